Background: an optimization exercise with open tools, aiming at small area. Do not read the settings as production practice.
Where RTL was checked, it was by simulation tests only, not by an equivalence proof against the original.
The runs stand in the order in which they began. Some may have run side by side, so a run need not build on the results above it, and the first need not be the original design.
The series may have gaps, and a smaller design here may also do less where the tests do not look.
Function not checked in runs 3 to 5: the RTL went through the layout flow alone.
No activity file was given, so power comes from the tool's default toggle rates.

[flow/config.mk]
export PLATFORM = sky130hd
export DESIGN_NAME = robotIoController
export DESIGN_NICKNAME = robotIoController
export VERILOG_FILES = /design/flow/design.v
export SDC_FILE = /design/flow/constraint.sdc
export NUM_CORES = 4
export LEC_CHECK = 0
export CAP_MARGIN = 20
export CORE_MARGIN = 2
export CORE_UTILIZATION = 40
export SLEW_MARGIN = 20
[flow/design.v]
package hostBusPkg;
	localparam int busAddrWidth = 4;
	localparam int busDataWidth = 32;
	localparam logic [busAddrWidth-1:0] addrControl           = 4'd0;
	localparam logic [busAddrWidth-1:0] addrSetpoints         = 4'd1;
	localparam logic [busAddrWidth-1:0] addrEncoderLeft       = 4'd2;
	localparam logic [busAddrWidth-1:0] addrEncoderRight      = 4'd3;
	localparam logic [busAddrWidth-1:0] addrTicksSinceCommand = 4'd4;
	localparam logic [busAddrWidth-1:0] addrIdentity          = 4'd5;
	localparam logic [busDataWidth-1:0] identityWord = 32'hBA5EBA11;
	typedef struct packed
	{
		logic [busDataWidth-4:0] reserved;
		logic alarm;
		logic cameraOverride;
		logic motorOverride;
	} controlViewT;
	typedef struct packed
	{
		logic [7:0] camTilt;
		logic [7:0] camPan;
		logic [7:0] leftMotor;
		logic [7:0] rightMotor;
	} setpointViewT;
	typedef union packed
	{
		controlViewT control;
		setpointViewT setpoint;
	} commandWordT;
endpackage
package motionPkg;
	localparam int percentWidth = 8;
	localparam logic [percentWidth-1:0] percentMax    = 8'd200;
	localparam logic [percentWidth-1:0] percentCenter = 8'd100;
	localparam int unsigned pulseLowLimitUs = 1000;
	localparam int unsigned pulseStepUs = 5;
	localparam int unsigned frameLengthUs = 22000;
	localparam int widthTicksWidth = 32;
	localparam int encoderCountWidth = 32;
	localparam logic [encoderCountWidth-1:0] encoderStartCount = 32'h80000000;
endpackage
`timescale 1ns/1ps
import hostBusPkg::*;
import motionPkg::*;
module commandRegisters
(
	input  logic OSC_FPGA,
	input  logic reset_i,
	input  logic PSEL_i,
	input  logic PENABLE_i,
	input  logic PWRITE_i,
	input  logic [hostBusPkg::busAddrWidth-1:0] PADDR_i,
	input  logic [hostBusPkg::busDataWidth-1:0] PWDATA_i,
	input  logic [motionPkg::encoderCountWidth-1:0] encoderLeftCount_i,
	input  logic [motionPkg::encoderCountWidth-1:0] encoderRightCount_i,
	output logic [hostBusPkg::busDataWidth-1:0] PRDATA_o,
	output logic motorOverride_o,
	output logic cameraOverride_o,
	output logic alarm_o,
	output logic [motionPkg::percentWidth-1:0] leftMotorPercent_o,
	output logic [motionPkg::percentWidth-1:0] rightMotorPercent_o,
	output logic [motionPkg::percentWidth-1:0] camPanPercent_o,
	output logic [motionPkg::percentWidth-1:0] camTiltPercent_o
);
	hostBusPkg::commandWordT writeWord;
	hostBusPkg::commandWordT controlView;
	hostBusPkg::commandWordT setpointView;
	logic writeAccess;
	logic setpointWrite;
	logic [widthTicksWidth-1:0] ticksSinceCommand;
	assign writeWord = PWDATA_i;
	assign writeAccess = PSEL_i & PENABLE_i & PWRITE_i;
	assign setpointWrite = writeAccess && (PADDR_i == addrSetpoints);
	always_ff @(posedge OSC_FPGA)
	begin
		if (reset_i)
		begin
			motorOverride_o <= 1'b0;
			cameraOverride_o <= 1'b0;
			alarm_o <= 1'b0;
			leftMotorPercent_o <= percentCenter;
			rightMotorPercent_o <= percentCenter;
			camPanPercent_o <= percentCenter;
			camTiltPercent_o <= percentCenter;
		end
		else if (writeAccess)
		begin
			case (PADDR_i)
				addrControl:
				begin
					motorOverride_o <= writeWord.control.motorOverride;
					cameraOverride_o <= writeWord.control.cameraOverride;
					alarm_o <= writeWord.control.alarm;
				end
				addrSetpoints:
				begin
					leftMotorPercent_o <= writeWord.setpoint.leftMotor;
					rightMotorPercent_o <= writeWord.setpoint.rightMotor;
					camPanPercent_o <= writeWord.setpoint.camPan;
					camTiltPercent_o <= writeWord.setpoint.camTilt;
				end
				default: ;
			endcase
		end
	end
	always_ff @(posedge OSC_FPGA)
	begin
		if (reset_i || setpointWrite)
			ticksSinceCommand <= '0;
		else
			ticksSinceCommand <= ticksSinceCommand + 1'b1;
	end
	always_comb
	begin
		controlView = '0;
		controlView.control.motorOverride = motorOverride_o;
		controlView.control.cameraOverride = cameraOverride_o;
		controlView.control.alarm = alarm_o;
		setpointView.setpoint.leftMotor = leftMotorPercent_o;
		setpointView.setpoint.rightMotor = rightMotorPercent_o;
		setpointView.setpoint.camPan = camPanPercent_o;
		setpointView.setpoint.camTilt = camTiltPercent_o;
	end
	always_comb
	begin
		case (PADDR_i)
			addrControl: PRDATA_o = controlView;
			addrSetpoints: PRDATA_o = setpointView;
			addrEncoderLeft: PRDATA_o = encoderLeftCount_i;
			addrEncoderRight: PRDATA_o = encoderRightCount_i;
			addrTicksSinceCommand: PRDATA_o = ticksSinceCommand;
			addrIdentity: PRDATA_o = identityWord;
			default: PRDATA_o = '0;
		endcase
	end
endmodule
`timescale 1ns/1ps
import motionPkg::*;
module rcServoChannel
#(
	parameter int unsigned ticksPerMicrosecond = 50
)
(
	input  logic OSC_FPGA,
	input  logic reset_i,
	input  logic [motionPkg::percentWidth-1:0] percent_i,
	input  logic override_i,
	input  logic rcPassthrough_i,
	output logic ppm_o
);
	localparam logic [widthTicksWidth-1:0] lowLimitTicks =
		widthTicksWidth'(pulseLowLimitUs * ticksPerMicrosecond);
	localparam logic [widthTicksWidth-1:0] stepTicks =
		widthTicksWidth'(pulseStepUs * ticksPerMicrosecond);
	localparam logic [widthTicksWidth-1:0] frameTicks =
		widthTicksWidth'(frameLengthUs * ticksPerMicrosecond);
	localparam logic [widthTicksWidth-1:0] centerTicks =
		lowLimitTicks + stepTicks * widthTicksWidth'(percentCenter);
	logic [percentWidth-1:0] clampedPercent;
	logic [widthTicksWidth-1:0] targetWidth;
	logic [widthTicksWidth-1:0] activeWidth;
	logic [widthTicksWidth-1:0] frameCount;
	logic frameEnd;
	logic pulseGen;
	assign clampedPercent = (percent_i > percentMax) ? percentMax : percent_i;
	always_ff @(posedge OSC_FPGA)
	begin
		if (reset_i)
			targetWidth <= centerTicks;
		else
			targetWidth <= lowLimitTicks + stepTicks * widthTicksWidth'(clampedPercent);
	end
	assign frameEnd = (frameCount == frameTicks - 1'b1);
	always_ff @(posedge OSC_FPGA)
	begin
		if (reset_i)
		begin
			frameCount <= '0;
			activeWidth <= centerTicks;
		end
		else if (frameEnd)
		begin
			frameCount <= '0;
			activeWidth <= targetWidth;
		end
		else
			frameCount <= frameCount + 1'b1;
	end
	assign pulseGen = (frameCount < activeWidth);
	assign ppm_o = override_i ? pulseGen : rcPassthrough_i;
endmodule
`timescale 1ns/1ps
import motionPkg::*;
module quadratureCounter
(
	input  logic OSC_FPGA,
	input  logic reset_i,
	input  logic encoderA_i,
	input  logic encoderB_i,
	output logic [motionPkg::encoderCountWidth-1:0] count_o,
	output logic direction_o
);
	logic [1:0] aSync;
	logic [1:0] bSync;
	logic [1:0] currState;
	logic [1:0] prevState;
	logic stepValid;
	logic stepForward;
	assign currState = {aSync[1], bSync[1]};
	assign stepValid = ^(currState ^ prevState);
	assign stepForward = prevState[0] ^ currState[1];
	always_ff @(posedge OSC_FPGA)
	begin
		if (reset_i)
		begin
			aSync <= '0;
			bSync <= '0;
			prevState <= '0;
			count_o <= encoderStartCount;
			direction_o <= 1'b0;
		end
		else
		begin
			aSync <= {aSync[0], encoderA_i};
			bSync <= {bSync[0], encoderB_i};
			prevState <= currState;
			if (stepValid)
			begin
				count_o <= stepForward ? count_o + 1'b1 : count_o - 1'b1;
				direction_o <= stepForward;
			end
		end
	end
endmodule
`timescale 1ns/1ps
import motionPkg::*;
module robotIoController
#(
	parameter int unsigned ticksPerMicrosecond = 50
)
(
	input  logic OSC_FPGA,
	input  logic reset_i,
	input  logic PSEL_i,
	input  logic PENABLE_i,
	input  logic PWRITE_i,
	input  logic [hostBusPkg::busAddrWidth-1:0] PADDR_i,
	input  logic [hostBusPkg::busDataWidth-1:0] PWDATA_i,
	output logic [hostBusPkg::busDataWidth-1:0] PRDATA_o,
	input  logic rcLeftMotor_i,
	input  logic rcRightMotor_i,
	input  logic rcCamPan_i,
	input  logic rcCamTilt_i,
	input  logic encoderLeftA_i,
	input  logic encoderLeftB_i,
	input  logic encoderRightA_i,
	input  logic encoderRightB_i,
	output logic motorLeftPpm_o,
	output logic motorRightPpm_o,
	output logic camPanPpm_o,
	output logic camTiltPpm_o,
	output logic alarm_o
);
	logic motorOverride;
	logic cameraOverride;
	logic [percentWidth-1:0] leftMotorPercent;
	logic [percentWidth-1:0] rightMotorPercent;
	logic [percentWidth-1:0] camPanPercent;
	logic [percentWidth-1:0] camTiltPercent;
	logic [encoderCountWidth-1:0] encoderLeftCount;
	logic [encoderCountWidth-1:0] encoderRightCount;
	commandRegisters commandRegs
	(
		.OSC_FPGA(OSC_FPGA),
		.reset_i(reset_i),
		.PSEL_i(PSEL_i),
		.PENABLE_i(PENABLE_i),
		.PWRITE_i(PWRITE_i),
		.PADDR_i(PADDR_i),
		.PWDATA_i(PWDATA_i),
		.encoderLeftCount_i(encoderLeftCount),
		.encoderRightCount_i(encoderRightCount),
		.PRDATA_o(PRDATA_o),
		.motorOverride_o(motorOverride),
		.cameraOverride_o(cameraOverride),
		.alarm_o(alarm_o),
		.leftMotorPercent_o(leftMotorPercent),
		.rightMotorPercent_o(rightMotorPercent),
		.camPanPercent_o(camPanPercent),
		.camTiltPercent_o(camTiltPercent)
	);
	rcServoChannel #(.ticksPerMicrosecond(ticksPerMicrosecond)) leftMotorChannel
	(
		.OSC_FPGA(OSC_FPGA),
		.reset_i(reset_i),
		.percent_i(leftMotorPercent),
		.override_i(motorOverride),
		.rcPassthrough_i(rcLeftMotor_i),
		.ppm_o(motorLeftPpm_o)
	);
	rcServoChannel #(.ticksPerMicrosecond(ticksPerMicrosecond)) rightMotorChannel
	(
		.OSC_FPGA(OSC_FPGA),
		.reset_i(reset_i),
		.percent_i(rightMotorPercent),
		.override_i(motorOverride),
		.rcPassthrough_i(rcRightMotor_i),
		.ppm_o(motorRightPpm_o)
	);
	rcServoChannel #(.ticksPerMicrosecond(ticksPerMicrosecond)) camPanChannel
	(
		.OSC_FPGA(OSC_FPGA),
		.reset_i(reset_i),
		.percent_i(camPanPercent),
		.override_i(cameraOverride),
		.rcPassthrough_i(rcCamPan_i),
		.ppm_o(camPanPpm_o)
	);
	rcServoChannel #(.ticksPerMicrosecond(ticksPerMicrosecond)) camTiltChannel
	(
		.OSC_FPGA(OSC_FPGA),
		.reset_i(reset_i),
		.percent_i(camTiltPercent),
		.override_i(cameraOverride),
		.rcPassthrough_i(rcCamTilt_i),
		.ppm_o(camTiltPpm_o)
	);
	quadratureCounter leftEncoder
	(
		.OSC_FPGA(OSC_FPGA),
		.reset_i(reset_i),
		.encoderA_i(encoderLeftA_i),
		.encoderB_i(encoderLeftB_i),
		.count_o(encoderLeftCount),
		.direction_o()
	);
	quadratureCounter rightEncoder
	(
		.OSC_FPGA(OSC_FPGA),
		.reset_i(reset_i),
		.encoderA_i(encoderRightA_i),
		.encoderB_i(encoderRightB_i),
		.count_o(encoderRightCount),
		.direction_o()
	);
endmodule
[flow/constraint.sdc]
create_clock -name core_clock -period 10.0 [get_ports {OSC_FPGA}]
set_input_delay 2.0000 -clock core_clock [delete_from_list [all_inputs] [get_ports {OSC_FPGA}]]
set_output_delay 2.0000 -clock core_clock [all_outputs]
set_load 0.01 [all_outputs]
[flow/run.sh]
#!/bin/bash
# synth_recipe.tcl (not shown) runs the flow's synth.tcl, then flattens the netlist and writes it again
# the make line also repeats each setting of config.mk as NAME=value (left out here)
make -C /OpenROAD-flow-scripts/flow DESIGN_CONFIG=/design/flow/config.mk WORK_HOME=/design/flow/orfs CLKGATE_MAP_FILE= SYNTH_SCRIPT=/design/flow/synth_recipe.tcl finish
==> results.json, run 1 <==
{
  "instances_no_fill": 4118,
  "rr_endpoint": "camPanChannel.targetWidth[15]$_SDFF_PP0_",
  "finalHoldViolCount": 0,
  "cts_sinks": 399,
  "seq_area_um2": 7990,
  "rsz0062_at_grt": "no",
  "synth_edf_count": 0,
  "synth-seq-cells": 399,
  "period_needed_ns": 7.11,
  "finalSetupViolCount": 0,
  "postLayoutCellArea_um2": 29800,
  "root_buffer": "clkbuf_16",
  "die_area_um2": 68500,
  "r2r_slack_ns": 4.26,
  "initial_core_util_pct": 40.4,
  "endpoint_kind": "output pin",
  "start_kind": "primary input",
  "fp.dieW_um": 262,
  "synth_cell_types": 88,
  "tns_ns": 0,
  "place_area_um2": 28100,
  "synthArstFlopShare_pct": 0,
  "finalClockSkew_ns": 0.0236,
  "p_leak_uw": 0.0127,
  "post_cts_resized": 0,
  "n_fill_cell": 6480,
  "ctsHoldBuffers": 0,
  "antenna_found_initial": 5,
  "drcViolationCount": 0,
  "clk_latency_ns": 0.59,
  "crit_path_end": "PRDATA_o[6]",
  "clk_pin_slew_ns": 0.06,
  "drive_above_1_share_pct": 4.70,
  "critPathLaunch": "PADDR_i[0]",
  "yosysTopAreaCell": "dfxtp_1",
  "cap_violations": 0,
  "slew_viol_final": 0,
  "dr.pass1.iters": 7,
  "dp_hpwl_um": 48000,
  "max_freq_ghz": 0.141,
  "crit_required_ns": 8.00,
  "p_total_uw": 5030,
  "detail-route-antenna-nets": 0,
  "wl_um": 64200,
  "multi_input_area_um2": 17200,
  "path_max_fanout": 23,
  "syn_inst": 3192,
  "synth_ff_type": "dfxtp_1",
  "hp-class": "reg -> reg",
  "grt_pass1_wl_um": 105000,
  "cts_tree": "done",
  "finalNetCount": 3618,
  "vias": 21500,
  "port_buffers": 85,
  "gp_congestion": 0.937,
  "drtIter0Drc": 1268,
  "worst_slew_pin_slew_ns": 1.01,
  "num_rows": 94,
  "numCtsBuffers": 48,
  "whs_ns": 0.440,
  "wire_per_inst_um": 15.6,
  "clock_path_buffers": 3,
  "irDropWorstVdd_mv": 0.131,
  "track_usage_pct": 18.8,
  "coreArea_um2": 65700,
  "syn_nets": 3594,
  "pin_count": 86,
  "cts_htree_levels": 2,
  "yosys.area.top_type_share_pct": 30.1,
  "post_cts_buffers": 0,
  "yosysSeqAreaShare_pct": 30.1,
  "synth_area_per_cell_um2": 8.32,
  "die_h_um": 262,
  "timing.rr.start": "commandRegs.camPanPercent_o[6]$_SDFFE_PP1P_",
  "grt_max_degree": 76,
  "synth_area_um2": 26600,
  "power_density_nw_per_um2": 169,
  "period_share_pct": 71.1,
  "outcome": "no timing/DRC/antenna violations",
  "ys_top_cells_by_area": "dfxtp_1 30%, ha_1 13%, fa_1 6.0%",
  "yosys_warnings": 3,
  "diodes": 0,
  "syn_to_final_growth_pct": 12.3,
  "routed_via_density": 5.23,
  "critical_path_class": "in -> out",
  "r2r_cells": 19,
  "relSlewSlack_pct": 32.6,
  "arrival_ns": 5.11,
  "dp.cells": 4029,
  "grt_overflow": 0,
  "grt_pass1_vias": 20100
}
## sequential cells by signal, indices dropped and copies added, names as in the netlist, 8 cells and up
signal                           count
rightMotorChannel.activeWidth       16
commandRegs.ticksSinceCommand       32
rightEncoder.count_o                32
rightMotorChannel.frameCount        32
camPanChannel.frameCount            32
commandRegs.camTiltPercent_o         8
camTiltChannel.targetWidth          16
leftMotorChannel.targetWidth        16
rightMotorChannel.targetWidth       16
camPanChannel.activeWidth           16
camPanChannel.targetWidth           16
commandRegs.camPanPercent_o          8
camTiltChannel.activeWidth          16
camTiltChannel.frameCount           32
leftMotorChannel.activeWidth        16
leftEncoder.count_o                 32
commandRegs.leftMotorPercent_o       8
leftMotorChannel.frameCount         32
commandRegs.rightMotorPercent_o      8
## where the power goes
part	switching, µW	leakage [µW]	total [µW]	internal [µW]
clock network	707	0.000817	1800	1090
logic	801	0.00861	1430	625
registers	114	0.00324	1800	1690
total	1620	0.0127	5030	3410
## area by class of cell
cell class,instances,share of cell area [%]
Sequential cell,399,26.8
Clock buffer,63,4.59
Timing Repair Buffer,108,3.50
Tap cell,864,3.63
Multi-Input combinational cell,2422,57.6
Inverter,237,2.99
Clock inverter,25,0.906
## worst max-delay path, cell delays in order
cell and delay [ns]:
clkdlybuf4s50_1 1.00, nor4bb_4 0.88, buf_4 0.37, a222oi_1 0.14, nand2_1 0.15, clkdlybuf4s50_1 0.55
## how the worst min path moves through the flow
| stage | startpoint | to | slack (ns) | depth (start not counted) |
|---|---|---|---|---|
| finish | rightEncoder.aSync[0]$_SDFF_PP0_ | rightEncoder.aSync[1]$_SDFF_PP0_ | 0.44 | 1 |
| global route | camPanChannel.targetWidth[5]$_SDFF_PP1_ | camPanChannel.activeWidth[5]$_SDFFE_PP1P_ | 0.46 | 2 |
| CTS | rightEncoder.aSync[0]$_SDFF_PP0_ | rightEncoder.aSync[1]$_SDFF_PP0_ | 0.45 | 1 |
| detailed placement | rightEncoder.bSync[0]$_SDFF_PP0_ | rightEncoder.bSync[1]$_SDFF_PP0_ | 0.43 | 1 |
| global placement | rightEncoder.aSync[0]$_SDFF_PP0_ | rightEncoder.aSync[1]$_SDFF_PP0_ | 0.42 | 1 |
| floorplan | rightMotorChannel.frameCount[0]$_SDFF_PP0_ | rightMotorChannel.frameCount[0]$_SDFF_PP0_ | 0.41 | 1 |
## synth_stat cells, types with 8 or more instances
library cell  number
dfxtp_1          399
nand2_1          357
nor2_1           351
ha_1             274
inv_1            236
a21oi_1          196
xnor2_1          141
xor2_1           128
o21ai_0          124
clkbuf_1         109
nand3_1           93
fa_1              79
nand4_1           52
nor3_1            52
a21o_1            51
and3_1            46
mux2i_1           46
nor2b_1           45
o211ai_1          37
a211oi_1          33
or3_1             29
and2_1            25
nor4_1            24
a22oi_1           23
nand2b_1          17
a222oi_1          15
o21a_1            15
o31a_1            14
buf_2             13
and4_1            12
o21bai_1          12
or2_2             10
a31oi_1            9
nor4b_1            9
nor3b_1            8
o31ai_1            8
## stage by stage
stage	utilization, %	setup slack (ns)
2_1_floorplan	-	4.43
3_3_place_gp	42.8	2.92
3_5_place_dp	42.8	2.95
4_1_cts	45.3	2.94
5_1_grt	45.4	2.75
6_report	45.4	2.89
## logic make-up (layout without fill, tap and decap cells)
kind of cell / count (synthesis) / in the layout / synth area share, %
AND/OR/NAND/NOR: 1156 / 1156 / 20.4
AO/OA/AOI/OAI: 598 / 598 / 14.6
flip-flops: 399 / 399 / 30.1
buffers and inverters: 371 / 433 / 5.45
adder cells (fa/ha/maj): 353 / 353 / 18.9
XOR/XNOR: 269 / 269 / 8.87
multiplexers: 46 / 46 / 1.73
## layer usage
| metal | vias to the layer above | share of wire [%] | wire (µm) | track usage [%] |
|---|---|---|---|---|
| met2 | 436 | 43 | 27900 | 29.7 |
| met5 | - | 0.042 | 27 | 0 |
| met1 | 9960 | 48 | 31100 | 26.6 |
| met3 | 98 | 5.8 | 3750 | 3.02 |
| li1 | 11000 | - | - | - |
| met4 | 4 | 2.3 | 1490 | 4.94 |
## cell usage in the layout (no fill, tap or decap), types with 7 or more instances in the layout
cell               n
clkdlybuf4s50_1   84
mux2i_1           46
clkbuf_16         49
a22oi_1           23
buf_4             22
a211oi_1          33
and2_1            25
nor2_1           350
ha_1             274
nand2b_1          17
inv_1            236
a222oi_1          15
dfxtp_1          399
and4_1            11
or3_1             29
a31oi_1            9
or2_2             11
nor4_1            24
and3_1            46
o211ai_1          37
a21oi_1          196
o21a_1            15
clkinv_2          15
nand3_1           93
fa_1              79
nor3_1            52
xnor2_1          140
o31a_1            14
o21bai_1          12
nand2_1          354
nor4b_1            7
nor2b_1           45
xor2_1           128
o21ai_0          124
nand4_1           52
a21o_1            51
o31ai_1            8
nor3b_1            8
clkbuf_8           9
==> run 2, diff against run 1 <==
--- a/flow/design.v
+++ b/flow/design.v
@@ -65,9 +65,13 @@
 	hostBusPkg::commandWordT writeWord;
-	hostBusPkg::commandWordT controlView;
-	hostBusPkg::commandWordT setpointView;
 	logic writeAccess;
+	logic controlWrite;
 	logic setpointWrite;
+	logic ticksClear;
 	logic [widthTicksWidth-1:0] ticksSinceCommand;
+	logic [widthTicksWidth:0] ticksCarry;
+	logic [widthTicksWidth-1:0] ticksNext;
+	logic selControl, selSetpoint, selLeft, selRight, selTicks, selIdentity;
 	assign writeWord = PWDATA_i;
 	assign writeAccess = PSEL_i & PENABLE_i & PWRITE_i;
+	assign controlWrite = writeAccess && (PADDR_i == addrControl);
 	assign setpointWrite = writeAccess && (PADDR_i == addrSetpoints);
@@ -80,2 +84,14 @@
 			alarm_o <= 1'b0;
+		end
+		else if (controlWrite)
+		begin
+			motorOverride_o <= writeWord.control.motorOverride;
+			cameraOverride_o <= writeWord.control.cameraOverride;
+			alarm_o <= writeWord.control.alarm;
+		end
+	end
+	always_ff @(posedge OSC_FPGA)
+	begin
+		if (reset_i)
+		begin
 			leftMotorPercent_o <= percentCenter;
@@ -85,52 +101,40 @@
 		end
-		else if (writeAccess)
+		else if (setpointWrite)
 		begin
-			case (PADDR_i)
-				addrControl:
-				begin
-					motorOverride_o <= writeWord.control.motorOverride;
-					cameraOverride_o <= writeWord.control.cameraOverride;
-					alarm_o <= writeWord.control.alarm;
-				end
-				addrSetpoints:
-				begin
-					leftMotorPercent_o <= writeWord.setpoint.leftMotor;
-					rightMotorPercent_o <= writeWord.setpoint.rightMotor;
-					camPanPercent_o <= writeWord.setpoint.camPan;
-					camTiltPercent_o <= writeWord.setpoint.camTilt;
-				end
-				default: ;
-			endcase
+			leftMotorPercent_o <= writeWord.setpoint.leftMotor;
+			rightMotorPercent_o <= writeWord.setpoint.rightMotor;
+			camPanPercent_o <= writeWord.setpoint.camPan;
+			camTiltPercent_o <= writeWord.setpoint.camTilt;
 		end
 	end
+	assign ticksClear = reset_i | setpointWrite;
+	assign ticksCarry[0] = 1'b1;
+	genvar i;
+	generate
+		for (i = 0; i < widthTicksWidth; i++)
+		begin : g_ticks
+			assign ticksNext[i] = ticksSinceCommand[i] ^ ticksCarry[i];
+			assign ticksCarry[i+1] = ticksCarry[i] & ticksSinceCommand[i];
+		end
+	endgenerate
 	always_ff @(posedge OSC_FPGA)
 	begin
-		if (reset_i || setpointWrite)
+		if (ticksClear)
 			ticksSinceCommand <= '0;
 		else
-			ticksSinceCommand <= ticksSinceCommand + 1'b1;
-	end
-	always_comb
-	begin
-		controlView = '0;
-		controlView.control.motorOverride = motorOverride_o;
-		controlView.control.cameraOverride = cameraOverride_o;
-		controlView.control.alarm = alarm_o;
-		setpointView.setpoint.leftMotor = leftMotorPercent_o;
-		setpointView.setpoint.rightMotor = rightMotorPercent_o;
-		setpointView.setpoint.camPan = camPanPercent_o;
-		setpointView.setpoint.camTilt = camTiltPercent_o;
-	end
-	always_comb
-	begin
-		case (PADDR_i)
-			addrControl: PRDATA_o = controlView;
-			addrSetpoints: PRDATA_o = setpointView;
-			addrEncoderLeft: PRDATA_o = encoderLeftCount_i;
-			addrEncoderRight: PRDATA_o = encoderRightCount_i;
-			addrTicksSinceCommand: PRDATA_o = ticksSinceCommand;
-			addrIdentity: PRDATA_o = identityWord;
-			default: PRDATA_o = '0;
-		endcase
+			ticksSinceCommand <= ticksNext;
 	end
+	assign selControl  = (PADDR_i == addrControl);
+	assign selSetpoint = (PADDR_i == addrSetpoints);
+	assign selLeft     = (PADDR_i == addrEncoderLeft);
+	assign selRight    = (PADDR_i == addrEncoderRight);
+	assign selTicks    = (PADDR_i == addrTicksSinceCommand);
+	assign selIdentity = (PADDR_i == addrIdentity);
+	assign PRDATA_o =
+		({busDataWidth{selControl}} & {29'b0, alarm_o, cameraOverride_o, motorOverride_o}) |
+		({busDataWidth{selSetpoint}} & {camTiltPercent_o, camPanPercent_o, leftMotorPercent_o, rightMotorPercent_o}) |
+		({busDataWidth{selLeft}} & encoderLeftCount_i) |
+		({busDataWidth{selRight}} & encoderRightCount_i) |
+		({busDataWidth{selTicks}} & ticksSinceCommand) |
+		({busDataWidth{selIdentity}} & identityWord);
 endmodule
@@ -138,6 +142,60 @@
 import motionPkg::*;
+module rcFrameTimer
+(
+	input  logic OSC_FPGA,
+	input  logic reset_i,
+	output logic [7:0] unitLow_o,
+	output logic pulseEarly_o,
+	output logic pulseWindow_o,
+	output logic widthLoad_o
+);
+	localparam logic [7:0] lastTick = 8'd249;
+	localparam logic [12:0] firstUnit = 13'd56;
+	localparam logic [12:0] lastUnit = 13'd4455;
+	logic [7:0] tickInUnit;
+	logic [12:0] unitCount;
+	logic unitEnd;
+	logic lastUnitOfFrame;
+	logic [8:0] tickCarry;
+	logic [13:0] unitCarry;
+	logic [7:0] tickNext;
+	logic [12:0] unitNext;
+	assign unitEnd = (tickInUnit == lastTick);
+	assign lastUnitOfFrame = (unitCount == lastUnit);
+	assign tickCarry[0] = 1'b1;
+	assign unitCarry[0] = 1'b1;
+	genvar i;
+	generate
+		for (i = 0; i < 8; i++)
+		begin : g_tick
+			assign tickNext[i] = tickInUnit[i] ^ tickCarry[i];
+			assign tickCarry[i+1] = tickCarry[i] & tickInUnit[i];
+		end
+		for (i = 0; i < 13; i++)
+		begin : g_unit
+			assign unitNext[i] = unitCount[i] ^ unitCarry[i];
+			assign unitCarry[i+1] = unitCarry[i] & unitCount[i];
+		end
+	endgenerate
+	always_ff @(posedge OSC_FPGA)
+	begin
+		if (reset_i)
+		begin
+			tickInUnit <= '0;
+			unitCount <= firstUnit;
+		end
+		else if (unitEnd)
+		begin
+			tickInUnit <= '0;
+			unitCount <= lastUnitOfFrame ? firstUnit : unitNext;
+		end
+		else
+			tickInUnit <= tickNext;
+	end
+	assign unitLow_o = unitCount[7:0];
+	assign pulseEarly_o = (unitCount[12:8] == 5'd0);
+	assign pulseWindow_o = (unitCount[12:8] == 5'd1) && !(unitCount[7] && unitCount[6] && (unitCount[5] || unitCount[4] || unitCount[3]));
+	assign widthLoad_o = lastUnitOfFrame && (tickInUnit == lastTick - 1'b1);
+endmodule
 module rcServoChannel
-#(
-	parameter int unsigned ticksPerMicrosecond = 50
-)
 (
@@ -146,2 +204,6 @@
 	input  logic [motionPkg::percentWidth-1:0] percent_i,
+	input  logic [7:0] unitLow_i,
+	input  logic pulseEarly_i,
+	input  logic pulseWindow_i,
+	input  logic widthLoad_i,
 	input  logic override_i,
@@ -150,17 +212,5 @@
 );
-	localparam logic [widthTicksWidth-1:0] lowLimitTicks =
-		widthTicksWidth'(pulseLowLimitUs * ticksPerMicrosecond);
-	localparam logic [widthTicksWidth-1:0] stepTicks =
-		widthTicksWidth'(pulseStepUs * ticksPerMicrosecond);
-	localparam logic [widthTicksWidth-1:0] frameTicks =
-		widthTicksWidth'(frameLengthUs * ticksPerMicrosecond);
-	localparam logic [widthTicksWidth-1:0] centerTicks =
-		lowLimitTicks + stepTicks * widthTicksWidth'(percentCenter);
-	logic [percentWidth-1:0] clampedPercent;
-	logic [widthTicksWidth-1:0] targetWidth;
-	logic [widthTicksWidth-1:0] activeWidth;
-	logic [widthTicksWidth-1:0] frameCount;
-	logic frameEnd;
+	logic [percentWidth-1:0] activePercent;
+	logic [percentWidth:0] below;
 	logic pulseGen;
-	assign clampedPercent = (percent_i > percentMax) ? percentMax : percent_i;
 	always_ff @(posedge OSC_FPGA)
@@ -168,23 +218,15 @@
 		if (reset_i)
-			targetWidth <= centerTicks;
-		else
-			targetWidth <= lowLimitTicks + stepTicks * widthTicksWidth'(clampedPercent);
+			activePercent <= percentCenter;
+		else if (widthLoad_i)
+			activePercent <= percent_i;
 	end
-	assign frameEnd = (frameCount == frameTicks - 1'b1);
-	always_ff @(posedge OSC_FPGA)
-	begin
-		if (reset_i)
-		begin
-			frameCount <= '0;
-			activeWidth <= centerTicks;
-		end
-		else if (frameEnd)
-		begin
-			frameCount <= '0;
-			activeWidth <= targetWidth;
+	assign below[0] = 1'b0;
+	genvar i;
+	generate
+		for (i = 0; i < percentWidth; i++)
+		begin : g_cmp
+			assign below[i+1] = (~unitLow_i[i] & activePercent[i]) | (~unitLow_i[i] & below[i]) | (activePercent[i] & below[i]);
 		end
-		else
-			frameCount <= frameCount + 1'b1;
-	end
-	assign pulseGen = (frameCount < activeWidth);
+	endgenerate
+	assign pulseGen = pulseEarly_i | (pulseWindow_i & below[percentWidth]);
 	assign ppm_o = override_i ? pulseGen : rcPassthrough_i;
@@ -199,4 +241,3 @@
 	input  logic encoderB_i,
-	output logic [motionPkg::encoderCountWidth-1:0] count_o,
-	output logic direction_o
+	output logic [motionPkg::encoderCountWidth-1:0] count_o
 );
@@ -208,2 +249,4 @@
 	logic stepForward;
+	logic [encoderCountWidth:0] carry;
+	logic [encoderCountWidth-1:0] countNext;
 	assign currState = {aSync[1], bSync[1]};
@@ -211,2 +254,11 @@
 	assign stepForward = prevState[0] ^ currState[1];
+	assign carry[0] = stepValid;
+	genvar i;
+	generate
+		for (i = 0; i < encoderCountWidth; i++)
+		begin : g_bit
+			assign countNext[i] = count_o[i] ^ carry[i];
+			assign carry[i+1] = carry[i] & (count_o[i] ~^ stepForward);
+		end
+	endgenerate
 	always_ff @(posedge OSC_FPGA)
@@ -219,3 +271,2 @@
 			count_o <= encoderStartCount;
-			direction_o <= 1'b0;
 		end
@@ -226,7 +277,3 @@
 			prevState <= currState;
-			if (stepValid)
-			begin
-				count_o <= stepForward ? count_o + 1'b1 : count_o - 1'b1;
-				direction_o <= stepForward;
-			end
+			count_o <= countNext;
 		end
@@ -271,2 +318,6 @@
 	logic [encoderCountWidth-1:0] encoderRightCount;
+	logic [7:0] unitLow;
+	logic pulseEarly;
+	logic pulseWindow;
+	logic widthLoad;
 	commandRegisters commandRegs
@@ -291,3 +342,12 @@
 	);
-	rcServoChannel #(.ticksPerMicrosecond(ticksPerMicrosecond)) leftMotorChannel
+	rcFrameTimer frameTimer
+	(
+		.OSC_FPGA(OSC_FPGA),
+		.reset_i(reset_i),
+		.unitLow_o(unitLow),
+		.pulseEarly_o(pulseEarly),
+		.pulseWindow_o(pulseWindow),
+		.widthLoad_o(widthLoad)
+	);
+	rcServoChannel leftMotorChannel
 	(
@@ -295,2 +355,6 @@
 		.reset_i(reset_i),
+		.unitLow_i(unitLow),
+		.pulseEarly_i(pulseEarly),
+		.pulseWindow_i(pulseWindow),
+		.widthLoad_i(widthLoad),
 		.percent_i(leftMotorPercent),
@@ -300,3 +364,3 @@
 	);
-	rcServoChannel #(.ticksPerMicrosecond(ticksPerMicrosecond)) rightMotorChannel
+	rcServoChannel rightMotorChannel
 	(
@@ -304,2 +368,6 @@
 		.reset_i(reset_i),
+		.unitLow_i(unitLow),
+		.pulseEarly_i(pulseEarly),
+		.pulseWindow_i(pulseWindow),
+		.widthLoad_i(widthLoad),
 		.percent_i(rightMotorPercent),
@@ -309,3 +377,3 @@
 	);
-	rcServoChannel #(.ticksPerMicrosecond(ticksPerMicrosecond)) camPanChannel
+	rcServoChannel camPanChannel
 	(
@@ -313,2 +381,6 @@
 		.reset_i(reset_i),
+		.unitLow_i(unitLow),
+		.pulseEarly_i(pulseEarly),
+		.pulseWindow_i(pulseWindow),
+		.widthLoad_i(widthLoad),
 		.percent_i(camPanPercent),
@@ -318,3 +390,3 @@
 	);
-	rcServoChannel #(.ticksPerMicrosecond(ticksPerMicrosecond)) camTiltChannel
+	rcServoChannel camTiltChannel
 	(
@@ -322,2 +394,6 @@
 		.reset_i(reset_i),
+		.unitLow_i(unitLow),
+		.pulseEarly_i(pulseEarly),
+		.pulseWindow_i(pulseWindow),
+		.widthLoad_i(widthLoad),
 		.percent_i(camTiltPercent),
@@ -333,4 +409,3 @@
 		.encoderB_i(encoderLeftB_i),
-		.count_o(encoderLeftCount),
-		.direction_o()
+		.count_o(encoderLeftCount)
 	);
@@ -342,4 +417,3 @@
 		.encoderB_i(encoderRightB_i),
-		.count_o(encoderRightCount),
-		.direction_o()
+		.count_o(encoderRightCount)
 	);
--- a/flow/config.mk
+++ b/flow/config.mk
@@ -9,3 +9,3 @@
 export CORE_MARGIN = 2
-export CORE_UTILIZATION = 40
+export CORE_UTILIZATION = 60
 export SLEW_MARGIN = 20
==> results.json, run 2 <==
{
  "p_sw_uw": 505,
  "yosys_warnings": 4,
  "synthArstFlopShare_pct": 0,
  "crit_required_ns": 8.00,
  "period_share_pct": 70.8,
  "multi_input_area_um2": 5560,
  "n_fill_cell": 1334,
  "pwr-share-comb_pct": 12.5,
  "mostFrequentLayoutCells": "196 x dfxtp_1, 176 x nand2_1, 84 x clkdlybuf4s50_1",
  "pwr-share-clk_pct": 39.0,
  "synth_cell_types": 56,
  "critical_path_class": "in -> out",
  "grt_overflow": 0,
  "grt_max_degree": 68,
  "reg_top3": "commandRegs.ticksSinceCommand (32), leftEncoder.count_o (32), rightEncoder.count_o (32)",
  "cts_sinks": 196,
  "synth_ff_type": "dfxtp_1",
  "power_density_nw_per_um2": 154,
  "antenna_found_initial": 0,
  "synth-seq-cells": 196,
  "synth_most_common_cell": "dfxtp_1",
  "path_max_fanout": 22,
  "post_cts_resized": 0,
  "start_kind": "primary input",
  "numCtsBuffers": 17,
  "diodes": 0,
  "syn_nets": 1287,
  "irDropWorstVdd_mv": 0.123,
  "finalHoldViolCount": 0,
  "finalClockSkew_ns": 0.0101,
  "synth_area_um2": 9810,
  "die_h_um": 132,
  "whs_path_depth": 1,
  "r2r_cells": 32,
  "routed_via_density": 6.04,
  "seq_power_share_pct": 48.5,
  "final_util_pct": 71.1,
  "dp_hpwl_um": 18400,
  "finalNetCount": 1320,
  "grt_pass1_wl_um": 42000,
  "detail-route-antenna-nets": 0,
  "synth_area_per_cell_um2": 8.25,
  "ctsHoldBuffers": 0,
  "cts_tree": "done",
  "port_buffers": 85,
  "clk_latency_ns": 0.44,
  "drcViolationCount": 0,
  "syn_inst": 1189,
  "drtIter0Drc": 777,
  "grt_pass1_vias": 7960,
  "yosysSeqAreaShare_pct": 40.0,
  "clock_path_buffers": 2,
  "setup_ws_ns": 2.92,
  "internal_power_uw": 1240,
  "dr.pass1.iters": 5,
  "cts_htree_levels": 4,
  "endpoint_kind": "output pin",
  "finalSetupViolCount": 0,
  "vias": 8757,
  "clk_pin_slew_ns": 0.08,
  "wl_um": 26400,
  "netSwitchingFraction_pct": 28.9,
  "gp_congestion": 0.878,
  "relSlewSlack_pct": 29.2,
  "rsz0062_at_grt": "no",
  "fp.dieW_um": 132,
  "cap_violations": 0,
  "pre_cts_slack_ns": 3.10,
  "period_needed_ns": 7.08,
  "track_usage_pct": 30.3,
  "final_common_cell": "dfxtp_1",
  "coreArea_um2": 15900,
  "worst_slew_pin_slew_ns": 1.05,
  "synth_edf_count": 0,
  "yosys.area.top_type_share_pct": 40.0,
  "initial_core_util_pct": 61.5,
  "pin_count": 86,
  "yosysTopAreaCell": "dfxtp_1",
  "outcome": "no timing/DRC/antenna violations",
  "synth_common_cells": "196 x dfxtp_1, 176 x nand2_1, 75 x a21oi_1",
  "post_cts_buffers": 0,
  "root_buffer": "clkbuf_16",
  "drive_above_1_share_pct": 5.02,
  "ys_top_cells_by_area": "dfxtp_1 40%, nand2_1 6.7%, ha_1 6.3%",
  "num_rows": 46,
  "hp-class": "reg -> reg",
  "seq_area_um2": 3920,
  "die_area_um2": 17400,
  "max_freq_ghz": 0.141,
  "slew_viol_final": 0,
  "p_leak_uw": 0.00460,
  "tns_ns": 0,
  "whs_ns": 0.444,
  "syn_to_final_growth_pct": 15.6,
  "arrival_ns": 5.08,
  "wire_per_inst_um": 18.2
}
==> run 2: cell types whose count changed in the layout (fill, tap and decap cells not counted), sizes merged, moves of 51 or more <==
cell,previous run,this run
nor2,352,73
ha,274,49
inv,238,19
dfxtp,399,196
nand2,357,176
a21oi,197,75
xnor2,141,44
xor2,128,31
fa,79,0
o21ai,128,58
a21o,51,0
==> run 2: area by class of cell <==
cell class	instances	area share, %
tap	216	2.38
timing repair buffer	100	8.47
sequential	196	34.6
multi-input combinational	896	49.1
clock inverter	15	1.38
inverter	11	0.364
clock buffer	17	3.75
==> run 2: cells by family (layout without fill, tap and decap cells) <==
kind of cell               Yosys count  after routing  share of synthesized area (%)
muxes                               12             12                           1.26
and+or+nand+nor                    522            522                           26.6
AOI/OAI and AO/OA                  231            231                           14.6
DFF                                196            196                           40.0
buffers and inverters               97            143                           3.83
adders and majority gates           56             56                           6.97
xor gates and xnor gates            75             75                           6.77
==> run 2: stage by stage <==
| stage | std cells | instance area [µm²] | power, µW |
|---|---|---|---|
| 5_1_grt | 1451 | 11300 | 1810 |
| 2_1_floorplan | 1189 | 9810 | 1000 |
| 4_1_cts | 1451 | 11300 | 1750 |
| 6_report | 1451 | 11300 | 1740 |
| 3_3_place_gp | 1419 | 10800 | 1070 |
| 3_5_place_dp | 1419 | 10800 | 1080 |
==> run 2: critical path, stage by stage <==
cell and delay (ns):
clkdlybuf4s50_1 0.76, buf_4 0.40, nor4_1 0.82, nand2_1 0.15, o21ai_0 0.20, a221o_1 0.19
clkdlybuf4s50_1 0.54
==> run 2: final timing paths <==
path,end,startpoint,slack (ns)
max,PRDATA_o[0],PADDR_i[2],2.92
min reg2reg,rightEncoder.aSync[1]$_SDFF_PP0_,rightEncoder.aSync[0]$_SDFF_PP0_,0.44
min,rightEncoder.aSync[1]$_SDFF_PP0_,rightEncoder.aSync[0]$_SDFF_PP0_,0.44
max reg2reg,commandRegs.ticksSinceCommand[31]$_SDFF_PP0_,commandRegs.ticksSinceCommand[0]$_SDFF_PP0_,3.19
==> run 2: layer usage <==
metal / routed length [µm] / vias to the layer above / GRT usage [%]
met2: 11700 / 353 / 46.0
met1: 12200 / 4079 / 43.3
met5: 0 / - / 0
li1: - / 4276 / -
met4: 748 / 0 / 10.9
met3: 1780 / 49 / 5.15
==> run 2: power by group through the flow <==
stage | registers [µW] | logic (µW) | clock network (µW)
5_1_grt | 850 | 241 | 717
3_3_place_gp | 864 | 209 | 0
2_1_floorplan | 842 | 159 | 0
6_report | 847 | 218 | 680
4_1_cts | 845 | 216 | 686
3_5_place_dp | 863 | 214 | 0
==> run 3, diff against run 2 <==
--- a/flow/design.v
+++ b/flow/design.v
@@ -245,4 +245,5 @@
 	logic [1:0] bSync;
-	logic [1:0] currState;
-	logic [1:0] prevState;
+	logic prevA;
+	logic prevB;
+	logic jumpOdd;
 	logic stepValid;
@@ -251,5 +252,6 @@
 	logic [encoderCountWidth-1:0] countNext;
-	assign currState = {aSync[1], bSync[1]};
-	assign stepValid = ^(currState ^ prevState);
-	assign stepForward = prevState[0] ^ currState[1];
+	assign prevB = count_o[1] ^ jumpOdd;
+	assign prevA = prevB ^ count_o[0];
+	assign stepValid = aSync[1] ^ bSync[1] ^ count_o[0];
+	assign stepForward = prevB ^ aSync[1];
 	assign carry[0] = stepValid;
@@ -269,3 +271,3 @@
 			bSync <= '0;
-			prevState <= '0;
+			jumpOdd <= 1'b0;
 			count_o <= encoderStartCount;
@@ -276,3 +278,3 @@
 			bSync <= {bSync[0], encoderB_i};
-			prevState <= currState;
+			jumpOdd <= jumpOdd ^ (~stepValid & (bSync[1] ^ prevB));
 			count_o <= countNext;
==> flow/flow/run.sh (new file) <==
#!/bin/bash
# Standard ORFS layout with three changes:
#  - ABC maps for area (strash; dch -f; amap) instead of the stock scripts,
#    and full/half adders are not pre-extracted (ADDER_MAP_FILE empty);
#    flip-flop mapping and everything else in synthesis is unchanged.
#  - port buffers use sky130_fd_sc_hd__buf_1
#  - CTS options from flow/cts_args.txt when present
set -eo pipefail
HERE=$(pwd)
mkdir -p logs
rm -rf scripts
cp -r "$FLOW_HOME/scripts" scripts
cp flow/abc_area.script scripts/abc_area.script
EXTRA=()
if [[ -f flow/cts_args.txt ]]; then
  EXTRA+=("CTS_ARGS=$(cat flow/cts_args.txt)")
fi
bash standard.sh SCRIPTS_DIR="$HERE/scripts" ABC_AREA=1 ADDER_MAP_FILE= \
  BUFFER_PORTS_ARGS="-buffer_cell sky130_fd_sc_hd__buf_1" "${EXTRA[@]}" finish > logs/standard.log 2>&1
==> flow/flow/abc_area.script (new file) <==
strash
dch -f
amap
==> flow/standard.sh (new file) <==
#!/bin/bash
# synth_recipe.tcl (not shown) runs the flow's synth.tcl, then flattens the netlist and writes it again
# the make line also repeats each setting of config.mk as NAME=value (left out here)
make -C /OpenROAD-flow-scripts/flow DESIGN_CONFIG=/design/flow/config.mk WORK_HOME=/design/flow/orfs CLKGATE_MAP_FILE= SYNTH_SCRIPT=/design/flow/synth_recipe.tcl "${@:-finish}"
--- a/flow/config.mk
+++ b/flow/config.mk
@@ -9,3 +9,3 @@
 export CORE_MARGIN = 2
-export CORE_UTILIZATION = 60
+export CORE_UTILIZATION = 40
 export SLEW_MARGIN = 20
removed: flow/run.sh
==> results.json, run 3 <==
{
  "outcome": "no timing/DRC/antenna violations",
  "power_density_nw_per_um2": 166,
  "track_usage_pct": 20.8,
  "synth_edf_count": 0,
  "rr_endpoint": "leftEncoder.count_o[31]$_SDFF_PP1_",
  "drtIter0Drc": 496,
  "seq_area_um2": 3880,
  "final_common_cell": "dfxtp_1",
  "instances_no_fill": 1339,
  "routed_via_density": 5.67,
  "coreArea_um2": 20200,
  "vias": 7588,
  "crit_required_ns": 10.32,
  "cts_tree": "done",
  "final_util_pct": 48.3,
  "max_freq_ghz": 0.111,
  "yosysTopAreaCell": "dfxtp_1",
  "grt-busiest-layer": "met2",
  "postLayoutCellArea_um2": 9780,
  "period_needed_ns": 8.98,
  "clock_path_buffers": 2,
  "finalHoldViolCount": 0,
  "yosysSeqAreaShare_pct": 47.0,
  "path_max_fanout": 3,
  "syn_nets": 988,
  "dr.pass1.iters": 7,
  "synth_most_common_cell": "dfxtp_1",
  "clk_latency_ns": 0.44,
  "timing.rr.start": "leftEncoder.bSync[1]$_SDFF_PP0_",
  "reg_top3": "commandRegs.ticksSinceCommand (32), leftEncoder.count_o (32), rightEncoder.count_o (32)",
  "detail-route-antenna-nets": 0,
  "yosys_warnings": 4,
  "finalSetupViolCount": 0,
  "synth_cell_types": 32,
  "port_buffers": 85,
  "drive_above_1_share_pct": 6.45,
  "synth_comb_area_leader": "compound AO/OA/AOI/OAI gates",
  "grt_pass1_vias": 6820,
  "yosys.area_share.simple_pct": 11.4,
  "hp-class": "reg -> reg",
  "mostFrequentLayoutCells": "194 x dfxtp_1, 150 x clkinv_1, 120 x nor2_1",
  "synth_xor_area_share_pct": 0,
  "clk_pin_slew_ns": 0.07,
  "slowest_delay_ns": 0.36,
  "drcViolationCount": 0,
  "cap_violations": 0,
  "r2r_cells": 49,
  "arrival_ns": 9.30,
  "synth_area_um2": 8270,
  "diodes": 0,
  "grt_max_degree": 69,
  "multi_input_area_um2": 3970,
  "setup_ws_ns": 1.02,
  "r2r_slack_ns": 1.02,
  "yosys.area.top_type_share_pct": 47.0,
  "die_h_um": 148,
  "muxShareOfSynthArea_pct": 0,
  "period_share_pct": 89.8,
  "wl_um": 22500,
  "irDropWorstVdd_mv": 0.105,
  "start_kind": "flip-flop",
  "initial_core_util_pct": 40.9,
  "pre_cts_slack_ns": 0.270,
  "n_fill_cell": 1978,
  "num_rows": 52,
  "crit_path_end": "leftEncoder.count_o[31]$_SDFF_PP1_",
  "synth_common_cells": "194 x dfxtp_1, 150 x clkinv_1, 121 x nor2_1",
  "gp_congestion": 0.796,
  "worst_slew_pin_slew_ns": 0.929,
  "slew_viol_final": 0,
  "grtUsageMet3_pct": 4.17,
  "synthAdderAreaFrac_pct": 0,
  "gr-usage-met1_pct": 29.9,
  "fp.dieW_um": 148,
  "post_cts_buffers": 0,
  "crit_slowest_cell": "dfxtp_1",
  "endpoint_kind": "flip-flop",
  "critical_path_class": "reg -> reg",
  "dp.cells": 1307,
  "syn_inst": 939,
  "dp_hpwl_um": 14900,
  "synth_compound_area_share_pct": 34.8,
  "wire_per_inst_um": 16.8,
  "pin_count": 86,
  "critPathLaunch": "leftEncoder.bSync[1]$_SDFF_PP0_",
  "grt_pass1_wl_um": 36100,
  "root_buffer": "clkbuf_16",
  "die_area_um2": 21800,
  "crit_top_cell": "o221ai_1",
  "place_area_um2": 9060,
  "relSlewSlack_pct": 37.7,
  "finalClockSkew_ns": 0.0114,
  "grt_overflow": 0,
  "synth_area_per_cell_um2": 8.81,
  "synth_ff_type": "dfxtp_1",
  "cts_sinks": 194,
  "ys_top_cells_by_area": "dfxtp_1 47%, o221ai_1 7.9%, clkinv_1 6.8%",
  "syn_to_final_growth_pct": 18.2,
  "finalNetCount": 1105,
  "p_leak_uw": 0.00304,
  "synthArstFlopShare_pct": 0,
  "p_total_uw": 1630,
  "grt_use_met2_pct": 32.2,
  "numCtsBuffers": 17,
  "cts_htree_levels": 4,
  "synth-seq-cells": 194,
  "antenna_found_initial": 0
}
[run 3: changes by cell type in the layout (fill, tap and decap cells not counted), sizes merged, moves of 62 or more]
cell | previous run | this run
clkinv | 6 | 152
nand2 | 176 | 49
clkdlybuf4s50 | 84 | 0
buf | 16 | 97
o221ai | 3 | 75
nand3 | 66 | 4
[run 3: through the flow]
stage               hold WS (ns)  TNS, ns
finish                     0.446        0
global route               0.473  -0.0755
CTS                        0.452        0
detailed placement         0.428        0
global placement           0.426        0
floorplan                  0.414        0
[run 3: cell type report]
cell class              count  share of cell area (%)
multi-input cells         595                    40.6
flip-flops and latches    194                    39.7
well taps                 270                    3.46
repair buffers             98                    4.30
clock inverters            12                    1.61
clock buffers              20                    4.57
inverters                 150                    5.76
[run 3: report_power, final]
group	leakage, µW	internal [µW]	switching, µW
combinational	0.00119	31.2	93.8
sequential	0.00157	784	9.12
clock	0.000275	401	307
total	0.00304	1220	410
[run 3: how the worst min path moves through the flow]
| stage | startpoint | endpoint | slack (ns) | cells past startpoint |
|---|---|---|---|---|
| after floorplan | leftEncoder.aSync[0]$_SDFF_PP0_ | leftEncoder.aSync[1]$_SDFF_PP0_ | 0.41 | 1 |
| after global placement | commandRegs.ticksSinceCommand[0]$_SDFF_PP0_ | commandRegs.ticksSinceCommand[0]$_SDFF_PP0_ | 0.43 | 1 |
| after detailed placement | rightEncoder.aSync[0]$_SDFF_PP0_ | rightEncoder.aSync[1]$_SDFF_PP0_ | 0.43 | 1 |
| after CTS | commandRegs.ticksSinceCommand[0]$_SDFF_PP0_ | commandRegs.ticksSinceCommand[0]$_SDFF_PP0_ | 0.45 | 1 |
| after global routing | rightEncoder.aSync[0]$_SDFF_PP0_ | rightEncoder.aSync[1]$_SDFF_PP0_ | 0.47 | 1 |
| final | commandRegs.ticksSinceCommand[0]$_SDFF_PP0_ | commandRegs.ticksSinceCommand[0]$_SDFF_PP0_ | 0.45 | 1 |
[run 3: repair_timing]
item / in CTS / in global routing
endpoints found under the setup margin: 0 / 7
resized for setup: 0 / 18
hold buffers: 0 / 0
[run 3: cell families after synthesis]
group / after synthesis
buf+inv: 150
compound gates: 373
flops: 194
simple gates: 222
[run 3: critical path: cells and delay by family (launching register included)]
family / cells / cell delay [ns]
compound gates: 34 / 6.94
flops: 1 / 0.36
buf+inv: 14 / 1.36
simple gates: 1 / 0.20
[run 3: metal layers]
layer	routed length (µm)	vias up	share of wire, %
met3	1000	19	4.5
met4	216	0	0.96
li1	-	3896	-
met1	11200	3504	50
met2	10100	169	45
met5	0	-	0
==> run 4, diff against run 3 <==
==> flow/flow/cts_args.txt (new file) <==
-sink_clustering_enable -repair_clock_nets -dont_use_dummy_load -buf_list sky130_fd_sc_hd__clkbuf_8
==> results.json, run 4 <==
{
  "cap_violations": 0,
  "antenna_found_initial": 0,
  "outcome": "no timing/DRC/antenna violations",
  "dr.pass1.iters": 5,
  "cts_sinks": 194,
  "max_freq_ghz": 0.112,
  "grt_pass1_wl_um": 35800,
  "clock_path_buffers": 2,
  "root_buffer": "clkbuf_8",
  "synth_common_cells": "194 x dfxtp_1, 150 x clkinv_1, 121 x nor2_1",
  "yosys.area.top_type_share_pct": 47.0,
  "yosysSeqAreaShare_pct": 47.0,
  "finalNetCount": 1105,
  "syn_inst": 939,
  "num_rows": 52,
  "start_kind": "flip-flop",
  "synthArstFlopShare_pct": 0,
  "worst_slew_pin_slew_ns": 0.937,
  "seq_area_um2": 3880,
  "p_leak_uw": 0.00289,
  "period_share_pct": 89.7,
  "slew_viol_final": 0,
  "p_total_uw": 1310,
  "dp.cells": 1307,
  "crit_top_cell": "o221ai_1",
  "multi_input_area_um2": 3970,
  "tns_ns": 0,
  "timing.rr.start": "leftEncoder.bSync[1]$_SDFF_PP0_",
  "post_cts_buffers": 0,
  "min_from": "commandRegs.ticksSinceCommand[0]$_SDFF_PP0_",
  "die_h_um": 148,
  "postLayoutCellArea_um2": 9410,
  "slowest_delay_ns": 0.36,
  "clk_pin_slew_ns": 0.10,
  "relSlewSlack_pct": 37.1,
  "yosysTopAreaCell": "dfxtp_1",
  "crit_slowest_cell": "dfxtp_1",
  "port_buffers": 85,
  "syn_nets": 988,
  "path_max_fanout": 3,
  "synth-seq-cells": 194,
  "place_area_um2": 9060,
  "cts_htree_levels": 4,
  "wire_per_inst_um": 16.8,
  "cts_tree": "done",
  "critPathLaunch": "leftEncoder.bSync[1]$_SDFF_PP0_",
  "fp.dieW_um": 148,
  "dp_hpwl_um": 14900,
  "synth_edf_count": 0,
  "critical_path_class": "reg -> reg",
  "syn_to_final_growth_pct": 13.8,
  "ys_top_cells_by_area": "dfxtp_1 47%, o221ai_1 7.9%, clkinv_1 6.8%",
  "synth_ff_type": "dfxtp_1",
  "pin_count": 86,
  "whs_path_depth": 1,
  "synth_cell_types": 32,
  "instances_no_fill": 1324,
  "clk_latency_ns": 0.46,
  "diodes": 0,
  "finalSetupViolCount": 0,
  "n_fill_cell": 2015,
  "synth_most_common_cell": "dfxtp_1",
  "drtIter0Drc": 507,
  "arrival_ns": 9.32,
  "detail-route-antenna-nets": 0,
  "synth_area_per_cell_um2": 8.81,
  "initial_core_util_pct": 40.9,
  "final_util_pct": 46.5,
  "drive_above_1_share_pct": 5.31,
  "yosys_warnings": 4,
  "irDropWorstVdd_mv": 0.0747,
  "numCtsBuffers": 17,
  "finalClockSkew_ns": 0.0293,
  "vias": 7559,
  "grt_max_degree": 69,
  "die_area_um2": 21800,
  "drcViolationCount": 0,
  "grt_overflow": 0,
  "final_common_cell": "dfxtp_1",
  "wl_um": 22300,
  "post_cts_resized": 0,
  "gp_congestion": 0.796,
  "routed_via_density": 5.71,
  "finalHoldViolCount": 0,
  "synth_area_um2": 8270,
  "grt_pass1_vias": 6740,
  "crit_required_ns": 10.35,
  "r2r_cells": 49,
  "period_needed_ns": 8.97,
  "track_usage_pct": 20.6,
  "coreArea_um2": 20200,
  "power_density_nw_per_um2": 140,
  "ctsHoldBuffers": 0,
  "hp-class": "reg -> reg",
  "reg_top3": "commandRegs.ticksSinceCommand (32), leftEncoder.count_o (32), rightEncoder.count_o (32)",
  "endpoint_kind": "flip-flop",
  "mostFrequentLayoutCells": "194 x dfxtp_1, 150 x clkinv_1, 120 x nor2_1"
}
==> run 4: changes by cell type in the layout (fill, tap and decap cells not counted) <==
cell        before  now
inv_6            1    0
clkinvlp_4       6    0
clkbuf_1         2    0
clkbuf_16       17    0
bufinv_16        3    0
clkinv_4         1    0
clkinv_2         1    0
clkbuf_8         1   17
==> run 4: cell families after synthesis <==
group	Yosys count	synth area share [%]
DFF	194	47.0
and+or+nand+nor	222	11.4
AOI/OAI and AO/OA	373	34.8
buffers and inverters	150	6.81
==> run 4: worst paths after layout <==
path | to | slack [ns]
setup / recovery | leftEncoder.count_o[31]$_SDFF_PP1_ | 1.03
hold / removal | commandRegs.ticksSinceCommand[0]$_SDFF_PP0_ | 0.45
setup reg to reg | leftEncoder.count_o[31]$_SDFF_PP1_ | 1.03
hold reg to reg | commandRegs.ticksSinceCommand[0]$_SDFF_PP0_ | 0.45
==> run 4: layout make-up <==
cell class | count | area share (%)
multi-input cells | 595 | 42.2
clock buffers | 17 | 2.49
inverters | 150 | 5.99
flip-flops and latches | 194 | 41.3
repair buffers | 98 | 4.47
well taps | 270 | 3.59
==> run 4: layer usage <==
metal | track usage [%] | part of all wire, %
met2 | 31.7 | 45
met4 | 4.52 | 0.80
met1 | 29.9 | 49
met3 | 3.98 | 5.0
met5 | 0 | 0
==> run 4: metrics by stage <==
stage / setup WS (ns) / hold WS, ns
after global placement: 0.352 / 0.426
after detailed placement: 0.270 / 0.428
after global routing: -0.0517 / 0.478
final: 1.03 / 0.450
after floorplan: 0.440 / 0.414
after CTS: 0.183 / 0.454
==> run 4: critical path, delay by kind of cell, from the launching register on <==
kind,cells,cell delay [ns]
and+or+nand+nor,1,0.20
DFF,1,0.36
AOI/OAI and AO/OA,34,6.94
buffers and inverters,14,1.36
==> run 4: power by group <==
part / switching, µW / internal, µW
Sequential: 9.10 / 784
Combinational: 93.1 / 31.2
Clock: 244 / 151
==> run 5, diff against run 4 <==
==> flow/flow/cts_args.txt (replaced) <==
-sink_clustering_enable -repair_clock_nets -dont_use_dummy_load -buf_list sky130_fd_sc_hd__clkbuf_8 -sink_clustering_size 30 -sink_clustering_max_diameter 100
==> results.json, run 5 <==
{
  "coreArea_um2": 20200,
  "port_buffers": 85,
  "wl_um": 22300,
  "power_density_nw_per_um2": 140,
  "grt_max_degree": 69,
  "p_total_uw": 1310,
  "critical_path_class": "reg -> reg",
  "root_buffer": "clkbuf_8",
  "die_area_um2": 21800,
  "period_share_pct": 89.7,
  "ctsHoldBuffers": 0,
  "post_cts_buffers": 0,
  "pin_count": 86,
  "cap_violations": 0,
  "syn_inst": 939,
  "p_sw_uw": 346,
  "drtIter0Drc": 507,
  "dp_hpwl_um": 14900,
  "start_kind": "flip-flop",
  "clock_path_buffers": 2,
  "diodes": 0,
  "mostFrequentLayoutCells": "194 x dfxtp_1, 150 x clkinv_1, 120 x nor2_1",
  "wire_per_inst_um": 16.8,
  "endpoint_kind": "flip-flop",
  "crit_slowest_cell": "dfxtp_1",
  "numCtsBuffers": 17,
  "fp.dieW_um": 148,
  "grt_overflow": 0,
  "crit_required_ns": 10.35,
  "cts_sinks": 194,
  "antenna_found_initial": 0,
  "hp-class": "reg -> reg",
  "detail-route-antenna-nets": 0,
  "final_common_cell": "dfxtp_1",
  "finalNetCount": 1105,
  "track_usage_pct": 20.6,
  "path_max_fanout": 3,
  "synth_area_per_cell_um2": 8.81,
  "finalHoldViolCount": 0,
  "pre_cts_slack_ns": 0.270,
  "synth_most_common_cell": "dfxtp_1",
  "crit_buf_inv": 14,
  "slew_viol_final": 0,
  "synth-seq-cells": 194,
  "relSlewSlack_pct": 37.1,
  "drive_above_1_share_pct": 5.31,
  "synth_area_um2": 8270,
  "irDropWorstVdd_mv": 0.0747,
  "slowest_delay_ns": 0.36,
  "cts_tree": "done",
  "yosys_warnings": 4,
  "pwr-share-comb_pct": 9.5,
  "finalClockSkew_ns": 0.0293,
  "synth_edf_count": 0,
  "gp_congestion": 0.796,
  "ys_top_cells_by_area": "dfxtp_1 47%, o221ai_1 7.9%, clkinv_1 6.8%",
  "grt_pass1_wl_um": 35800,
  "worst_slew_pin_slew_ns": 0.937,
  "clk_pin_slew_ns": 0.10,
  "reg_top3": "commandRegs.ticksSinceCommand (32), leftEncoder.count_o (32), rightEncoder.count_o (32)",
  "yosysSeqAreaShare_pct": 47.0,
  "clk_latency_ns": 0.46,
  "finalSetupViolCount": 0,
  "period_needed_ns": 8.97,
  "p_leak_uw": 0.00289,
  "post_cts_resized": 0,
  "synth_common_cells": "194 x dfxtp_1, 150 x clkinv_1, 121 x nor2_1",
  "num_rows": 52,
  "netSwitchingFraction_pct": 26.4,
  "die_h_um": 148,
  "synth_ff_type": "dfxtp_1",
  "drcViolationCount": 0,
  "crit_top_cell": "o221ai_1",
  "grt_pass1_vias": 6740,
  "internal_power_uw": 966,
  "seq_power_share_pct": 60.4,
  "syn_to_final_growth_pct": 13.8,
  "synthArstFlopShare_pct": 0,
  "pwr-share-clk_pct": 30.1,
  "yosys.area.top_type_share_pct": 47.0,
  "outcome": "no timing/DRC/antenna violations",
  "routed_via_density": 5.71,
  "yosysTopAreaCell": "dfxtp_1",
  "max_freq_ghz": 0.112,
  "arrival_ns": 9.32,
  "crit_family": "compound AO/OA/AOI/OAI gates",
  "syn_nets": 988,
  "setup_ws_ns": 1.03,
  "synth_cell_types": 32,
  "dr.pass1.iters": 5,
  "initial_core_util_pct": 40.9,
  "final_util_pct": 46.5,
  "vias": 7559,
  "n_fill_cell": 2015,
  "cts_htree_levels": 4
}
[run 5: cell counts after synthesis]
Identical to the previous run, type by type.
[run 5: stage by stage]
step                      std cells  hold WS (ns)  TNS [ns]  cell area, µm²
final                          1324         0.450         0            9410
after global routing           1324         0.478   -0.0517            9410
after CTS                      1324         0.454         0            9290
after detailed placement       1307         0.428         0            9060
after global placement         1307         0.426         0            9050
after floorplan                 939         0.414         0            8280
[run 5: worst register-to-register path, delay by kind of cell, from the launching register on]
| family | cells | cell delay [ns] |
|---|---|---|
| AO/OA/AOI/OAI | 34 | 6.95 |
| buffers and inverters | 14 | 1.37 |
| flip-flops | 1 | 0.36 |
| AND/OR/NAND/NOR | 1 | 0.20 |
[run 5: kinds of logic (layout without fill, tap and decap cells)]
| family | count (synthesis) | count (layout) | share of synthesized area, % |
|---|---|---|---|
| DFF | 194 | 194 | 47.0 |
| AOI/OAI and AO/OA | 373 | 373 | 34.8 |
| and+or+nand+nor | 222 | 222 | 11.4 |
| buffers and inverters | 150 | 265 | 6.81 |
[run 5: final cells by class]
| type | count | area [µm²] | share of cell area (%) |
|---|---|---|---|
| clock buffers | 17 | 234 | 2.49 |
| inverters | 150 | 563 | 5.99 |
| multi-input cells | 595 | 3970 | 42.2 |
| flip-flops and latches | 194 | 3880 | 41.3 |
| repair buffers | 98 | 420 | 4.47 |
| well taps | 270 | 338 | 3.59 |
[run 5: power groups by stage]
stage                     logic (µW)  clock network, µW  registers [µW]
after floorplan                 65.2                  0             809
after global placement           116                  0             810
after detailed placement         117                  0             810
after CTS                        118                411             793
after global routing             138                444             794
final                            124                395             793
[run 5: final timing paths]
check	to	depth (start not counted)	slack, ns	startpoint
setup reg to reg	leftEncoder.count_o[31]$_SDFF_PP1_	49	1.03	leftEncoder.bSync[1]$_SDFF_PP0_
hold / removal	commandRegs.ticksSinceCommand[0]$_SDFF_PP0_	1	0.45	commandRegs.ticksSinceCommand[0]$_SDFF_PP0_
hold reg to reg	commandRegs.ticksSinceCommand[0]$_SDFF_PP0_	1	0.45	commandRegs.ticksSinceCommand[0]$_SDFF_PP0_
setup / recovery	leftEncoder.count_o[31]$_SDFF_PP1_	49	1.03	leftEncoder.bSync[1]$_SDFF_PP0_
[run 5: routing by layer]
layer / global-route usage, % / share of wire (%)
met3: 3.98 / 5.0
met1: 29.9 / 49
met5: 0 / 0
met4: 4.52 / 0.80
met2: 31.7 / 45
==> run 6, diff against run 5 <==
--- a/flow/design.v
+++ b/flow/design.v
@@ -151,3 +151,4 @@
 );
-	localparam logic [7:0] lastTick = 8'd249;
+	localparam logic [7:0] tick248 = 8'hF6;
+	localparam logic [7:0] tick249 = 8'hEC;
 	localparam logic [12:0] firstUnit = 13'd56;
@@ -158,9 +159,6 @@
 	logic lastUnitOfFrame;
-	logic [8:0] tickCarry;
 	logic [13:0] unitCarry;
-	logic [7:0] tickNext;
 	logic [12:0] unitNext;
-	assign unitEnd = (tickInUnit == lastTick);
+	assign unitEnd = (tickInUnit == tick249);
 	assign lastUnitOfFrame = (unitCount == lastUnit);
-	assign tickCarry[0] = 1'b1;
 	assign unitCarry[0] = 1'b1;
@@ -168,7 +166,2 @@
 	generate
-		for (i = 0; i < 8; i++)
-		begin : g_tick
-			assign tickNext[i] = tickInUnit[i] ^ tickCarry[i];
-			assign tickCarry[i+1] = tickCarry[i] & tickInUnit[i];
-		end
 		for (i = 0; i < 13; i++)
@@ -181,14 +174,13 @@
 	begin
-		if (reset_i)
-		begin
+		if (reset_i || unitEnd)
 			tickInUnit <= '0;
+		else
+			tickInUnit <= {tickInUnit[6:0], ~(tickInUnit[7] ^ tickInUnit[5] ^ tickInUnit[4] ^ tickInUnit[3])};
+	end
+	always_ff @(posedge OSC_FPGA)
+	begin
+		if (reset_i)
 			unitCount <= firstUnit;
-		end
 		else if (unitEnd)
-		begin
-			tickInUnit <= '0;
 			unitCount <= lastUnitOfFrame ? firstUnit : unitNext;
-		end
-		else
-			tickInUnit <= tickNext;
 	end
@@ -197,3 +189,3 @@
 	assign pulseWindow_o = (unitCount[12:8] == 5'd1) && !(unitCount[7] && unitCount[6] && (unitCount[5] || unitCount[4] || unitCount[3]));
-	assign widthLoad_o = lastUnitOfFrame && (tickInUnit == lastTick - 1'b1);
+	assign widthLoad_o = lastUnitOfFrame && (tickInUnit == tick248);
 endmodule
--- a/flow/flow/run.sh
+++ b/flow/flow/run.sh
@@ -2,3 +2,3 @@
 # Standard ORFS layout with three changes:
-#  - ABC maps for area (strash; dch -f; amap) instead of the stock scripts,
+#  - ABC maps for area (strash; dch -f; amap -m) instead of the stock scripts,
 #    and full/half adders are not pre-extracted (ADDER_MAP_FILE empty);
==> flow/flow/abc_area.script (replaced) <==
strash
dch -f
amap -m
==> flow/flow/cts_args.txt (replaced) <==
-sink_clustering_enable -repair_clock_nets -dont_use_dummy_load -buf_list sky130_fd_sc_hd__clkbuf_8
--- a/flow/config.mk
+++ b/flow/config.mk
@@ -9,3 +9,3 @@
 export CORE_MARGIN = 2
-export CORE_UTILIZATION = 40
+export CORE_UTILIZATION = 55
 export SLEW_MARGIN = 20
==> results.json, run 6 <==
{
  "pin_count": 86,
  "r2r_cells": 53,
  "hp-class": "reg -> reg",
  "critical_path_class": "reg -> reg",
  "cap_violations": 0,
  "clk_latency_ns": 0.47,
  "tns_ns": 0,
  "initial_core_util_pct": 56.2,
  "detail-route-antenna-nets": 0,
  "critPathLaunch": "rightEncoder.aSync[1]$_SDFF_PP0_",
  "synth_edf_count": 0,
  "synth_area_per_cell_um2": 8.69,
  "crit_top_cell": "o221ai_1",
  "period_share_pct": 89.2,
  "yosys_warnings": 4,
  "cts_sinks": 194,
  "crit_required_ns": 10.33,
  "pwr-share-comb_pct": 9.3,
  "path_max_fanout": 9,
  "fp.dieW_um": 126,
  "postLayoutCellArea_um2": 9190,
  "grt_overflow": 0,
  "slew_viol_final": 0,
  "wl_met3_um": 1650,
  "highest_layer": "met4",
  "clock_path_buffers": 2,
  "p_sw_uw": 334,
  "internal_power_uw": 963,
  "syn_to_final_growth_pct": 12.9,
  "gp_congestion": 0.816,
  "synth_area_um2": 8140,
  "synth-seq-cells": 194,
  "arrival_ns": 9.25,
  "worst_slew_pin_slew_ns": 1.05,
  "final_util_pct": 63.5,
  "endpoint_kind": "flip-flop",
  "port_buffers": 85,
  "period_needed_ns": 8.92,
  "routed_via_density": 6.17,
  "cts_htree_levels": 4,
  "track_usage_pct": 28.2,
  "coreArea_um2": 14500,
  "mostFrequentLayoutCells": "194 x dfxtp_1, 147 x clkinv_1, 117 x nor2_1",
  "synth_common_cells": "194 x dfxtp_1, 147 x clkinv_1, 118 x nor2_1",
  "final_common_cell": "dfxtp_1",
  "whs_path_depth": 2,
  "die_h_um": 126,
  "drive_above_1_share_pct": 5.22,
  "num_rows": 44,
  "max_freq_ghz": 0.112,
  "irDropWorstVdd_mv": 0.124,
  "whs_endpoint": "frameTimer.tickInUnit[2]$_SDFF_PP0_",
  "wire_per_inst_um": 17.9,
  "wl_met2_um": 9550,
  "numCtsBuffers": 17,
  "timing.rr.start": "rightEncoder.aSync[1]$_SDFF_PP0_",
  "diodes": 0,
  "rr_endpoint": "rightEncoder.count_o[31]$_SDFF_PP1_",
  "dp_hpwl_um": 14500,
  "antenna_found_initial": 0,
  "vias": 7636,
  "grt_pass1_vias": 6867,
  "wl_met1_um": 10700,
  "finalNetCount": 1104,
  "seq_power_share_pct": 61.0,
  "root_buffer": "clkbuf_8",
  "reg_top3": "commandRegs.ticksSinceCommand (32), leftEncoder.count_o (32), rightEncoder.count_o (32)",
  "start_kind": "flip-flop",
  "drcViolationCount": 0,
  "ys_top_cells_by_area": "dfxtp_1 48%, o221ai_1 8.8%, a221oi_1 7.3%",
  "n_fill_cell": 1306,
  "dr.pass1.iters": 5,
  "yosysTopAreaCell": "dfxtp_1",
  "r2r_slack_ns": 1.08,
  "finalSetupViolCount": 0,
  "whs_ns": 0.441,
  "grt_max_degree": 69,
  "drtIter0Drc": 584,
  "relSlewSlack_pct": 29.9,
  "outcome": "no timing/DRC/antenna violations",
  "finalHoldViolCount": 0,
  "clk_pin_slew_ns": 0.09,
  "yosysSeqAreaShare_pct": 47.7,
  "wl_um": 22100,
  "p_leak_uw": 0.00289,
  "power_density_nw_per_um2": 141,
  "slowest_delay_ns": 0.39,
  "syn_inst": 937,
  "finalClockSkew_ns": 0.0271,
  "p_total_uw": 1300,
  "netSwitchingFraction_pct": 25.7,
  "synth_cell_types": 30,
  "synth_most_common_cell": "dfxtp_1",
  "syn_nets": 986,
  "die_area_um2": 15800,
  "place_area_um2": 8850,
  "synthArstFlopShare_pct": 0,
  "synth_ff_type": "dfxtp_1",
  "min_from": "frameTimer.tickInUnit[1]$_SDFF_PP0_",
  "crit_slowest_cell": "dfxtp_1",
  "grt_pass1_wl_um": 35900,
  "yosys.area.top_type_share_pct": 47.7,
  "cts_tree": "done",
  "pwr-share-clk_pct": 29.7
}
-- run 6: cell types whose count changed in the layout (fill, tap and decap cells not counted), sizes merged, moves of 4 or more --
cell	previous run	this run
o22ai	21	29
nand2	49	65
a22oi	52	59
a211oi	44	37
a221o	14	0
o2111a	12	0
o221ai	75	82
a221oi	60	68
o22a	4	0
-- run 6: layout make-up --
cell class / count / area, µm² / share of cell area (%)
repair buffers: 99 / 448 / 4.87
inverters: 147 / 552 / 6.00
clock buffers: 17 / 234 / 2.55
flip-flops and latches: 194 / 3880 / 42.3
multi-input cells: 596 / 3840 / 41.8
well taps: 184 / 230 / 2.51
-- run 6: worst max-delay path by stage --
stage / cells past startpoint / to / slack (ns)
floorplan: 53 / rightEncoder.count_o[31]$_SDFF_PP1_ / 0.61
global placement: 53 / rightEncoder.count_o[31]$_SDFF_PP1_ / 0.81
detailed placement: 53 / rightEncoder.count_o[31]$_SDFF_PP1_ / 0.58
CTS: 53 / rightEncoder.count_o[31]$_SDFF_PP1_ / 0.46
global route: 53 / rightEncoder.count_o[31]$_SDFF_PP1_ / -0.05
finish: 53 / rightEncoder.count_o[31]$_SDFF_PP1_ / 1.08
-- run 6: cells by family after synthesis --
group	count (synthesis)	share of synthesized area, %
AOI/OAI and AO/OA	370	34.0
and+or+nand+nor	226	11.6
DFF	194	47.7
buffers and inverters	147	6.78
-- run 6: per-stage QoR --
step	worst slack, ns	cells
after floorplan	0.611	937
after global placement	0.813	1219
after detailed placement	0.584	1220
after CTS	0.462	1237
after global routing	-0.0455	1237
final	1.08	1237
-- run 6: repair_timing --
action | 4_1_cts | 5_1_grt
hold buffers | 0 | 0
setup buffers | 0 | 0
setup endpoints to repair | 0 | 6
resized for setup | 0 | 17
-- run 6: critical path: cells and delay by family, from the launching register on --
| kind | cells | cell delay [ns] |
|---|---|---|
| AND/OR/NAND/NOR | 3 | 0.38 |
| flip-flops | 1 | 0.39 |
| AO/OA/AOI/OAI | 34 | 6.48 |
| buffers and inverters | 16 | 1.56 |
-- run 6: per-layer routing --
| layer | up-vias | global-route usage [%] |
|---|---|---|
| met5 | - | 0 |
| met4 | 0 | 7.32 |
| met3 | 19 | 7.05 |
| met2 | 259 | 42.0 |
| met1 | 3503 | 41.2 |
| li1 | 3855 | - |
-- run 6: power groups by stage --
stage	registers, µW	clock network [µW]	logic [µW]
3_3_place_gp	808	0	111
3_5_place_dp	808	0	113
5_1_grt	792	419	130
4_1_cts	790	394	113
6_report	791	385	121
2_1_floorplan	806	0	60.9
==> run 7, diff against run 6 <==
==> flow/flow/cts_args.txt (replaced) <==
-sink_clustering_enable -repair_clock_nets -dont_use_dummy_load -buf_list {sky130_fd_sc_hd__clkbuf_4 sky130_fd_sc_hd__clkbuf_8}
==> results.json, run 7 <==
{
  "cts_sinks": 194,
  "final_common_cell": "dfxtp_1",
  "root_buffer": "clkbuf_8",
  "syn_nets": 986,
  "period_needed_ns": 8.92,
  "n_fill_cell": 1306,
  "drtIter0Drc": 584,
  "finalNetCount": 1104,
  "finalHoldViolCount": 0,
  "wire_per_inst_um": 17.9,
  "power_density_nw_per_um2": 141,
  "gp_congestion": 0.816,
  "reg_top3": "commandRegs.ticksSinceCommand (32), leftEncoder.count_o (32), rightEncoder.count_o (32)",
  "die_area_um2": 15800,
  "synth_ff_type": "dfxtp_1",
  "dr.pass1.iters": 5,
  "ys_top_cells_by_area": "dfxtp_1 48%, o221ai_1 8.8%, a221oi_1 7.3%",
  "crit_top_cell": "o221ai_1",
  "track_usage_pct": 28.2,
  "antenna_found_initial": 0,
  "yosys_warnings": 4,
  "path_max_fanout": 9,
  "numCtsBuffers": 17,
  "irDropWorstVdd_mv": 0.124,
  "postLayoutCellArea_um2": 9190,
  "cts_htree_levels": 4,
  "synth-seq-cells": 194,
  "detail-route-antenna-nets": 0,
  "dp_hpwl_um": 14500,
  "clk_latency_ns": 0.47,
  "yosysTopAreaCell": "dfxtp_1",
  "syn_to_final_growth_pct": 12.9,
  "p_total_uw": 1300,
  "hp-class": "reg -> reg",
  "arrival_ns": 9.25,
  "yosysSeqAreaShare_pct": 47.7,
  "pin_count": 86,
  "wl_um": 22100,
  "synth_cell_types": 30,
  "port_buffers": 85,
  "slew_viol_final": 0,
  "mostFrequentLayoutCells": "194 x dfxtp_1, 147 x clkinv_1, 117 x nor2_1",
  "coreArea_um2": 14500,
  "synth_edf_count": 0,
  "clk_pin_slew_ns": 0.09,
  "finalClockSkew_ns": 0.0271,
  "slowest_delay_ns": 0.39,
  "worst_slew_pin_slew_ns": 1.05,
  "grt_overflow": 0,
  "crit_required_ns": 10.33,
  "drcViolationCount": 0,
  "synth_area_um2": 8140,
  "yosys.area.top_type_share_pct": 47.7,
  "tns_ns": 0,
  "grt_pass1_vias": 6867,
  "synth_common_cells": "194 x dfxtp_1, 147 x clkinv_1, 118 x nor2_1",
  "routed_via_density": 6.17,
  "synth_most_common_cell": "dfxtp_1",
  "fp.dieW_um": 126,
  "num_rows": 44,
  "clock_path_buffers": 2,
  "synth_area_per_cell_um2": 8.69,
  "post_cts_buffers": 0,
  "endpoint_kind": "flip-flop",
  "ctsHoldBuffers": 0,
  "diodes": 0,
  "critical_path_class": "reg -> reg",
  "cts_tree": "done",
  "max_freq_ghz": 0.112,
  "vias": 7636,
  "outcome": "no timing/DRC/antenna violations",
  "place_area_um2": 8850,
  "die_h_um": 126,
  "period_share_pct": 89.2,
  "drive_above_1_share_pct": 5.22,
  "start_kind": "flip-flop",
  "syn_inst": 937,
  "p_leak_uw": 0.00289,
  "grt_max_degree": 69,
  "crit_slowest_cell": "dfxtp_1",
  "finalSetupViolCount": 0,
  "grt_pass1_wl_um": 35900,
  "initial_core_util_pct": 56.2,
  "cap_violations": 0,
  "relSlewSlack_pct": 29.9,
  "synthArstFlopShare_pct": 0
}
[run 7: where the power goes]
part           total [µW]  internal (µW)  switching, µW
clock network         385            151            235
logic                 121           30.3           90.5
registers             791            782           8.41
[run 7: what timing repair did]
action | 4_1_cts | 5_1_grt
endpoints found under the hold margin | 0 | 0
resized for setup | 0 | 17
setup endpoints to repair | 0 | 6
[run 7: final cells by class]
type | count | area (µm²) | share of cell area [%]
sequential | 194 | 3880 | 42.3
multi-input combinational | 596 | 3840 | 41.8
clock buffer | 17 | 234 | 2.55
timing repair buffer | 99 | 448 | 4.87
inverter | 147 | 552 | 6.00
tap | 184 | 230 | 2.51
[run 7: stage by stage]
stage	setup slack, ns	util (%)	cells	hold WS (ns)
global placement	0.813	60.9	1219	0.420
finish	1.08	63.5	1237	0.441
global route	-0.0455	63.5	1237	0.461
CTS	0.462	62.8	1237	0.444
detailed placement	0.584	61.1	1220	0.431
floorplan	0.611	-	937	0.414
[run 7: cells by family (layout without fill, tap and decap cells)]
kind of cell	after synthesis	in the layout	share of synthesized area [%]
compound gates	370	370	34.0
flops	194	194	47.7
buf+inv	147	263	6.78
simple gates	226	226	11.6
[run 7: final timing paths]
check	from	endpoint	slack, ns	cells past startpoint
setup / recovery	rightEncoder.aSync[1]$_SDFF_PP0_	rightEncoder.count_o[31]$_SDFF_PP1_	1.08	53
hold / removal	frameTimer.tickInUnit[1]$_SDFF_PP0_	frameTimer.tickInUnit[2]$_SDFF_PP0_	0.44	2
setup reg to reg	rightEncoder.aSync[1]$_SDFF_PP0_	rightEncoder.count_o[31]$_SDFF_PP1_	1.08	53
hold reg to reg	frameTimer.tickInUnit[1]$_SDFF_PP0_	frameTimer.tickInUnit[2]$_SDFF_PP0_	0.44	2
[run 7: worst max-delay path: cells and delay by family (launching register included)]
kind	cells	cell delay, ns
buf+inv	16	1.56
compound gates	34	6.48
simple gates	3	0.38
flops	1	0.39
[run 7: per-layer routing]
metal  track usage, %  wire [µm]
met3             7.05       1650
met5                0          0
met2             42.0       9550
met4             7.32        265
met1             41.2      10700
==> run 8, diff against run 7 <==
==> flow/flow/cts_args.txt (replaced) <==
-sink_clustering_enable -repair_clock_nets -dont_use_dummy_load -buf_list sky130_fd_sc_hd__clkbuf_8
--- a/flow/config.mk
+++ b/flow/config.mk
@@ -7,5 +7,5 @@
 export LEC_CHECK = 0
-export CAP_MARGIN = 20
+export CAP_MARGIN = 0
 export CORE_MARGIN = 2
-export CORE_UTILIZATION = 55
-export SLEW_MARGIN = 20
+export CORE_UTILIZATION = 70
+export SLEW_MARGIN = 0
==> results.json, run 8 <==
{
  "outcome": "no timing/DRC/antenna violations",
  "dp.cells": 1179,
  "die_h_um": 112,
  "die_area_um2": 12500,
  "whs_ns": 0.438,
  "worst_slew_pin_slew_ns": 1.12,
  "irDropWorstVdd_mv": 0.161,
  "port_buffers": 85,
  "grt_pass1_wl_um": 35500,
  "finalHoldViolCount": 0,
  "clock_path_buffers": 2,
  "min_from": "leftEncoder.bSync[0]$_SDFF_PP0_",
  "grt_max_degree": 55,
  "reg_top3": "commandRegs.ticksSinceCommand (32), leftEncoder.count_o (32), rightEncoder.count_o (32)",
  "synth_area_per_cell_um2": 8.69,
  "finalNetCount": 1106,
  "yosysTopAreaCell": "dfxtp_1",
  "period_share_pct": 90.1,
  "antenna_found_initial": 0,
  "syn_to_final_growth_pct": 12.3,
  "critical_path_class": "reg -> reg",
  "drtIter0Drc": 811,
  "relSlewSlack_pct": 24.8,
  "endpoint_kind": "flip-flop",
  "final_common_cell": "dfxtp_1",
  "pwr-share-clk_pct": 29.8,
  "grt_pass1_vias": 7504,
  "n_fill_cell": 805,
  "wl_um": 21500,
  "netSwitchingFraction_pct": 25.9,
  "seq_power_share_pct": 60.9,
  "internal_power_uw": 964,
  "power_density_nw_per_um2": 142,
  "place_area_um2": 8770,
  "num_rows": 39,
  "root_buffer": "clkbuf_8",
  "synth_area_um2": 8140,
  "track_usage_pct": 34.5,
  "pwr-share-comb_pct": 9.4,
  "initial_core_util_pct": 71.6,
  "p_leak_uw": 0.00289,
  "synth_ff_type": "dfxtp_1",
  "crit_slowest_cell": "buf_4",
  "gp_congestion": 0.903,
  "vias": 8049,
  "routed_via_density": 6.72,
  "dp_hpwl_um": 13900,
  "ctsHoldBuffers": 0,
  "slowest_delay_ns": 0.38,
  "drive_above_1_share_pct": 5.59,
  "crit_required_ns": 10.35,
  "pin_count": 86,
  "grt_overflow": 0,
  "syn_inst": 937,
  "slew_viol_final": 0,
  "finalClockSkew_ns": 0.0262,
  "crit_top_cell": "o221ai_1",
  "yosys.area.top_type_share_pct": 47.7,
  "crit_family": "compound AO/OA/AOI/OAI gates",
  "crit_buf_inv": 18,
  "synth_common_cells": "194 x dfxtp_1, 147 x clkinv_1, 118 x nor2_1",
  "clk_latency_ns": 0.48,
  "grt-busiest-layer": "met2",
  "cts_sinks": 194,
  "start_kind": "flip-flop",
  "detail-route-antenna-nets": 0,
  "max_freq_ghz": 0.111,
  "cap_violations": 0,
  "path_max_fanout": 29,
  "hp-class": "reg -> reg",
  "numCtsBuffers": 17,
  "critPathLaunch": "leftEncoder.aSync[1]$_SDFF_PP0_",
  "gr-usage-met1_pct": 46.3,
  "p_sw_uw": 336,
  "period_needed_ns": 9.01,
  "drcViolationCount": 0,
  "synthArstFlopShare_pct": 0,
  "synth_most_common_cell": "dfxtp_1",
  "cts_tree": "done",
  "fp.dieW_um": 112,
  "synth-seq-cells": 194,
  "wire_per_inst_um": 18.0,
  "synth_cell_types": 30,
  "postLayoutCellArea_um2": 9140,
  "mostFrequentLayoutCells": "194 x dfxtp_1, 147 x clkinv_1, 117 x nor2_1",
  "instances_no_fill": 1198,
  "clk_pin_slew_ns": 0.08,
  "diodes": 0,
  "finalSetupViolCount": 0,
  "yosysSeqAreaShare_pct": 47.7,
  "timing.rr.start": "leftEncoder.aSync[1]$_SDFF_PP0_",
  "grt_use_met2_pct": 56.2,
  "tns_ns": 0,
  "grtUsageMet3_pct": 7.46,
  "syn_nets": 986,
  "ys_top_cells_by_area": "dfxtp_1 48%, o221ai_1 8.8%, a221oi_1 7.3%",
  "coreArea_um2": 11400,
  "arrival_ns": 9.36,
  "yosys_warnings": 4,
  "dr.pass1.iters": 6,
  "seq_area_um2": 3880,
  "cts_htree_levels": 4,
  "synth_edf_count": 0,
  "multi_input_area_um2": 3840
}
[run 8: cell families (layout without fill, tap and decap cells)]
group / Yosys count / after routing / share of synthesized area, %
AND/OR/NAND/NOR: 226 / 226 / 11.6
AO/OA/AOI/OAI: 370 / 370 / 34.0
buffers and inverters: 147 / 265 / 6.78
flip-flops: 194 / 194 / 47.7
[run 8: power groups by stage]
stage	Clock [µW]	Combinational, µW	Sequential (µW)
2_1_floorplan	0	60.9	806
3_3_place_gp	0	109	808
3_5_place_dp	0	112	808
4_1_cts	388	112	790
5_1_grt	415	130	792
6_report	387	122	791
[run 8: worst register-to-register path: cells and delay by family (launching register included)]
kind | cells | cell delay, ns
and+or+nand+nor | 2 | 0.28
AOI/OAI and AO/OA | 33 | 6.22
DFF | 1 | 0.34
buffers and inverters | 18 | 2.05
[run 8: cell type report]
cell class              instances  share of cell area (%)
flip-flops and latches        194                    42.5
inverters                     147                    6.04
clock buffers                  17                    2.56
well taps                     143                    1.96
multi-input cells             596                    42.0
repair buffers                101                    4.93
[run 8: worst paths after layout]
| path | to | slack, ns | depth (start not counted) |
|---|---|---|---|
| setup reg to reg | leftEncoder.count_o[31]$_SDFF_PP1_ | 0.99 | 53 |
| hold reg to reg | leftEncoder.bSync[1]$_SDFF_PP0_ | 0.44 | 1 |
| hold / removal | leftEncoder.bSync[1]$_SDFF_PP0_ | 0.44 | 1 |
| setup / recovery | leftEncoder.count_o[31]$_SDFF_PP1_ | 0.99 | 53 |
[run 8: routing by layer]
metal  vias to the layer above  part of all wire (%)
li1                       3858                     -
met1                      3808                    44
met2                       349                    47
met3                        34                   7.7
met4                         0                   1.2
met5                         -                     0
[run 8: through the flow]
| stage | power [µW] | worst slack [ns] | utilization, % |
|---|---|---|---|
| 2_1_floorplan | 867 | 0.611 | - |
| 3_3_place_gp | 916 | 0.759 | 77.2 |
| 3_5_place_dp | 920 | 0.309 | 77.2 |
| 4_1_cts | 1290 | 0.140 | 79.2 |
| 5_1_grt | 1340 | -0.0603 | 80.4 |
| 6_report | 1300 | 0.992 | 80.4 |
[run 8: timing repair]
item	in CTS	in global routing
resized for setup	0	20
setup buffers	0	2
setup endpoints to repair	0	6
==> run 9, diff against run 8 <==
--- a/flow/config.mk
+++ b/flow/config.mk
@@ -10,2 +10,4 @@
 export CORE_UTILIZATION = 70
+export GPL_ROUTABILITY_DRIVEN = 0
+export GPL_TIMING_DRIVEN = 0
 export SLEW_MARGIN = 0
==> results.json, run 9 <==
{
  "cap_violations": 0,
  "irDropWorstVdd_mv": 0.141,
  "dp_hpwl_um": 13900,
  "max_freq_ghz": 0.107,
  "wire_per_inst_um": 19.0,
  "antenna_found_initial": 0,
  "highest_layer": "met4",
  "port_buffers": 85,
  "wl_met3_um": 1940,
  "p_leak_uw": 0.00299,
  "die_h_um": 112,
  "yosys_warnings": 4,
  "num_rows": 39,
  "detail-route-antenna-nets": 0,
  "power_density_nw_per_um2": 141,
  "dr.pass1.iters": 11,
  "cts_tree": "done",
  "synth_area_um2": 8140,
  "wl_met1_um": 9480,
  "finalNetCount": 1116,
  "pre_cts_slack_ns": -1.13,
  "slew_viol_final": 0,
  "period_share_pct": 93.7,
  "ys_top_cells_by_area": "dfxtp_1 48%, o221ai_1 8.8%, a221oi_1 7.3%",
  "endpoint_kind": "flip-flop",
  "clk_pin_slew_ns": 0.09,
  "die_area_um2": 12500,
  "clk_latency_ns": 0.46,
  "wl_um": 22900,
  "grt_max_degree": 46,
  "hp-class": "reg -> reg",
  "yosysSeqAreaShare_pct": 47.7,
  "synth_common_cells": "194 x dfxtp_1, 147 x clkinv_1, 118 x nor2_1",
  "clock_path_buffers": 2,
  "mostFrequentLayoutCells": "191 x dfxtp_1, 143 x clkinv_1, 111 x nor2_1",
  "yosysTopAreaCell": "dfxtp_1",
  "finalClockSkew_ns": 0.0209,
  "start_kind": "flip-flop",
  "finalSetupViolCount": 0,
  "relSlewSlack_pct": 6.57,
  "wl_met2_um": 10800,
  "crit_slowest_cell": "dfxtp_2",
  "path_max_fanout": 30,
  "synth_cell_types": 30,
  "pin_count": 86,
  "diodes": 0,
  "n_fill_cell": 731,
  "cts_htree_levels": 4,
  "yosys.area.top_type_share_pct": 47.7,
  "initial_core_util_pct": 71.6,
  "syn_to_final_growth_pct": 15.8,
  "critical_path_class": "reg -> reg",
  "worst_slew_pin_slew_ns": 1.40,
  "coreArea_um2": 11400,
  "syn_inst": 937,
  "root_buffer": "clkbuf_8",
  "arrival_ns": 9.70,
  "drtIter0Drc": 903,
  "slowest_delay_ns": 0.40,
  "synth_ff_type": "dfxtp_1",
  "grt_pass1_vias": 7378,
  "final_common_cell": "dfxtp_1",
  "finalHoldViolCount": 0,
  "vias": 8169,
  "tns_ns": 0,
  "synth-seq-cells": 194,
  "reg_top3": "commandRegs.ticksSinceCommand (32), leftEncoder.count_o (32), rightEncoder.count_o (32)",
  "drcViolationCount": 0,
  "crit_required_ns": 10.34,
  "period_needed_ns": 9.37,
  "outcome": "no timing/DRC/antenna violations",
  "setup_ws_ns": 0.635,
  "synth_edf_count": 0,
  "syn_nets": 986,
  "synth_area_per_cell_um2": 8.69,
  "rsz0062_at_grt": "yes",
  "numCtsBuffers": 17,
  "drive_above_1_share_pct": 8.45,
  "fp.dieW_um": 112,
  "synth_most_common_cell": "dfxtp_1",
  "grt_overflow": 0,
  "synthArstFlopShare_pct": 0,
  "track_usage_pct": 35.9,
  "routed_via_density": 6.76,
  "grt_pass1_wl_um": 36300,
  "crit_top_cell": "o221ai_1",
  "cts_sinks": 194
}
[run 9: cell counts after synthesis]
Identical to the previous run, type by type.
[run 9: logic make-up after synthesis]
family,synth area share (%)
and+or+nand+nor,11.6
buffers and inverters,6.78
AOI/OAI and AO/OA,34.0
DFF,47.7
[run 9: repair_timing]
| action | in CTS | in global routing |
|---|---|---|
| cloned | 2 | 0 |
| hold buffers | 0 | 0 |
| setup buffers | 4 | 12 |
| setup endpoints to repair | 7 | 9 |
| gates resized for setup | 15 | 34 |
| pin swaps | 0 | 3 |
[run 9: through the flow]
step	instances	hold WS [ns]	cell area (µm²)	total power (µW)	utilization, %
after floorplan	937	0.414	8150	867	-
after global placement	1165	0.418	8650	911	76.0
after detailed placement	1173	0.430	8810	919	77.5
after CTS	1196	0.448	9170	1310	80.6
after global routing	1208	0.466	9430	1370	82.9
final	1208	0.448	9430	1330	82.9
[run 9: final cells by class]
class	instances	area, µm²	area share, %
timing repair buffer	109	573	6.08
clock buffer	17	234	2.48
multi-input combinational	598	3980	42.2
tap	143	179	1.90
inverter	147	578	6.13
sequential	194	3890	41.2
[run 9: where the power goes]
group	internal [µW]	switching [µW]	leakage [µW]
combinational	41.5	110	0.00129
clock	151	234	0.000122
sequential	783	11.9	0.00157
total	975	356	0.00299
[run 9: worst paths after layout]
path / from / endpoint / slack (ns) / cells past startpoint
hold / removal: frameTimer.tickInUnit[0]$_SDFF_PP0_ / frameTimer.tickInUnit[1]$_SDFF_PP0_ / 0.45 / 2
setup / recovery: rightEncoder.jumpOdd$_SDFF_PP0_ / rightEncoder.count_o[31]$_SDFF_PP1_ / 0.63 / 54
hold reg to reg: frameTimer.tickInUnit[0]$_SDFF_PP0_ / frameTimer.tickInUnit[1]$_SDFF_PP0_ / 0.45 / 2
setup reg to reg: rightEncoder.jumpOdd$_SDFF_PP0_ / rightEncoder.count_o[31]$_SDFF_PP1_ / 0.63 / 54
[run 9: critical path: cells and delay by family, from the launching register on]
kind            cells  cell delay (ns)
compound gates     34             6.60
flops               1             0.40
buf+inv            18             1.96
simple gates        2             0.25
[run 9: metal layers]
metal | vias up | global-route usage [%]
li1 | 3865 | -
met2 | 411 | 57.9
met5 | - | 0
met1 | 3834 | 48.0
met4 | 0 | 14.5
met3 | 59 | 6.31
==> run 10, diff against run 9 <==
--- a/flow/config.mk
+++ b/flow/config.mk
@@ -9,5 +9,3 @@
 export CORE_MARGIN = 2
-export CORE_UTILIZATION = 70
-export GPL_ROUTABILITY_DRIVEN = 0
-export GPL_TIMING_DRIVEN = 0
+export CORE_UTILIZATION = 55
 export SLEW_MARGIN = 0
==> results.json, run 10 <==
{
  "outcome": "no timing/DRC/antenna violations",
  "pre_cts_slack_ns": 0.550,
  "internal_power_uw": 963,
  "start_kind": "flip-flop",
  "ys_top_cells_by_area": "dfxtp_1 48%, o221ai_1 8.8%, a221oi_1 7.3%",
  "die_area_um2": 15800,
  "endpoint_kind": "flip-flop",
  "root_buffer": "clkbuf_8",
  "grt_pass1_vias": 6807,
  "numCtsBuffers": 17,
  "vias": 7679,
  "drtIter0Drc": 587,
  "pwr-share-comb_pct": 9.3,
  "seq_power_share_pct": 60.8,
  "yosys_warnings": 4,
  "crit_slowest_cell": "dfxtp_1",
  "fp.dieW_um": 126,
  "relSlewSlack_pct": 21.1,
  "mostFrequentLayoutCells": "194 x dfxtp_1, 147 x clkinv_1, 117 x nor2_1",
  "track_usage_pct": 28.2,
  "clk_pin_slew_ns": 0.09,
  "ctsHoldBuffers": 0,
  "num_rows": 44,
  "die_h_um": 126,
  "worst_slew_pin_slew_ns": 1.18,
  "pwr-share-clk_pct": 29.9,
  "antenna_found_initial": 0,
  "hp-class": "reg -> reg",
  "path_max_fanout": 4,
  "power_density_nw_per_um2": 142,
  "grt_max_degree": 69,
  "max_freq_ghz": 0.112,
  "final_common_cell": "dfxtp_1",
  "yosys.area.top_type_share_pct": 47.7,
  "n_fill_cell": 1296,
  "wl_um": 22300,
  "whs_path_depth": 2,
  "grtUsageMet3_pct": 5.82,
  "netSwitchingFraction_pct": 26.0,
  "initial_core_util_pct": 56.2,
  "yosysTopAreaCell": "dfxtp_1",
  "synth_ff_type": "dfxtp_1",
  "synth_edf_count": 0,
  "cts_sinks": 194,
  "finalHoldViolCount": 0,
  "drive_above_1_share_pct": 4.94,
  "synth_cell_types": 30,
  "grt_pass1_wl_um": 35700,
  "drcViolationCount": 0,
  "dp_hpwl_um": 14300,
  "p_sw_uw": 338,
  "port_buffers": 85,
  "synth_area_um2": 8140,
  "clock_path_buffers": 2,
  "arrival_ns": 9.30,
  "synth_common_cells": "194 x dfxtp_1, 147 x clkinv_1, 118 x nor2_1",
  "r2r_cells": 53,
  "grt-busiest-layer": "met1",
  "diodes": 0,
  "grt_overflow": 0,
  "synth_most_common_cell": "dfxtp_1",
  "detail-route-antenna-nets": 0,
  "finalNetCount": 1103,
  "synthArstFlopShare_pct": 0,
  "syn_to_final_growth_pct": 12.4,
  "routed_via_density": 6.21,
  "reg_top3": "commandRegs.ticksSinceCommand (32), leftEncoder.count_o (32), rightEncoder.count_o (32)",
  "slew_viol_final": 0,
  "coreArea_um2": 14500,
  "setup_ws_ns": 1.05,
  "syn_inst": 937,
  "cts_htree_levels": 4,
  "pin_count": 86,
  "syn_nets": 986,
  "yosysSeqAreaShare_pct": 47.7,
  "period_needed_ns": 8.95,
  "clk_latency_ns": 0.47,
  "gp_congestion": 0.816,
  "dr.pass1.iters": 8,
  "period_share_pct": 89.5,
  "crit_required_ns": 10.35,
  "grt_use_met2_pct": 41.6,
  "critical_path_class": "reg -> reg",
  "cap_violations": 0,
  "synth-seq-cells": 194,
  "crit_top_cell": "o221ai_1",
  "p_total_uw": 1300,
  "slowest_delay_ns": 0.37,
  "p_leak_uw": 0.00287,
  "gr-usage-met1_pct": 42.2,
  "finalSetupViolCount": 0,
  "wire_per_inst_um": 18.1,
  "irDropWorstVdd_mv": 0.110,
  "synth_area_per_cell_um2": 8.69,
  "cts_tree": "done",
  "finalClockSkew_ns": 0.0302
}
## run 10: kinds of logic after synthesis
| kind of cell | count (synthesis) | share of synthesized area (%) |
|---|---|---|
| buffers and inverters | 147 | 6.78 |
| and+or+nand+nor | 226 | 11.6 |
| AOI/OAI and AO/OA | 370 | 34.0 |
| DFF | 194 | 47.7 |
## run 10: final timing paths
path	startpoint	to	slack, ns
min	frameTimer.tickInUnit[0]$_SDFF_PP0_	frameTimer.tickInUnit[1]$_SDFF_PP0_	0.45
min reg2reg	frameTimer.tickInUnit[0]$_SDFF_PP0_	frameTimer.tickInUnit[1]$_SDFF_PP0_	0.45
max reg2reg	leftEncoder.aSync[1]$_SDFF_PP0_	leftEncoder.count_o[31]$_SDFF_PP1_	1.05
max	leftEncoder.aSync[1]$_SDFF_PP0_	leftEncoder.count_o[31]$_SDFF_PP1_	1.05
## run 10: metal layers
metal	routed length, µm	vias up
li1	-	3835
met1	10900	3560
met2	9640	256
met3	1430	28
met4	317	0
met5	0	-
## run 10: critical path: cells and delay by family, from the launching register on
kind                   cells  cell delay, ns
AOI/OAI and AO/OA         34            6.58
buffers and inverters     16            1.59
DFF                        1            0.37
and+or+nand+nor            3            0.31
## run 10: cell type report
type,instances,area (µm²),share of cell area [%]
sequential,194,3880,42.4
multi-input combinational,596,3830,41.9
inverter,147,552,6.03
timing repair buffer,98,420,4.59
clock buffer,17,234,2.56
tap,184,230,2.52
## run 10: timing repair
item,4_1_cts,5_1_grt
setup endpoints to repair,0,6
setup buffers,0,0
gates resized for setup,0,15
## run 10: stage by stage
stage | std cells | hold WS (ns) | setup TNS (ns) | utilization (%) | area (µm²)
detailed placement | 1219 | 0.433 | 0 | 60.9 | 8820
CTS | 1236 | 0.446 | 0 | 62.6 | 9060
floorplan | 937 | 0.414 | 0 | - | 8150
finish | 1236 | 0.445 | 0 | 63.2 | 9150
global placement | 1219 | 0.420 | 0 | 60.9 | 8820
global route | 1236 | 0.453 | -0.0858 | 63.2 | 9150
## run 10: power by group through the flow
stage	sequential (µW)	combinational [µW]	clock, µW
floorplan	806	60.9	0
global placement	808	111	0
detailed placement	808	113	0
CTS	790	113	398
global route	792	130	424
finish	791	121	389
==> run 11, diff against run 10 <==
==> flow/flow/cts_args.txt (replaced) <==
-sink_clustering_enable -repair_clock_nets -dont_use_dummy_load -buf_list sky130_fd_sc_hd__clkbuf_8 -sink_clustering_size 24 -sink_clustering_max_diameter 60 -sink_clustering_levels 1
==> results.json, run 11 <==
{
  "whs_path_depth": 2,
  "netSwitchingFraction_pct": 26.0,
  "mostFrequentLayoutCells": "194 x dfxtp_1, 147 x clkinv_1, 117 x nor2_1",
  "coreArea_um2": 14500,
  "relSlewSlack_pct": 21.1,
  "crit_required_ns": 10.35,
  "cts_htree_levels": 4,
  "slew_viol_final": 0,
  "worst_slew_pin_slew_ns": 1.18,
  "hp-class": "reg -> reg",
  "finalClockSkew_ns": 0.0302,
  "whs_endpoint": "frameTimer.tickInUnit[1]$_SDFF_PP0_",
  "die_h_um": 126,
  "synth_ff_type": "dfxtp_1",
  "fp.dieW_um": 126,
  "syn_to_final_growth_pct": 12.4,
  "port_buffers": 85,
  "dr.pass1.iters": 8,
  "irDropWorstVdd_mv": 0.110,
  "grt_overflow": 0,
  "root_buffer": "clkbuf_8",
  "pwr-share-comb_pct": 9.3,
  "critical_path_class": "reg -> reg",
  "finalNetCount": 1103,
  "reg_top3": "commandRegs.ticksSinceCommand (32), leftEncoder.count_o (32), rightEncoder.count_o (32)",
  "drtIter0Drc": 587,
  "pin_count": 86,
  "pwr-share-clk_pct": 29.9,
  "final_util_pct": 63.2,
  "min_from": "frameTimer.tickInUnit[0]$_SDFF_PP0_",
  "synth_area_per_cell_um2": 8.69,
  "endpoint_kind": "flip-flop",
  "dp.cells": 1219,
  "internal_power_uw": 963,
  "track_usage_pct": 28.2,
  "antenna_found_initial": 0,
  "synthArstFlopShare_pct": 0,
  "instances_no_fill": 1236,
  "vias": 7679,
  "cts_sinks": 194,
  "die_area_um2": 15800,
  "dp_hpwl_um": 14300,
  "rr_endpoint": "leftEncoder.count_o[31]$_SDFF_PP1_",
  "r2r_cells": 53,
  "max_freq_ghz": 0.112,
  "p_sw_uw": 338,
  "yosys_warnings": 4,
  "gp_congestion": 0.816,
  "wl_um": 22300,
  "clock_path_buffers": 2,
  "final_common_cell": "dfxtp_1",
  "cap_violations": 0,
  "grt_pass1_vias": 6807,
  "path_max_fanout": 4,
  "numCtsBuffers": 17,
  "power_density_nw_per_um2": 142,
  "period_needed_ns": 8.95,
  "slowest_delay_ns": 0.37,
  "synth-seq-cells": 194,
  "drcViolationCount": 0,
  "ys_top_cells_by_area": "dfxtp_1 48%, o221ai_1 8.8%, a221oi_1 7.3%",
  "outcome": "no timing/DRC/antenna violations",
  "finalHoldViolCount": 0,
  "wire_per_inst_um": 18.1,
  "syn_inst": 937,
  "syn_nets": 986,
  "crit_top_cell": "o221ai_1",
  "p_leak_uw": 0.00287,
  "post_cts_buffers": 0,
  "diodes": 0,
  "period_share_pct": 89.5,
  "clk_pin_slew_ns": 0.09,
  "crit_slowest_cell": "dfxtp_1",
  "num_rows": 44,
  "drive_above_1_share_pct": 4.94,
  "grt_pass1_wl_um": 35700,
  "initial_core_util_pct": 56.2,
  "synth_common_cells": "194 x dfxtp_1, 147 x clkinv_1, 118 x nor2_1",
  "r2r_slack_ns": 1.05,
  "grt_max_degree": 69,
  "arrival_ns": 9.30,
  "synth_most_common_cell": "dfxtp_1",
  "detail-route-antenna-nets": 0,
  "yosys.area.top_type_share_pct": 47.7,
  "synth_area_um2": 8140,
  "seq_power_share_pct": 60.8,
  "start_kind": "flip-flop",
  "timing.rr.start": "leftEncoder.aSync[1]$_SDFF_PP0_",
  "finalSetupViolCount": 0,
  "clk_latency_ns": 0.47,
  "routed_via_density": 6.21,
  "cts_tree": "done",
  "yosysSeqAreaShare_pct": 47.7,
  "yosysTopAreaCell": "dfxtp_1",
  "synth_edf_count": 0,
  "n_fill_cell": 1296,
  "synth_cell_types": 30
}
run 11: cell counts after synthesis:
Identical to the previous run, type by type.
run 11: worst max-delay path: cells and delay by family (launching register included):
kind | cells | cell delay [ns]
compound gates | 34 | 6.58
buf+inv | 16 | 1.59
flops | 1 | 0.37
simple gates | 3 | 0.31
run 11: final cells by class:
type	count	area [µm²]	share of cell area (%)
well taps	184	230	2.52
inverters	147	552	6.03
repair buffers	98	420	4.59
multi-input cells	596	3830	41.9
clock buffers	17	234	2.56
flip-flops and latches	194	3880	42.4
run 11: how the worst max path moves through the flow:
stage                                               end                             start  slack [ns]
floorplan           rightEncoder.count_o[31]$_SDFF_PP1_  rightEncoder.aSync[1]$_SDFF_PP0_        0.61
global placement    rightEncoder.count_o[31]$_SDFF_PP1_  rightEncoder.aSync[1]$_SDFF_PP0_        0.81
detailed placement  rightEncoder.count_o[31]$_SDFF_PP1_  rightEncoder.aSync[1]$_SDFF_PP0_        0.55
CTS                 rightEncoder.count_o[31]$_SDFF_PP1_  rightEncoder.aSync[1]$_SDFF_PP0_        0.52
global route         leftEncoder.count_o[31]$_SDFF_PP1_   leftEncoder.aSync[1]$_SDFF_PP0_       -0.07
finish               leftEncoder.count_o[31]$_SDFF_PP1_   leftEncoder.aSync[1]$_SDFF_PP0_        1.05
run 11: through the flow:
stage / instance area [µm²] / setup TNS [ns] / worst slack [ns] / total power, µW / hold slack [ns]
6_report: 9150 / 0 / 1.05 / 1300 / 0.445
5_1_grt: 9150 / -0.0858 / -0.0682 / 1350 / 0.453
4_1_cts: 9060 / 0 / 0.523 / 1300 / 0.446
3_5_place_dp: 8820 / 0 / 0.550 / 921 / 0.433
3_3_place_gp: 8820 / 0 / 0.813 / 919 / 0.420
2_1_floorplan: 8150 / 0 / 0.611 / 867 / 0.414
run 11: metal layers:
| metal | global-route usage, % | wire length, µm | share of wire (%) | up-vias |
|---|---|---|---|---|
| met5 | 0 | 0 | 0 | - |
| met4 | 7.12 | 317 | 1.4 | 0 |
| met3 | 5.82 | 1430 | 6.4 | 28 |
| met2 | 41.6 | 9640 | 43 | 256 |
| met1 | 42.2 | 10900 | 49 | 3560 |
| li1 | - | - | - | 3835 |
run 11: power by group through the flow:
stage | Sequential, µW | Clock (µW) | Combinational (µW)
2_1_floorplan | 806 | 0 | 60.9
3_3_place_gp | 808 | 0 | 111
3_5_place_dp | 808 | 0 | 113
4_1_cts | 790 | 398 | 113
5_1_grt | 792 | 424 | 130
6_report | 791 | 389 | 121
run 11: cell families after synthesis:
kind of cell	Yosys count	synth area share (%)
AO/OA/AOI/OAI	370	34.0
flip-flops	194	47.7
buffers and inverters	147	6.78
AND/OR/NAND/NOR	226	11.6
run 11: timing repair:
item / CTS / global route
resized for setup: 0 / 15
endpoints found under the setup margin: 0 / 6
hold buffers: 0 / 0
==> run 12, diff against run 11 <==
==> flow/flow/cts_args.txt (replaced) <==
-sink_clustering_enable -repair_clock_nets -dont_use_dummy_load -buf_list sky130_fd_sc_hd__clkbuf_8
--- a/flow/config.mk
+++ b/flow/config.mk
@@ -10,2 +10,3 @@
 export CORE_UTILIZATION = 55
+export PLACE_DENSITY = 0.75
 export SLEW_MARGIN = 0
==> results.json, run 12 <==
{
  "cts_sinks": 194,
  "rsz0062_at_grt": "no",
  "num_rows": 44,
  "antenna_found_initial": 0,
  "vias": 7717,
  "n_fill_cell": 1306,
  "track_usage_pct": 26.7,
  "grt_overflow": 0,
  "yosysTopAreaCell": "dfxtp_1",
  "synth_most_common_cell": "dfxtp_1",
  "die_h_um": 126,
  "pin_count": 86,
  "tns_ns": 0,
  "critical_path_class": "reg -> reg",
  "fp.dieW_um": 126,
  "synth_common_cells": "194 x dfxtp_1, 147 x clkinv_1, 118 x nor2_1",
  "synth_ff_type": "dfxtp_1",
  "yosys.area_share.simple_pct": 11.6,
  "reg_top3": "commandRegs.ticksSinceCommand (32), leftEncoder.count_o (32), rightEncoder.count_o (32)",
  "yosysSeqAreaShare_pct": 47.7,
  "crit_required_ns": 10.34,
  "syn_to_final_growth_pct": 12.7,
  "routed_via_density": 6.23,
  "final_common_cell": "dfxtp_1",
  "mostFrequentLayoutCells": "194 x dfxtp_1, 147 x clkinv_1, 117 x nor2_1",
  "wire_per_inst_um": 16.9,
  "synth_cell_types": 30,
  "finalNetCount": 1105,
  "p_leak_uw": 0.00289,
  "whs_ns": 0.443,
  "max_freq_ghz": 0.112,
  "dp_hpwl_um": 13700,
  "numCtsBuffers": 17,
  "r2r_slack_ns": 1.06,
  "synth_edf_count": 0,
  "synth_area_per_cell_um2": 8.69,
  "crit_top_cell": "o221ai_1",
  "ys_top_cells_by_area": "dfxtp_1 48%, o221ai_1 8.8%, a221oi_1 7.3%",
  "synthAdderAreaFrac_pct": 0,
  "detail-route-antenna-nets": 0,
  "relSlewSlack_pct": 29.0,
  "arrival_ns": 9.29,
  "finalClockSkew_ns": 0.0234,
  "clock_path_buffers": 2,
  "crit_slowest_cell": "dfxtp_1",
  "finalSetupViolCount": 0,
  "path_max_fanout": 4,
  "cts_htree_levels": 4,
  "root_buffer": "clkbuf_8",
  "clk_pin_slew_ns": 0.08,
  "diodes": 0,
  "seq_area_um2": 3880,
  "cts_tree": "done",
  "yosys.area.top_type_share_pct": 47.7,
  "slowest_delay_ns": 0.42,
  "yosys_warnings": 4,
  "synth_area_um2": 8140,
  "clk_latency_ns": 0.47,
  "internal_power_uw": 964,
  "initial_core_util_pct": 56.2,
  "pwr-share-clk_pct": 29.7,
  "syn_nets": 986,
  "finalHoldViolCount": 0,
  "die_area_um2": 15800,
  "coreArea_um2": 14500,
  "power_density_nw_per_um2": 141,
  "cap_violations": 0,
  "endpoint_kind": "flip-flop",
  "drcViolationCount": 0,
  "grt_pass1_wl_um": 34600,
  "netSwitchingFraction_pct": 25.7,
  "period_share_pct": 89.4,
  "slew_viol_final": 0,
  "wl_um": 21000,
  "drive_above_1_share_pct": 5.31,
  "outcome": "no timing/DRC/antenna violations",
  "hp-class": "reg -> reg",
  "gp_congestion": 0.862,
  "grt_pass1_vias": 6940,
  "irDropWorstVdd_mv": 0.102,
  "worst_slew_pin_slew_ns": 1.06,
  "synth_xor_area_share_pct": 0,
  "period_needed_ns": 8.94,
  "seq_power_share_pct": 60.9,
  "pwr-share-comb_pct": 9.4,
  "drtIter0Drc": 730,
  "port_buffers": 85,
  "p_sw_uw": 333,
  "muxShareOfSynthArea_pct": 0,
  "synthArstFlopShare_pct": 0,
  "start_kind": "flip-flop",
  "synth-seq-cells": 194,
  "synth_comb_area_leader": "compound AO/OA/AOI/OAI gates",
  "grt_max_degree": 77,
  "synth_compound_area_share_pct": 34.0,
  "syn_inst": 937,
  "dr.pass1.iters": 6,
  "multi_input_area_um2": 3840,
  "ctsHoldBuffers": 0
}
## run 12: through the flow
step / utilization [%] / instances / power [µW] / instance area [µm²] / setup WS, ns
final: 63.4 / 1238 / 1300 / 9180 / 1.06
after global routing: 63.4 / 1238 / 1350 / 9180 / 0.0430
after CTS: 62.7 / 1238 / 1300 / 9070 / 0.202
after detailed placement: 61.1 / 1221 / 922 / 8840 / 0.264
after global placement: 61.1 / 1221 / 920 / 8840 / 0.509
after floorplan: - / 937 / 867 / 8150 / 0.611
## run 12: cell type report
| type | instances | area share, % |
|---|---|---|
| Multi-Input combinational cell | 596 | 41.8 |
| Tap cell | 184 | 2.51 |
| Inverter | 147 | 6.01 |
| Timing Repair Buffer | 100 | 4.79 |
| Clock buffer | 17 | 2.55 |
| Sequential cell | 194 | 42.3 |
## run 12: critical path: cells and delay by family, from the launching register on
family | cells | cell delay, ns
DFF | 1 | 0.42
AOI/OAI and AO/OA | 34 | 6.46
buffers and inverters | 16 | 1.59
and+or+nand+nor | 3 | 0.35
## run 12: path summary, 6_finish.rpt
path,depth (start not counted),start,to
worst max-delay path,53,rightEncoder.aSync[1]$_SDFF_PP0_,rightEncoder.count_o[31]$_SDFF_PP1_
worst min-delay path,1,rightEncoder.bSync[0]$_SDFF_PP0_,rightEncoder.bSync[1]$_SDFF_PP0_
worst max register to register,53,rightEncoder.aSync[1]$_SDFF_PP0_,rightEncoder.count_o[31]$_SDFF_PP1_
worst min register to register,1,rightEncoder.bSync[0]$_SDFF_PP0_,rightEncoder.bSync[1]$_SDFF_PP0_
## run 12: per-layer routing
layer	track usage, %	wire length, µm	part of all wire [%]
met5	0	0	0
met4	7.65	238	1.1
met3	4.89	1380	6.6
met2	41.7	9520	45
met1	38.1	9830	47
## run 12: logic make-up after synthesis
family / Yosys count
compound gates: 370
simple gates: 226
flops: 194
buf+inv: 147
## run 12: repair_timing
item,CTS,global route
endpoints found under the setup margin,0,6
gates resized for setup,0,17
setup buffers,0,0
endpoints found under the hold margin,0,0
## run 12: power groups by stage
| stage | registers [µW] | clock network [µW] | logic [µW] |
|---|---|---|---|
| floorplan | 806 | 0 | 60.9 |
| global placement | 808 | 0 | 112 |
| detailed placement | 808 | 0 | 114 |
| CTS | 790 | 393 | 114 |
| global route | 792 | 423 | 132 |
| finish | 791 | 386 | 121 |

==> what the ideal ports hide <==
Ports are ideal in the flow. The routed layouts listed here were re-timed in OpenROAD.
Step 1 (the two cells are an assumption about what drives the block):
set clk [get_ports {OSC_FPGA}]
set_driving_cell -lib_cell sky130_fd_sc_hd__clkbuf_16 $clk
set_driving_cell -lib_cell sky130_fd_sc_hd__buf_2 [delete_from_list [all_inputs] $clk]
Step 2 moves the port delays by t, midway between the first and last clock arrival at a register: inputs arrive t later, outputs are due t later. That takes back most of the time a late clock gives input paths.
a / b / c = no drivers / after step 1 / after step 2; a / b = the first two.
run | t, ns | slack for setup (ns) | worst hold slack (ns) | worst slew at a driven data input, ns
run 1 | 0.631 | 2.891 / 2.866 / 2.866 | 0.440 / 0.440 / 0.440 | 0.11
run 2 | 0.481 | 2.922 / 2.895 / 2.895 | 0.444 / 0.444 / 0.444 | 0.07
run 3 | 0.479 | 1.020 / 1.020 / 1.020 | 0.446 / 0.446 / 0.446 | 0.04
run 4 | 0.491 | 1.034 / 1.034 / 1.034 | 0.450 / 0.450 / 0.450 | 0.04
run 5 | 0.491 | 1.034 / 1.034 / 1.034 | 0.450 / 0.450 / 0.450 | 0.04
run 6 | 0.492 | 1.077 / 1.077 / 1.077 | 0.441 / 0.441 / 0.441 | 0.03
run 7 | 0.492 | 1.077 / 1.077 / 1.077 | 0.441 / 0.441 / 0.441 | 0.03
run 8 | 0.500 | 0.992 / 0.992 / 0.992 | 0.438 / 0.438 / 0.438 | 0.04
run 9 | 0.491 | 0.635 / 0.635 / 0.635 | 0.448 / 0.448 / 0.448 | 0.04
run 10 | 0.491 | 1.046 / 1.046 / 1.046 | 0.445 / 0.445 / 0.445 | 0.04
run 11 | 0.491 | 1.046 / 1.046 / 1.046 | 0.445 / 0.445 / 0.445 | 0.04
run 12 | 0.495 | 1.057 / 1.057 / 1.057 | 0.443 / 0.443 / 0.443 | 0.03
After both steps setup and hold are still met in every run listed. For run 2, which loses most, drivers alone change the setup slack by -0.027 ns; drivers and shift together by -0.027 ns.
